Context: an optimization exercise on an open-source flow, tuned for small area, a short achievable clock period and few clock cycles per item. The choices shown serve that exercise and are no tape-out recipe. Only simulation tests tie the RTL to the original design; equivalence was not proved. The runs stand in the order in which they began. Some may have run side by side, so a run need not build on the results above it, and the first need not be the original design. Not every run is shown, and edits may drop behaviour that the tests do not exercise. Power and IR drop assume default switching activity.

==> flow/design.v <==
`timescale 1ns / 1ps
package fsc_pkg;
  localparam int FSC_FRAC_BITS = 16;
  localparam int NUM_PLANES = 6;
  localparam logic [2:0] PLANE_NONE = 3'd6;
  localparam logic [2:0] LAST_PLANE = 3'(NUM_PLANES - 1);
  localparam logic [1:0] OP_VIEW = 2'd0;
  localparam logic [1:0] OP_PROJ = 2'd1;
  localparam logic [1:0] OP_TEST = 2'd2;
  localparam logic [1:0] MODE_CLIP = 2'd0;
  localparam logic [1:0] MODE_SQ   = 2'd1;
  localparam logic [1:0] MODE_DIST = 2'd2;
  localparam logic [1:0] MODE_OFS  = 2'd3;
  typedef struct packed {
    logic       latch;
    logic       view_we;
    logic       proj_we;
    logic [3:0] view_addr;
    logic [3:0] proj_addr;
    logic       beat;
    logic [1:0] mode;
    logic       first;
    logic [1:0] sel_idx;
    logic       clip_store;
    logic       clip_sel;
    logic       sub;
    logic [1:0] co_j;
    logic       sqrt_start;
    logic       div_start;
    logic [1:0] div_j;
    logic       plane_we;
    logic [4:0] plane_addr;
  } fsc_cmd_t;
  typedef struct packed {
    logic sqrt_busy;
    logic div_busy;
    logic len_zero;
    logic acc_le0;
  } fsc_stat_t;
endpackage
`timescale 1ns / 1ps
module fsc_ram #(
  parameter int WIDTH = 32,
  parameter int DEPTH = 16
) (
  input  logic                     clk,
  input  logic                     we,
  input  logic [$clog2(DEPTH)-1:0] waddr,
  input  logic [WIDTH-1:0]         wdata,
  input  logic [$clog2(DEPTH)-1:0] raddr,
  output logic [WIDTH-1:0]         rdata
);
  logic [WIDTH-1:0] mem [DEPTH];
  always_ff @(posedge clk) begin
    if (we) begin
      mem[waddr] <= wdata;
    end
    rdata <= mem[raddr];
  end
endmodule
`timescale 1ns / 1ps
module fsc_dp #(
  parameter int FRAC_BITS = fsc_pkg::FSC_FRAC_BITS
) (
  input  logic               clk,
  input  logic               rst,
  input  fsc_pkg::fsc_cmd_t  cmd,
  output fsc_pkg::fsc_stat_t stat,
  input  logic signed [31:0] elem_value,
  input  logic signed [31:0] center_x,
  input  logic signed [31:0] center_y,
  input  logic signed [31:0] center_z,
  input  logic [30:0]        sphere_radius
);
  localparam int DW  = 32 + FRAC_BITS;
  localparam int DCW = $clog2(DW + 1);
  function automatic logic signed [31:0] sat32(input logic signed [65:0] x);
    logic signed [31:0] r;
    if (x > 66'sd2147483647) begin
      r = 32'sh7fffffff;
    end else if (x < -66'sd2147483648) begin
      r = 32'sh80000000;
    end else begin
      r = x[31:0];
    end
    sat32 = r;
  endfunction
  logic [31:0] view_rd, proj_rd, plane_rd, norm_val;
  fsc_ram #(.WIDTH(32), .DEPTH(16)) u_view (
    .clk(clk), .we(cmd.view_we), .waddr(cmd.view_addr), .wdata(elem_value),
    .raddr(cmd.view_addr), .rdata(view_rd)
  );
  fsc_ram #(.WIDTH(32), .DEPTH(16)) u_proj (
    .clk(clk), .we(cmd.proj_we), .waddr(cmd.proj_addr), .wdata(elem_value),
    .raddr(cmd.proj_addr), .rdata(proj_rd)
  );
  fsc_ram #(.WIDTH(32), .DEPTH(4 * fsc_pkg::NUM_PLANES)) u_plane (
    .clk(clk), .we(cmd.plane_we), .waddr(cmd.plane_addr), .wdata(norm_val),
    .raddr(cmd.plane_addr), .rdata(plane_rd)
  );
  logic signed [31:0] cx, cy, cz;
  logic [30:0]        rad;
  logic signed [31:0] co [4];
  logic signed [31:0] w_reg;
  logic        b1_valid, b2_valid, b1_first, b2_first;
  logic [1:0]  b1_mode, b2_mode, b1_sel;
  logic signed [31:0] op_a, op_b;
  logic signed [63:0] mul, ofs, prod;
  logic signed [65:0] term, acc;
  logic signed [31:0] acc_sat;
  logic signed [65:0] co_sum;
  always_comb begin
    case (b1_mode)
      fsc_pkg::MODE_CLIP: begin
        op_a = signed'(view_rd);
        op_b = signed'(proj_rd);
      end
      fsc_pkg::MODE_SQ: begin
        op_a = co[b1_sel];
        op_b = co[b1_sel];
      end
      fsc_pkg::MODE_DIST: begin
        op_a = signed'(plane_rd);
        case (b1_sel)
          2'd0:    op_b = cx;
          2'd1:    op_b = cy;
          default: op_b = cz;
        endcase
      end
      default: begin
        op_a = '0;
        op_b = '0;
      end
    endcase
  end
  assign mul  = op_a * op_b;
  assign ofs  = (64'(signed'(plane_rd)) + signed'(64'(rad))) <<< FRAC_BITS;
  assign term = (b2_mode == fsc_pkg::MODE_CLIP) ? 66'(prod >>> FRAC_BITS) : 66'(prod);
  assign acc_sat = sat32(acc);
  assign co_sum = cmd.sub ? (66'(w_reg) - 66'(acc_sat)) : (66'(w_reg) + 66'(acc_sat));
  always_ff @(posedge clk) begin
    if (rst) begin
      b1_valid <= 1'b0;
      b2_valid <= 1'b0;
    end else begin
      b1_valid <= cmd.beat;
      b2_valid <= b1_valid;
    end
  end
  always_ff @(posedge clk) begin
    b1_mode  <= cmd.mode;
    b1_first <= cmd.first;
    b1_sel   <= cmd.sel_idx;
    b2_mode  <= b1_mode;
    b2_first <= b1_first;
    if (b1_valid) begin
      prod <= (b1_mode == fsc_pkg::MODE_OFS) ? ofs : mul;
    end
    if (b2_valid) begin
      acc <= b2_first ? term : acc + term;
    end
    if (cmd.latch) begin
      cx  <= center_x;
      cy  <= center_y;
      cz  <= center_z;
      rad <= sphere_radius;
    end
    if (cmd.clip_store) begin
      if (!cmd.clip_sel) begin
        w_reg <= acc_sat;
      end else begin
        co[cmd.co_j] <= sat32(co_sum);
      end
    end
  end
  logic [63:0] sq_n, sq_res, sq_bit;
  logic        sq_busy;
  always_ff @(posedge clk) begin
    if (rst) begin
      sq_busy <= 1'b0;
    end else if (cmd.sqrt_start) begin
      sq_busy <= 1'b1;
    end else if (sq_busy && sq_bit == 64'd1) begin
      sq_busy <= 1'b0;
    end
  end
  always_ff @(posedge clk) begin
    if (cmd.sqrt_start) begin
      sq_n   <= acc[63:0];
      sq_res <= '0;
      sq_bit <= 64'd1 << 62;
    end else if (sq_busy) begin
      if (sq_n >= sq_res + sq_bit) begin
        sq_n   <= sq_n - (sq_res + sq_bit);
        sq_res <= (sq_res >> 1) + sq_bit;
      end else begin
        sq_res <= sq_res >> 1;
      end
      sq_bit <= sq_bit >> 2;
    end
  end
  logic [DW-1:0]  dv_q;
  logic [32:0]    dv_rem, dv_shift;
  logic [DCW-1:0] dv_cnt;
  logic           dv_busy, dv_neg, dv_big;
  logic [31:0]    dv_mag, len;
  logic signed [31:0] dv_x;
  assign len      = sq_res[31:0];
  assign dv_x     = co[cmd.div_j];
  assign dv_mag   = dv_x[31] ? (~dv_x + 32'd1) : dv_x;
  assign dv_shift = {dv_rem[31:0], dv_q[DW-1]};
  assign dv_big   = |dv_q[DW-1:31];
  always_ff @(posedge clk) begin
    if (rst) begin
      dv_busy <= 1'b0;
    end else if (cmd.div_start) begin
      dv_busy <= 1'b1;
    end else if (dv_busy && dv_cnt == DCW'(1)) begin
      dv_busy <= 1'b0;
    end
  end
  always_ff @(posedge clk) begin
    if (cmd.div_start) begin
      dv_neg <= dv_x[31];
      dv_q   <= {dv_mag, {FRAC_BITS{1'b0}}};
      dv_rem <= '0;
      dv_cnt <= DCW'(DW);
    end else if (dv_busy) begin
      if (dv_shift >= {1'b0, len}) begin
        dv_rem <= dv_shift - {1'b0, len};
        dv_q   <= {dv_q[DW-2:0], 1'b1};
      end else begin
        dv_rem <= dv_shift;
        dv_q   <= {dv_q[DW-2:0], 1'b0};
      end
      dv_cnt <= dv_cnt - DCW'(1);
    end
  end
  always_comb begin
    if (dv_big) begin
      norm_val = dv_neg ? 32'h80000000 : 32'h7fffffff;
    end else begin
      norm_val = dv_neg ? (~dv_q[31:0] + 32'd1) : dv_q[31:0];
    end
  end
  assign stat.sqrt_busy = sq_busy;
  assign stat.div_busy  = dv_busy;
  assign stat.len_zero  = (len == 32'd0);
  assign stat.acc_le0   = acc[65] || (acc == '0);
endmodule
`timescale 1ns / 1ps
module fsc_ctrl (
  input  logic              clk,
  input  logic              rst,
  input  logic              start,
  input  logic [1:0]        op,
  input  logic [3:0]        elem_index,
  input  fsc_pkg::fsc_stat_t stat,
  output fsc_pkg::fsc_cmd_t  cmd,
  output logic              busy,
  output logic              done,
  output logic              inside_res,
  output logic [2:0]        culling_plane
);
  localparam logic [3:0] S_IDLE     = 4'd0;
  localparam logic [3:0] S_EX_MAC   = 4'd1;
  localparam logic [3:0] S_WAIT     = 4'd2;
  localparam logic [3:0] S_EX_STORE = 4'd3;
  localparam logic [3:0] S_SQ_MAC   = 4'd4;
  localparam logic [3:0] S_SQRT_GO  = 4'd5;
  localparam logic [3:0] S_SQRT_RUN = 4'd6;
  localparam logic [3:0] S_DIV_GO   = 4'd7;
  localparam logic [3:0] S_DIV_RUN  = 4'd8;
  localparam logic [3:0] S_NEXT     = 4'd9;
  localparam logic [3:0] S_T_MAC    = 4'd10;
  localparam logic [3:0] S_T_CHK    = 4'd11;
  logic [3:0] state, state_next, ret_state, ret_state_next;
  logic       wcnt, wcnt_next;
  logic [2:0] p, p_next;
  logic [1:0] j, j_next, k, k_next;
  logic       sel, sel_next;
  logic       stale, stale_next;
  logic [5:0] degen, degen_next;
  logic       done_next, inside_next;
  logic [2:0] plane_next;
  logic [1:0] col;
  logic       sub;
  assign busy = (state != S_IDLE);
  assign col  = sel ? p[2:1] : 2'd3;
  assign sub  = (p == 3'd0) || (p == 3'd3) || (p == 3'd4);
  always_comb begin
    state_next     = state;
    ret_state_next = ret_state;
    wcnt_next      = wcnt;
    p_next         = p;
    j_next         = j;
    k_next         = k;
    sel_next       = sel;
    stale_next     = stale;
    degen_next     = degen;
    done_next      = 1'b0;
    inside_next    = 1'b0;
    plane_next     = fsc_pkg::PLANE_NONE;
    cmd            = '0;
    cmd.view_addr  = elem_index;
    cmd.proj_addr  = elem_index;
    case (state)
      S_IDLE: begin
        if (start) begin
          case (op)
            fsc_pkg::OP_VIEW: begin
              cmd.view_we = 1'b1;
              stale_next  = 1'b1;
              done_next   = 1'b1;
            end
            fsc_pkg::OP_PROJ: begin
              cmd.proj_we = 1'b1;
              stale_next  = 1'b1;
              done_next   = 1'b1;
            end
            fsc_pkg::OP_TEST: begin
              cmd.latch = 1'b1;
              p_next    = 3'd0;
              j_next    = 2'd0;
              k_next    = 2'd0;
              sel_next  = 1'b0;
              if (stale) begin
                degen_next = '0;
                state_next = S_EX_MAC;
              end else begin
                state_next = S_T_MAC;
              end
            end
            default: begin
              done_next = 1'b1;
            end
          endcase
        end
      end
      S_EX_MAC: begin
        cmd.beat      = 1'b1;
        cmd.mode      = fsc_pkg::MODE_CLIP;
        cmd.first     = (k == 2'd0);
        cmd.view_addr = {j, k};
        cmd.proj_addr = {k, col};
        k_next        = k + 2'd1;
        if (k == 2'd3) begin
          wcnt_next      = 1'b0;
          ret_state_next = S_EX_STORE;
          state_next     = S_WAIT;
        end
      end
      S_WAIT: begin
        wcnt_next = 1'b1;
        if (wcnt) begin
          wcnt_next  = 1'b0;
          state_next = ret_state;
        end
      end
      S_EX_STORE: begin
        cmd.clip_store = 1'b1;
        cmd.clip_sel   = sel;
        cmd.sub        = sub;
        cmd.co_j       = j;
        if (!sel) begin
          sel_next   = 1'b1;
          state_next = S_EX_MAC;
        end else begin
          sel_next = 1'b0;
          j_next   = j + 2'd1;
          if (j == 2'd3) begin
            state_next = S_SQ_MAC;
          end else begin
            state_next = S_EX_MAC;
          end
        end
      end
      S_SQ_MAC: begin
        cmd.beat    = 1'b1;
        cmd.mode    = fsc_pkg::MODE_SQ;
        cmd.first   = (j == 2'd0);
        cmd.sel_idx = j;
        j_next      = j + 2'd1;
        if (j == 2'd2) begin
          j_next         = 2'd0;
          wcnt_next      = 1'b0;
          ret_state_next = S_SQRT_GO;
          state_next     = S_WAIT;
        end
      end
      S_SQRT_GO: begin
        cmd.sqrt_start = 1'b1;
        state_next     = S_SQRT_RUN;
      end
      S_SQRT_RUN: begin
        if (!stat.sqrt_busy) begin
          if (stat.len_zero) begin
            degen_next[p] = 1'b1;
            state_next    = S_NEXT;
          end else begin
            j_next     = 2'd0;
            state_next = S_DIV_GO;
          end
        end
      end
      S_DIV_GO: begin
        cmd.div_start = 1'b1;
        cmd.div_j     = j;
        state_next    = S_DIV_RUN;
      end
      S_DIV_RUN: begin
        cmd.plane_addr = {p, j};
        if (!stat.div_busy) begin
          cmd.plane_we = 1'b1;
          j_next       = j + 2'd1;
          if (j == 2'd3) begin
            state_next = S_NEXT;
          end else begin
            state_next = S_DIV_GO;
          end
        end
      end
      S_NEXT: begin
        j_next   = 2'd0;
        k_next   = 2'd0;
        sel_next = 1'b0;
        if (p == fsc_pkg::LAST_PLANE) begin
          p_next     = 3'd0;
          stale_next = 1'b0;
          state_next = S_T_MAC;
        end else begin
          p_next     = p + 3'd1;
          state_next = S_EX_MAC;
        end
      end
      S_T_MAC: begin
        if (degen[p]) begin
          if (p == fsc_pkg::LAST_PLANE) begin
            done_next   = 1'b1;
            inside_next = 1'b1;
            state_next  = S_IDLE;
          end else begin
            p_next = p + 3'd1;
          end
        end else begin
          cmd.beat       = 1'b1;
          cmd.mode       = (k == 2'd3) ? fsc_pkg::MODE_OFS : fsc_pkg::MODE_DIST;
          cmd.first      = (k == 2'd0);
          cmd.sel_idx    = k;
          cmd.plane_addr = {p, k};
          k_next         = k + 2'd1;
          if (k == 2'd3) begin
            wcnt_next      = 1'b0;
            ret_state_next = S_T_CHK;
            state_next     = S_WAIT;
          end
        end
      end
      S_T_CHK: begin
        if (stat.acc_le0) begin
          done_next  = 1'b1;
          plane_next = p;
          state_next = S_IDLE;
        end else if (p == fsc_pkg::LAST_PLANE) begin
          done_next   = 1'b1;
          inside_next = 1'b1;
          state_next  = S_IDLE;
        end else begin
          p_next     = p + 3'd1;
          state_next = S_T_MAC;
        end
      end
      default: begin
        state_next = S_IDLE;
      end
    endcase
  end
  always_ff @(posedge clk) begin
    if (rst) begin
      state         <= S_IDLE;
      ret_state     <= S_IDLE;
      wcnt          <= 1'b0;
      p             <= 3'd0;
      j             <= 2'd0;
      k             <= 2'd0;
      sel           <= 1'b0;
      stale         <= 1'b1;
      degen         <= '0;
      done          <= 1'b0;
      inside_res    <= 1'b0;
      culling_plane <= fsc_pkg::PLANE_NONE;
    end else begin
      state         <= state_next;
      ret_state     <= ret_state_next;
      wcnt          <= wcnt_next;
      p             <= p_next;
      j             <= j_next;
      k             <= k_next;
      sel           <= sel_next;
      stale         <= stale_next;
      degen         <= degen_next;
      done          <= done_next;
      inside_res    <= inside_next;
      culling_plane <= plane_next;
    end
  end
endmodule
`timescale 1ns / 1ps
module frustum_sphere_cull_unit #(
  parameter int FRAC_BITS = fsc_pkg::FSC_FRAC_BITS
) (
  input  logic               clk,
  input  logic               rst,
  input  logic               start,
  output logic               busy,
  input  logic [1:0]         op,
  input  logic [3:0]         elem_index,
  input  logic signed [31:0] elem_value,
  input  logic signed [31:0] center_x,
  input  logic signed [31:0] center_y,
  input  logic signed [31:0] center_z,
  input  logic [30:0]        sphere_radius,
  output logic               done,
  output logic               inside_res,
  output logic [2:0]         culling_plane
);
  fsc_pkg::fsc_cmd_t  cmd;
  fsc_pkg::fsc_stat_t stat;
  fsc_ctrl u_ctrl (
    .clk(clk), .rst(rst), .start(start), .op(op), .elem_index(elem_index),
    .stat(stat), .cmd(cmd), .busy(busy), .done(done), .inside_res(inside_res),
    .culling_plane(culling_plane)
  );
  fsc_dp #(.FRAC_BITS(FRAC_BITS)) u_dp (
    .clk(clk), .rst(rst), .cmd(cmd), .stat(stat), .elem_value(elem_value),
    .center_x(center_x), .center_y(center_y), .center_z(center_z),
    .sphere_radius(sphere_radius)
  );
endmodule
==> flow/run.sh <==
#!/bin/bash
# synth_recipe.tcl (not shown) runs the flow's synth.tcl, then flattens the netlist and writes it again
# the make line also repeats each setting of config.mk as NAME=value (left out here)
make -C /OpenROAD-flow-scripts/flow DESIGN_CONFIG=/design/flow/config.mk WORK_HOME=/design/flow/orfs CLKGATE_MAP_FILE= SYNTH_SCRIPT=/design/flow/synth_recipe.tcl finish
==> flow/config.mk <==
export PLATFORM = sky130hd
export DESIGN_NAME = frustum_sphere_cull_unit
export DESIGN_NICKNAME = frustum_sphere_cull_unit
export VERILOG_FILES = /design/flow/design.v
export SDC_FILE = /design/flow/constraint.sdc
export NUM_CORES = 4
export LEC_CHECK = 0
export CAP_MARGIN = 20
export CORE_MARGIN = 2
export CORE_UTILIZATION = 35
export GPL_ROUTABILITY_DRIVEN = 1
export SLEW_MARGIN = 20
==> flow/constraint.sdc <==
create_clock -name core_clock -period 12.0 [get_ports {clk}]
set_input_delay 2.4000 -clock core_clock [delete_from_list [all_inputs] [get_ports {clk}]]
set_output_delay 2.4000 -clock core_clock [all_outputs]
set_load 0.01 [all_outputs]
==> results of run 1 <==
==> worst max-delay path by stage <==
stage | end | slack (ns) | startpoint
6_report | u_dp.prod[62] | 0.51 | u_dp.b1_sel[1]
3_5_place_dp | u_dp.prod[62] | 0.86 | u_dp.b1_sel[1]
3_3_place_gp | u_dp.prod[62] | 0.86 | u_dp.b1_sel[1]
4_1_cts | u_dp.prod[62] | 0.83 | u_dp.b1_sel[1]
2_1_floorplan | u_dp.sq_n[0] | 2.06 | u_dp.sq_res[0]
5_1_grt | u_dp.prod[62] | 0.37 | u_dp.b1_sel[0]
==> through the flow <==
stage	cells	util	instance area, um^2	setup WS (ns)	hold WS, ns
3_5_place_dp	18900	0.373	165000	0.857	0.405
3_3_place_gp	18900	0.373	165000	0.861	0.401
2_1_floorplan	13200	-	155000	2.06	0.310
6_report	19500	0.395	174000	0.513	0.433
4_1_cts	19500	0.395	174000	0.834	0.436
5_1_grt	19500	0.395	174000	0.370	0.457
==> layout make-up <==
class | instances | area [um^2] | share of cell area
inverters | 1176 | 4420 | 0.0253
flip-flops and latches | 2593 | 75000 | 0.430
repair buffers | 505 | 4280 | 0.0246
clock buffers | 392 | 7990 | 0.0458
multi-input cells | 8764 | 73500 | 0.422
well taps | 5904 | 7390 | 0.0424
diodes | 15 | 37.5 | 0.000215
clock inverters | 144 | 1640 | 0.00941
==> worst max-delay path, delay by kind of cell, from the launching register on <==
family | cells | cell delay, ns
muxes | 1 | 0.31
AOI/OAI and AO/OA | 9 | 2.94
buffers and inverters | 5 | 1.10
and+or+nand+nor | 5 | 1.34
adders and majority gates | 9 | 4.47
DFF | 1 | 0.89
==> cell families after synthesis <==
kind of cell,count (synthesis)
and+or+nand+nor,3667
AOI/OAI and AO/OA,2659
DFF,2593
buffers and inverters,1887
adders and majority gates,1579
muxes,445
xor gates and xnor gates,414
==> placed cells by master, fill, tap and decap left out, types with 48 or more instances in the layout <==
cell             count
edfxtp_1          2306
nand2_1           1557
inv_1             1167
fa_1              1086
nor2_1             982
a21oi_1            803
ha_1               492
o21ai_0            483
buf_4              320
clkbuf_16          296
a22oi_1            289
dfxtp_1            278
mux4_2             273
xnor2_1            257
nand3_1            219
a21o_1             193
a31oi_1            168
clkdlybuf4s50_1    158
xor2_1             156
mux2i_1            153
and2_1             147
a211oi_1           105
and3_1             101
nand2b_1            99
nor2b_1             96
o21a_1              87
nor3_1              81
clkbuf_1            74
nand4_1             73
o211ai_1            65
nor4_1              57
a311oi_1            53
o31ai_1             51
nor2_4              48
o21bai_1            48
==> metal layers <==
metal,vias to the layer above,GRT usage
met5,-,0
met4,4,0.107
met3,960,0.0388
met2,4652,0.351
met1,54500,0.287
li1,47200,-
==> summary.txt, run 1 <==
Final layout
  • Largest regs: u_dp.u_plane.mem x768, u_dp.u_proj.mem x512, u_dp.u_view.mem x512
  • Final nets: between 15k and 20k
  • # fillers: between 40k and 50k
  • Largest reg by FF count: u_dp.u_plane.mem
  • Max reg flops: about 770
  • Layout cell share with drive strength beyond 1: 0.0947
  • Layout area overhead: 12.7%

Synthesis
  • Synth area leader: edfxtp_1
  • Synth Register Bits: between 2k and 3k
  • Synthesized area per cell: 11.7 um^2
  • Synth Warn #: 4
  • Dominant cells by area after synthesis: edfxtp_1 (45%), fa_1 (14%), ha_1 (4.0%), mux4_2 (4.0%), nand2_1 (3.8%)
  • Simple-Gate Fraction of Synth Area: 0.105
  • Sequential share of the synthesized area: 0.485
  • Main combinational cell family by area after synthesis: adder cells
  • Compound-Gate Fraction of Synth Area: 0.108
  • Post-synth top cells: edfxtp_1 (2306), nand2_1 (1561), inv_1 (1170)
  • Post-synth top area share: 0.448
  • Cell variety after synth: 93
  • Synth Flop Type: edfxtp_1
  • Top-count cell post-synth: edfxtp_1
  • Fraction of registers with async set/reset: 0
  • Post-synth EDFFs: ~2.3k
  • Syn_nets: between 10k and 15k
  • Proportion of synthesized area in mux cells: 0.0510
  • XOR/XNOR Fraction of Synth Area: 0.0236
  • Netlist Area Pre-Place: 155000 um^2
  • Mapped Cells: about 13k
  • Adder-cell share of the synthesized area: 0.181

Flow run
  • Max-Cap Viols: 0

Placement
  • IO buf count: between 150 and 200
  • Gp weighted congestion: 1.01
  • Post-DP HPWL: around 350000 um

Floorplanning
  • Die area: about 450000 um^2
  • Num rows: roughly 240
  • Die Wd: between 600 and 700 um
  • Die H: ~670 um
  • Initial core utilization: 0.351
  • Top-Level Pins: roughly 170
  • Core footprint: approximately 440000 um^2

Setup path
  • CP max FO: 51
  • CP endpoint kind: flop
  • Worst R2R Path Depth: 29
  • Reg-to-Reg Start: u_dp.b1_sel[1]
  • Startpoint types: flop
  • Top cell by count, worst path: fa_1
  • Data arrival, critical path: between 10 and 15 ns
  • Reg-to-reg endpoint: u_dp.prod[62]
  • CP Class: flop to flop
  • Reg2Reg Setup Slack: 0.51 ns
  • CP max-delay cell: a21oi_1
  • CP peak stage delay: ~0.94 ns
  • WP data required: between 10 and 15 ns

Hold path
  • WHS Endpoint: u_dp.b2_first
  • Hold depth: 0
  • Hold_sp: u_dp.b1_first
  • HP Class: flop to flop

CTS
  • Clock sink count: 2593
  • Clk buf depth: 4
  • Hold-fix buffers, CTS: 0
  • Reg clk slew, reported paths: around 0.070 ns
  • Worst skew pair latency: approximately 0.96 ns
  • Total setup buffers inserted after CTS: 0
  • CTS root buffer: clkbuf_16
  • TritonCTS Buffers: 292
  • # resized after CTS: 0
  • CTS tree: built
  • H-tree levels: 5

STA
  • Clk_skew: about 0.066 ns
  • Relative slew slack: 0.133
  • Pin slew with the least headroom to its limit: 1.29 ns
  • Period utilization: 0.957
  • RSZ-0062 raised after global routing: false
  • Setup-failing EPs final: 0
  • Fin Setup TNS: 0 ns
  • Min Tclk post-route: about 11 ns
  • Final Slew Violations: 0
  • Peak Freq: between 80 and 90 MHz
  • Final hold vios: 0

Detailed routing
  • Routed wire length: between 400000 and 500000 um
  • Post-route ant nets: 0
  • Routed via count: between 100k and 150k
  • Routed met1 length: ~200000 um
  • DRC: 0
  • First-pass DRT Iterations: 6
  • WL per Instance: between 20 and 30 um
  • Top sig layer: met5
  • Vias/cell: 5.50
  • Met2 wire length: 231000 um
  • Wire length on met3: 41900 um
  • Initial DRC Count: around 12k

Global route
  • Vias in the first global route: ~110k
  • Largest net degree at the start of global routing: between 100 and 150
  • Total gr overflow: 0
  • Antenna violations before repair: between 40 and 50
  • Global Route Usage Sum: 0.219
  • First-pass GRT wire length: roughly 720000 um

Run status
  • Status: complete, no violations
Testbench counts, summed over its fixed seeds: cycles 148,407, tests 2,304.
Power of run 1 is left out: the tool's default activity adds up to more than one toggle a clock period on the data nets, which glitch-free logic cannot reach.
==> inputs of run 2 (changes only) <==
==> flow/design.v (replaced) <==
`timescale 1ns / 1ps
package fsc_pkg;
  localparam int FSC_FRAC_BITS = 16;
  localparam int NUM_PLANES = 6;
  localparam logic [2:0] PLANE_NONE = 3'd6;
  localparam logic [2:0] LAST_PLANE = 3'(NUM_PLANES - 1);
  localparam logic [1:0] OP_VIEW = 2'd0;
  localparam logic [1:0] OP_PROJ = 2'd1;
  localparam logic [1:0] OP_TEST = 2'd2;
  localparam logic [1:0] MODE_CLIP = 2'd0;
  localparam logic [1:0] MODE_SQ   = 2'd1;
  localparam logic [1:0] MODE_DIST = 2'd2;
  localparam logic [1:0] MODE_OFS  = 2'd3;
  typedef struct packed {
    logic       latch;
    logic       view_we;
    logic       proj_we;
    logic [3:0] view_addr;
    logic [3:0] proj_addr;
    logic       beat;
    logic [1:0] mode;
    logic       first;
    logic [1:0] sel_idx;
    logic       clip_store;
    logic       clip_sel;
    logic       sub;
    logic [1:0] co_j;
    logic       sqrt_start;
    logic       div_start;
    logic [1:0] div_j;
    logic       plane_we;
    logic [4:0] plane_addr;
  } fsc_cmd_t;
  typedef struct packed {
    logic sqrt_busy;
    logic div_busy;
    logic len_zero;
    logic acc_le0;
  } fsc_stat_t;
endpackage
`timescale 1ns / 1ps
module fsc_bmul (
  input  logic [31:0] a,
  input  logic [17:0] b,
  output logic [50:0] s,
  output logic [50:0] c
);
  localparam int W = 51;
  logic [W-1:0] r9;
  logic [W-1:0] rw [9];
  logic [8:0]   ng;
  genvar gi;
  for (gi = 0; gi < 9; gi++) begin : g_pp
    wire bm = (gi == 0) ? 1'b0 : b[2*gi-1];
    wire b0 = b[2*gi];
    wire b1 = b[2*gi+1];
    wire one = b0 ^ bm;
    wire two = (b1 & ~b0 & ~bm) | (~b1 & b0 & bm);
    wire neg = b1 & ~(b0 & bm);
    wire [33:0] m = one ? {{2{a[31]}}, a} : (two ? {a[31], a, 1'b0} : 34'd0);
    wire [33:0] x = neg ? ~m : m;
    assign rw[gi] = W'({~x[33], x[32:0]}) << (2 * gi);
    assign ng[gi] = neg;
  end
  assign r9 = W'({ng[8], 1'b0, ng[7], 1'b0, ng[6], 1'b0, ng[5], 1'b0, ng[4], 1'b0,
                  ng[3], 1'b0, ng[2], 1'b0, ng[1], 1'b0, ng[0]});
  function automatic logic [2*W-1:0] csa(input logic [W-1:0] x, input logic [W-1:0] y,
                                          input logic [W-1:0] z);
    logic [W-1:0] sm, cy;
    sm = x ^ y ^ z;
    cy = ((x & y) | (x & z) | (y & z)) << 1;
    csa = {sm, cy};
  endfunction
  logic [W-1:0] a1, b1, c1, d1, e1, f1;
  logic [W-1:0] a2, b2, c2, d2;
  logic [W-1:0] a3, b3;
  logic [W-1:0] a4, b4;
  assign {a1, b1} = csa(rw[0], rw[1], rw[2]);
  assign {c1, d1} = csa(rw[3], rw[4], rw[5]);
  assign {e1, f1} = csa(rw[6], rw[7], rw[8]);
  assign {a2, b2} = csa(a1, b1, c1);
  assign {c2, d2} = csa(d1, e1, f1);
  assign {a3, b3} = csa(a2, b2, c2);
  assign {a4, b4} = csa(a3, b3, d2);
  assign {s, c}   = csa(a4, b4, r9);
endmodule
`timescale 1ns / 1ps
module frustum_sphere_cull_unit #(
  parameter int FRAC_BITS = fsc_pkg::FSC_FRAC_BITS
) (
  input  logic               clk,
  input  logic               rst,
  input  logic               start,
  output logic               busy,
  input  logic [1:0]         op,
  input  logic [3:0]         elem_index,
  input  logic signed [31:0] elem_value,
  input  logic signed [31:0] center_x,
  input  logic signed [31:0] center_y,
  input  logic signed [31:0] center_z,
  input  logic [30:0]        sphere_radius,
  output logic               done,
  output logic               inside_res,
  output logic [2:0]         culling_plane
);
  function automatic logic signed [31:0] sat32(input logic signed [65:0] x);
    logic signed [31:0] r;
    if (x > 66'sd2147483647) begin
      r = 32'sh7fffffff;
    end else if (x < -66'sd2147483648) begin
      r = 32'sh80000000;
    end else begin
      r = x[31:0];
    end
    sat32 = r;
  endfunction
  localparam logic [65:0] KC_TEST = 66'h3fff80001ffffffff;   
  localparam logic [65:0] KC_ZERO = 66'h3fff8000200000000;   
  localparam logic [65:0] KC_SHFT = 66'h3fffd5550aaac0000;   
  logic signed [31:0] vm [16];
  logic signed [31:0] pm [16];
  logic signed [31:0] cm [16];           
  logic signed [17:0] pn0 [6];
  logic signed [17:0] pn1 [6];
  logic signed [17:0] pn2 [6];
  logic signed [31:0] pn3 [6];
  logic [5:0]         pdeg;
  logic               stale;
  logic               n_valid, n_test;
  logic signed [31:0] nx, ny, nz;
  logic [30:0]        nr;
  logic               a_valid;
  logic [2:0]         a_p;
  logic signed [31:0] ax, ay, az;
  logic [30:0]        ar;
  logic signed [17:0] pf0, pf1, pf2;
  logic signed [31:0] pf3;
  logic               pfd;
  localparam logic [1:0] K_NONE = 2'd0;
  localparam logic [1:0] K_TEST = 2'd1;
  localparam logic [1:0] K_CLIP = 2'd2;
  localparam logic [1:0] K_SQ   = 2'd3;
  logic [1:0]         s1_kind;
  logic               s1_first, s1_last, s1_deg;
  logic [2:0]         s1_plane;
  logic [3:0]         s1_cidx;
  logic [2:0]         s1_f;
  logic signed [32:0] s1_n3r;
  logic [50:0]        ps0, pc0, ps1, pc1, ps2, pc2;
  logic signed [65:0] acc;
  logic               st_pend;       
  logic [3:0]         st_idx;
  logic               ss_pend;       
  logic               rb_active;
  logic [3:0]  mt;           
  logic [1:0]  m_col;        
  logic [1:0]  mj, mph;      
  logic        msq_lo;       
  logic [1:0]  mgap;         
  logic        sq_inflight;
  logic        ss_valid;
  logic [63:0] ss_buf;
  logic [2:0]  ss_plane;
  logic        sq_busy, sq_done;
  logic [3:0]  sq_cnt;
  logic [35:0] sq_rem;
  logic [31:0] sq_root;
  logic [63:0] sq_sh;
  logic [2:0]  sq_plane;
  logic        dv_busy;
  logic [4:0]  dv_cnt;
  logic [2:0]  dv_plane;
  logic [31:0] dv_len;
  logic [31:0] dv_rem [4];
  logic [16:0] dv_q0, dv_q1, dv_q2;
  logic [31:0] dv_q3;
  logic [2:0]  dv_bit;       
  logic [15:0] dv_sh3;       
  logic [3:0]  dv_neg;
  logic        dv_sat;
  logic [2:0]         qp_r, qr_plane;
  logic signed [31:0] qv [4];
  logic signed [31:0] qr [4];
  logic [1:0]         q_axis;
  logic               q_sub;
  assign q_axis = qp_r[2:1];
  assign q_sub  = (qp_r == 3'd0) || (qp_r == 3'd3) || (qp_r == 3'd4);
  always_comb begin
    for (int j = 0; j < 4; j++) begin
      logic signed [65:0] w, o;
      w = 66'(cm[j*4+3]);
      o = 66'(cm[j*4+q_axis]);
      qv[j] = sat32(q_sub ? (w - o) : (w + o));
    end
  end
  always_ff @(posedge clk) begin
    for (int j = 0; j < 4; j++) qr[j] <= qv[j];
    qr_plane <= qp_r;
  end
  logic        accept;
  logic        s1_le0, s1_cull, squash, issue_test, a_free, pull_test, pull_nt;
  logic        rb_start;
  logic        m_clip, m_sq;      
  logic        m_is_sq;
  logic [2:0]  m_sq_plane;
  logic        div_start, sq_start, sq_hand, plane_fin, dv_last;
  logic [2:0]  fin_plane;
  logic [65:0] x_sum;
  assign busy   = n_valid | rb_active;
  assign accept = start & ~busy;
  logic [31:0]        ma0, ma1, ma2;
  logic [17:0]        mb0, mb1, mb2;
  logic [2:0]         mf;
  logic               m_first, m_last;
  logic [31:0]        vj [4];
  logic [17:0]        ph [4];
  logic [17:0]        pl [4];
  logic signed [17:0] tb0, tb1, tb2;
  logic signed [31:0] tb3;
  logic               tdeg;
  logic [50:0]        s0, c0, s1, c1, s2, c2;
  always_comb begin
    for (int k = 0; k < 4; k++) begin
      logic [31:0] pe;
      vj[k] = vm[{mj, 2'(k)}];
      pe    = pm[{2'(k), m_col}];
      ph[k] = {{2{pe[31]}}, pe[31:16]};
      pl[k] = {2'b00, pe[15:0]};
    end
  end
  always_comb begin
    if (a_p == 3'd0) begin
      tb0 = pn0[0]; tb1 = pn1[0]; tb2 = pn2[0]; tb3 = pn3[0]; tdeg = pdeg[0];
    end else begin
      tb0 = pf0; tb1 = pf1; tb2 = pf2; tb3 = pf3; tdeg = pfd;
    end
  end
  always_comb begin
    ma0 = '0; ma1 = '0; ma2 = '0;
    mb0 = '0; mb1 = '0; mb2 = '0;
    mf = '0;
    m_first = 1'b0;
    m_last  = 1'b0;
    if (m_clip) begin
      case (mph)
        2'd0: begin
          ma0 = vj[0]; mb0 = ph[0];
          ma1 = vj[1]; mb1 = ph[1];
          ma2 = vj[2]; mb2 = ph[2];
          m_first = 1'b1;
        end
        2'd1: begin
          ma0 = vj[3]; mb0 = ph[3];
          ma1 = vj[0]; mb1 = pl[0];
          ma2 = vj[1]; mb2 = pl[1];
          mf = 3'b110;
        end
        default: begin
          ma0 = vj[2]; mb0 = pl[2];
          ma1 = vj[3]; mb1 = pl[3];
          mf = 3'b011;
          m_last = 1'b1;
        end
      endcase
    end else if (m_sq) begin
      ma0 = qr[0]; ma1 = qr[1]; ma2 = qr[2];
      if (!msq_lo) begin
        mb0 = {{2{qr[0][31]}}, qr[0][31:16]};
        mb1 = {{2{qr[1][31]}}, qr[1][31:16]};
        mb2 = {{2{qr[2][31]}}, qr[2][31:16]};
        m_first = 1'b1;
      end else begin
        mb0 = {2'b00, qr[0][15:0]};
        mb1 = {2'b00, qr[1][15:0]};
        mb2 = {2'b00, qr[2][15:0]};
        m_last = 1'b1;
      end
    end else begin
      ma0 = ax; mb0 = tb0;
      ma1 = ay; mb1 = tb1;
      ma2 = az; mb2 = tb2;
    end
  end
  fsc_bmul u_m0 (.a(ma0), .b(mb0), .s(s0), .c(c0));
  fsc_bmul u_m1 (.a(ma1), .b(mb1), .s(s1), .c(c1));
  fsc_bmul u_m2 (.a(ma2), .b(mb2), .s(s2), .c(c2));
  always_ff @(posedge clk) begin
    ps0      <= s0;
    pc0      <= c0;
    ps1      <= s1;
    pc1      <= c1;
    ps2      <= s2;
    pc2      <= c2;
    s1_f     <= mf;
    s1_first <= m_first;
    s1_last  <= m_last;
    s1_cidx  <= {mj, m_col};
    s1_plane <= a_p;
    s1_deg   <= tdeg;
    s1_n3r   <= 33'(tb3) + 33'(signed'({1'b0, ar}));
  end
  function automatic logic [131:0] csa(input logic [65:0] x, input logic [65:0] y,
                                       input logic [65:0] z);
    csa = {x ^ y ^ z, ((x & y) | (x & z) | (y & z)) << 1};
  endfunction
  always_comb begin
    logic [65:0] base, kc, u0, v0, u1, v1, u2, v2;
    logic [65:0] a1, b1, c1, d1, a2, b2, c2, d2, a3, b3, a4, b4;
    logic [16:0] l0, l1, l2;
    logic        e0, e1, e2;
    case (s1_kind)
      K_TEST:  base = 66'(s1_n3r) << 16;
      K_CLIP:  base = s1_first ? 66'd0 : acc;
      default: base = s1_first ? 66'd0 : (acc << 16);
    endcase
    if (s1_kind == K_TEST)  kc = KC_TEST;
    else if (s1_f != 3'b0)  kc = KC_SHFT;
    else                    kc = KC_ZERO;
    l0 = {1'b0, ps0[15:0]} + {1'b0, pc0[15:0]};
    l1 = {1'b0, ps1[15:0]} + {1'b0, pc1[15:0]};
    l2 = {1'b0, ps2[15:0]} + {1'b0, pc2[15:0]};
    e0 = s1_f[0] & l0[16];
    e1 = s1_f[1] & l1[16];
    e2 = s1_f[2] & l2[16];
    u0 = s1_f[0] ? 66'(ps0[50:16]) : 66'(ps0);
    v0 = s1_f[0] ? 66'(pc0[50:16]) : 66'(pc0);
    u1 = s1_f[1] ? 66'(ps1[50:16]) : 66'(ps1);
    v1 = s1_f[1] ? 66'(pc1[50:16]) : 66'(pc1);
    u2 = s1_f[2] ? 66'(ps2[50:16]) : 66'(ps2);
    v2 = s1_f[2] ? 66'(pc2[50:16]) : 66'(pc2);
    {a1, b1} = csa(u0, v0, u1);
    {c1, d1} = csa(v1, u2, v2);
    b1[0] = e0;
    d1[0] = e1;
    {a2, b2} = csa(a1, b1, c1);
    {c2, d2} = csa(d1, base, kc);
    b2[0] = e2;
    {a3, b3} = csa(a2, b2, c2);
    {a4, b4} = csa(a3, b3, d2);
    x_sum = a4 + b4;
  end
  assign s1_le0  = x_sum[65];
  assign s1_cull = (s1_kind == K_TEST) && !s1_deg && s1_le0;
  assign squash  = s1_cull && (s1_plane != 3'd5);
  always_ff @(posedge clk) begin
    if (s1_kind != K_NONE) acc <= signed'(x_sum);
    st_idx <= s1_cidx;
    if (st_pend) cm[st_idx] <= sat32(acc);
    if (ss_pend) ss_buf <= acc[63:0];
  end
  assign issue_test = a_valid && !squash;
  assign a_free     = !a_valid || squash || (issue_test && a_p == 3'd5);
  assign pull_test  = n_valid && n_test && !stale && a_free;
  assign pull_nt    = n_valid && !n_test && !a_valid && (s1_kind != K_TEST);
  assign rb_start   = n_valid && n_test && stale && !rb_active && !a_valid &&
                      (s1_kind != K_TEST);
  always_ff @(posedge clk) begin
    if (accept && op == 2'd0) vm[elem_index] <= elem_value;
    if (accept && op == 2'd1) pm[elem_index] <= elem_value;
    if (accept && op == 2'd2) begin
      nx <= center_x;
      ny <= center_y;
      nz <= center_z;
      nr <= sphere_radius;
    end
    if (pull_test) begin
      ax <= nx;
      ay <= ny;
      az <= nz;
      ar <= nr;
    end
    begin
      logic [2:0] nxt;
      nxt = (a_p == 3'd5) ? 3'd0 : a_p + 3'd1;
      pf0 <= pn0[nxt];
      pf1 <= pn1[nxt];
      pf2 <= pn2[nxt];
      pf3 <= pn3[nxt];
      pfd <= pdeg[nxt];
    end
  end
  always_ff @(posedge clk) begin
    if (rst) begin
      n_valid       <= 1'b0;
      n_test        <= 1'b0;
      a_valid       <= 1'b0;
      a_p           <= 3'd0;
      s1_kind       <= K_NONE;
      stale         <= 1'b1;
      done          <= 1'b0;
      inside_res    <= 1'b0;
      culling_plane <= 3'd6;
    end else begin
      done          <= 1'b0;
      inside_res    <= 1'b0;
      culling_plane <= 3'd6;
      if (s1_kind == K_TEST && (s1_cull || s1_plane == 3'd5)) begin
        done          <= 1'b1;
        inside_res    <= !s1_cull;
        culling_plane <= s1_cull ? s1_plane : 3'd6;
      end
      if (pull_nt) begin
        done <= 1'b1;
      end
      if (pull_test || pull_nt) begin
        n_valid <= 1'b0;
      end
      if (accept) begin
        if (op == 2'd0 || op == 2'd1) stale <= 1'b1;
        if (op == 2'd2) begin
          n_valid <= 1'b1;
          n_test  <= 1'b1;
        end else if (a_valid || s1_kind == K_TEST) begin
          n_valid <= 1'b1;
          n_test  <= 1'b0;
        end else begin
          done <= 1'b1;
        end
      end
      if (plane_fin && fin_plane == 3'd5) stale <= 1'b0;
      if (pull_test) begin
        a_valid <= 1'b1;
        a_p     <= 3'd0;
      end else if (a_free) begin
        a_valid <= 1'b0;
      end else if (issue_test) begin
        a_p <= a_p + 3'd1;
      end
      if (issue_test) s1_kind <= K_TEST;
      else if (m_clip) s1_kind <= K_CLIP;
      else if (m_sq) s1_kind <= K_SQ;
      else s1_kind <= K_NONE;
    end
  end
  always_comb begin
    m_is_sq = 1'b0;
    m_sq_plane = 3'd0;
    case (mt)
      4'd2: begin m_is_sq = 1'b1; m_sq_plane = 3'd0; end
      4'd3: begin m_is_sq = 1'b1; m_sq_plane = 3'd1; end
      4'd5: begin m_is_sq = 1'b1; m_sq_plane = 3'd2; end
      4'd6: begin m_is_sq = 1'b1; m_sq_plane = 3'd3; end
      4'd8: begin m_is_sq = 1'b1; m_sq_plane = 3'd4; end
      4'd9: begin m_is_sq = 1'b1; m_sq_plane = 3'd5; end
      default: ;
    endcase
  end
  assign m_clip = rb_active && (mgap == 2'd0) && !m_is_sq && (mt != 4'd10);
  assign m_sq   = rb_active && m_is_sq && (mgap == 2'd0) && (qr_plane == m_sq_plane) &&
                  (msq_lo || (!ss_valid && !sq_inflight));
  always_ff @(posedge clk) begin
    if (rst) begin
      rb_active   <= 1'b0;
      mt          <= 4'd0;
      m_col       <= 2'd3;
      mj          <= 2'd0;
      mph         <= 2'd0;
      msq_lo      <= 1'b0;
      mgap        <= 2'd0;
      sq_inflight <= 1'b0;
      ss_valid    <= 1'b0;
      st_pend     <= 1'b0;
      ss_pend     <= 1'b0;
    end else begin
      st_pend <= (s1_kind == K_CLIP) && s1_last;
      ss_pend <= (s1_kind == K_SQ) && s1_last;
      if (rb_start) begin
        rb_active <= 1'b1;
        mt        <= 4'd0;
        m_col     <= 2'd3;
        mj        <= 2'd0;
        mph       <= 2'd0;
        msq_lo    <= 1'b0;
        mgap      <= 2'd0;
      end
      if (plane_fin && fin_plane == 3'd5) rb_active <= 1'b0;
      if (mgap != 2'd0) mgap <= mgap - 2'd1;
      if (m_clip) begin
        if (mph == 2'd2) begin
          mph <= 2'd0;
          mj  <= mj + 2'd1;
          if (mj == 2'd3) begin
            mt   <= mt + 4'd1;
            mgap <= 2'd3;
          end
        end else begin
          mph <= mph + 2'd1;
        end
      end
      if (m_sq) begin
        msq_lo <= !msq_lo;
        if (msq_lo) begin
          mt <= mt + 4'd1;
          if (mt == 4'd3) m_col <= 2'd1;
          if (mt == 4'd6) m_col <= 2'd2;
        end else begin
          sq_inflight <= 1'b1;
        end
      end
      if (m_clip && mph == 2'd2 && mj == 2'd3 && mt == 4'd0) m_col <= 2'd0;
      if (ss_pend) begin
        ss_valid    <= 1'b1;
        sq_inflight <= 1'b0;
      end
      if (sq_start) ss_valid <= 1'b0;
    end
  end
  always_ff @(posedge clk) begin
    if (m_sq && !msq_lo) ss_plane <= m_sq_plane;
    qp_r <= (sq_done || (sq_busy && sq_cnt >= 4'd14)) ? sq_plane : m_sq_plane;
  end
  assign sq_start = ss_valid && !sq_busy && !sq_done;
  assign sq_hand   = sq_done && !dv_busy && ((sq_root == 32'd0) || (qr_plane == sq_plane));
  assign div_start = sq_hand && (sq_root != 32'd0);
  function automatic logic [67:0] sq_step(input logic [35:0] rem, input logic [31:0] root,
                                          input logic [1:0] b);
    logic [35:0] r1, t;
    r1 = {rem[33:0], b};
    t  = {2'b00, root, 2'b01};
    if (r1 >= t) sq_step = {r1 - t, root[30:0], 1'b1};
    else         sq_step = {r1, root[30:0], 1'b0};
  endfunction
  always_ff @(posedge clk) begin
    if (rst) begin
      sq_busy <= 1'b0;
      sq_done <= 1'b0;
    end else begin
      if (sq_start) begin
        sq_busy <= 1'b1;
      end else if (sq_busy && sq_cnt == 4'd15) begin
        sq_busy <= 1'b0;
        sq_done <= 1'b1;
      end
      if (sq_hand) sq_done <= 1'b0;
    end
  end
  always_ff @(posedge clk) begin
    if (sq_start) begin
      sq_sh    <= ss_buf;
      sq_rem   <= '0;
      sq_root  <= '0;
      sq_cnt   <= 4'd0;
      sq_plane <= ss_plane;
    end else if (sq_busy) begin
      logic [67:0] t1, t2;
      t1 = sq_step(sq_rem, sq_root, sq_sh[63:62]);
      t2 = sq_step(t1[67:32], t1[31:0], sq_sh[61:60]);
      sq_rem  <= t2[67:32];
      sq_root <= t2[31:0];
      sq_sh   <= {sq_sh[59:0], 4'b0};
      sq_cnt  <= sq_cnt + 4'd1;
    end
  end
  function automatic logic [32:0] dv_step(input logic [31:0] rem, input logic [31:0] d,
                                          input logic b);
    logic [32:0] r2;
    r2 = {rem, b};
    if (r2 >= {1'b0, d}) dv_step = {r2[31:0] - d, 1'b1};
    else                 dv_step = {r2[31:0], 1'b0};
  endfunction
  logic [31:0] qmag [4];
  always_comb begin
    for (int j = 0; j < 4; j++) begin
      qmag[j] = qr[j][31] ? (~qr[j] + 32'd1) : qr[j];
    end
  end
  assign dv_last = dv_busy && (dv_cnt == 5'd16);
  always_ff @(posedge clk) begin
    if (rst) begin
      dv_busy <= 1'b0;
    end else begin
      if (div_start) dv_busy <= 1'b1;
      else if (dv_last) dv_busy <= 1'b0;
    end
  end
  logic [32:0] r0, r1, r2;
  always_comb begin
    r0 = dv_step(dv_rem[0], dv_len, dv_bit[0]);
    r1 = dv_step(dv_rem[1], dv_len, dv_bit[1]);
    r2 = dv_step(dv_rem[2], dv_len, dv_bit[2]);
  end
  always_ff @(posedge clk) begin
    if (div_start) begin
      dv_len   <= sq_root;
      dv_plane <= sq_plane;
      dv_cnt   <= 5'd0;
      for (int j = 0; j < 3; j++) begin
        dv_rem[j] <= {1'b0, qmag[j][31:1]};
        dv_neg[j] <= qr[j][31];
      end
      dv_bit    <= {qmag[2][0], qmag[1][0], qmag[0][0]};
      dv_rem[3] <= {16'd0, qmag[3][31:16]};
      dv_sh3    <= qmag[3][15:0];
      dv_neg[3] <= qr[3][31];
      dv_sat    <= ({15'd0, qmag[3][31:15]} >= sq_root);
      dv_q0 <= '0;
      dv_q1 <= '0;
      dv_q2 <= '0;
      dv_q3 <= '0;
    end else if (dv_busy) begin
      logic [32:0] r3a, r3b;
      dv_cnt <= dv_cnt + 5'd1;
      dv_rem[0] <= r0[32:1];
      dv_rem[1] <= r1[32:1];
      dv_rem[2] <= r2[32:1];
      dv_q0 <= {dv_q0[15:0], r0[0]};
      dv_q1 <= {dv_q1[15:0], r1[0]};
      dv_q2 <= {dv_q2[15:0], r2[0]};
      dv_bit <= 3'b000;
      if (dv_cnt != 5'd16) begin
        r3a = dv_step(dv_rem[3], dv_len, dv_sh3[15]);
        r3b = dv_step(r3a[32:1], dv_len, dv_sh3[14]);
        dv_rem[3] <= r3b[32:1];
        dv_q3     <= {dv_q3[29:0], r3a[0], r3b[0]};
        dv_sh3    <= {dv_sh3[13:0], 2'b00};
      end
    end
  end
  assign plane_fin = dv_last || (sq_hand && sq_root == 32'd0);
  assign fin_plane = dv_last ? dv_plane : sq_plane;
  always_ff @(posedge clk) begin
    if (dv_last) begin
      logic [16:0] q0, q1, q2;
      q0 = {dv_q0[15:0], r0[0]};
      q1 = {dv_q1[15:0], r1[0]};
      q2 = {dv_q2[15:0], r2[0]};
      pn0[dv_plane] <= dv_neg[0] ? (18'sd0 - {1'b0, q0}) : {1'b0, q0};
      pn1[dv_plane] <= dv_neg[1] ? (18'sd0 - {1'b0, q1}) : {1'b0, q1};
      pn2[dv_plane] <= dv_neg[2] ? (18'sd0 - {1'b0, q2}) : {1'b0, q2};
      if (dv_sat) pn3[dv_plane] <= dv_neg[3] ? 32'sh80000000 : 32'sh7fffffff;
      else        pn3[dv_plane] <= dv_neg[3] ? -dv_q3 : dv_q3;
      pdeg[dv_plane] <= 1'b0;
    end else if (sq_hand && sq_root == 32'd0) begin
      pdeg[sq_plane] <= 1'b1;
    end
  end
endmodule
==> run 2 against run 1 <==
Still clean on timing, DRC and antenna. Count of clock-buffer cells in the layout grew 104. Global-route usage is 2.4 points higher. First-iteration DRC count grew 48%. Critical path depth down 4. Critical endpoint is now pc1[15].
==> summary.txt, run 2 <==
CTS
  • # resized after CTS: 0
  • Hold-fix buffers, CTS: 0
  • Worst skew pair latency: around 1.1 ns
  • Total setup buffers inserted after CTS: 0
  • Clock sink count: approximately 3.5k
  • CTS root buffer: clkbuf_16
  • Clk buf depth: 4
  • CTS tree: built
  • TritonCTS Buffers: 375
  • H-tree levels: 5
  • Reg clk slew, reported paths: 0.06 ns

Detailed routing
  • Initial DRC Count: between 15k and 20k
  • Routed via count: between 100k and 150k
  • DRC: 0
  • Post-route ant nets: 0
  • First-pass DRT Iterations: 7
  • WL per Instance: ~29 um
  • Vias/cell: ~5.6
  • Routed wire length: roughly 750000 um

Final layout
  • Fin util: 0.392
  • Final nets: about 20k
  • # fillers: between 50k and 60k
  • Commonest non-fill, non-tap cells in the layout: edfxtp_1 (2680), inv_1 (1618), a21oi_1 (1225)
  • Register area: ~96000 um^2
  • Area occupied by multi-input gates: slightly above 100000 um^2
  • Layout cell share with drive strength beyond 1: 0.114
  • Layout area overhead: 11.8%
  • Largest regs: cm x512, pm x512, vm x512
  • Most common cell after layout, fill and taps aside: edfxtp_1

Flow run
  • Max-Cap Viols: 0

Synthesis
  • Post-synth EDFFs: approximately 2.7k
  • Top-count cell post-synth: edfxtp_1
  • Fraction of registers with async set/reset: 0
  • Mapped Cells: between 15k and 20k
  • Post-synth top area share: 0.389
  • Dominant cells by area after synthesis: edfxtp_1 (39%), fa_1 (9.3%), dfxtp_1 (7.5%), ha_1 (5.1%), xnor2_1 (4.8%)
  • Cell variety after synth: between 100 and 150
  • Sequential share of the synthesized area: 0.464
  • Syn_nets: between 15k and 20k
  • Netlist Area Pre-Place: about 210000 um^2
  • Synth Flop Type: edfxtp_1
  • Synth area leader: edfxtp_1
  • Synth Warn #: 10
  • Synth Register Bits: 3454
  • Synthesized area per cell: 11.5 um^2
  • Post-synth top cells: edfxtp_1 (2680), inv_1 (1624), a21oi_1 (1238)

STA
  • Final Slew Violations: 0
  • Setup-failing EPs final: 0
  • Period utilization: 0.773
  • Final hold slack: approximately 0.33 ns
  • Worst setup margin: 2.72 ns
  • Min Tclk post-route: just over 9 ns
  • Relative slew slack: 0.161
  • Final hold vios: 0
  • Clk_skew: around 0.11 ns
  • Peak Freq: ~110 MHz
  • RSZ-0062 raised after global routing: false
  • Fin Setup TNS: 0 ns
  • Pin slew with the least headroom to its limit: 1.26 ns

Setup path
  • Startpoint types: flop
  • Reg-to-Reg Start: mt[0]
  • Data arrival, critical path: ~10 ns
  • CP endpoint kind: flop
  • WP data required: around 13 ns
  • CP Class: flop to flop
  • CP max FO: between 60 and 70
  • Setup crit start: mt[0]

Placement
  • Post-DP HPWL: between 500000 and 600000 um
  • Gp weighted congestion: 0.990
  • Post-place setup slack: 2.94 ns
  • IO buf count: approximately 170

Floorplanning
  • Num rows: about 280
  • Top-Level Pins: 174
  • Die H: between 700 and 800 um
  • Die area: ~600000 um^2
  • Die Wd: 773 um
  • Initial core utilization: 0.351
  • Core footprint: just under 600000 um^2

Global route
  • Total gr overflow: 0
  • Antenna violations before repair: 73
  • Vias in the first global route: 140k
  • Global Route Usage Sum: 0.243
  • First-pass GRT wire length: between 1000000 and 1500000 um
  • Largest net degree at the start of global routing: roughly 130

Power and ir drop
  • Pwr/cell area: between 200 and 250 nW/um^2
  • Pwr Total: 0.0490 W
  • Leakage: roughly 85 nW
  • Worst vdd ir: 756 uV

Run status
  • Status: complete, no violations

Hold path
  • Hold_sp: s1_cidx[3]
  • HP Class: flop to flop
==> run 2: worst max-delay path: stages (launching register included) <==
cell and delay (ns):
dfxtp_1 0.35, inv_1 0.10, ha_1 0.33, nor2_1 0.09, nor3b_1 0.83, xnor2_1 0.19, and4bb_2 0.35, o21ai_4 0.17
buf_4 0.61, buf_4 0.74, a211oi_1 0.18, a221oi_4 0.30, buf_4 0.70, nor3_1 0.21, nor2_2 0.12, buf_4 0.45
nor3_1 0.11, a21oi_1 0.20, xnor2_1 0.11, fa_1 0.63, inv_1 0.10, fa_1 0.55, inv_1 0.06, fa_1 0.53
fa_1 0.52, fa_1 0.48
==> run 2: routing by layer <==
| layer | vias up | GRT usage | routed length, um |
|---|---|---|---|
| met5 | - | 0 | 123 |
| li1 | 64200 | - | - |
| met4 | 20 | 0.129 | 48000 |
| met2 | 7158 | 0.369 | 324000 |
| met3 | 1330 | 0.0573 | 75900 |
| met1 | 73500 | 0.324 | 299000 |
==> run 2: kinds of logic after synthesis <==
logic type	share of synthesized area
AOI/OAI and AO/OA	0.113
and+or+nand+nor	0.0816
DFF	0.464
buffers and inverters	0.0505
adders and majority gates	0.146
xor gates and xnor gates	0.0676
muxes	0.0778
==> run 2: final timing paths <==
kind / slack [ns] / endpoint / cells after the start
min reg2reg: 0.33 / st_idx[3] / 0
min: 0.33 / st_idx[3] / 0
max: 2.72 / pc1[15] / 25
max reg2reg: 2.72 / pc1[15] / 25
==> run 2: cell type report <==
type	instances	share of cell area
inverters	1640	0.0267
diodes	36	0.000390
repair buffers	615	0.0226
clock buffers	496	0.0440
well taps	7810	0.0423
multi-input cells	11800	0.440
flip-flops and latches	3454	0.415
clock inverters	193	0.00918
==> run 2: metrics by stage <==
step                cells  area [um^2]
CTS                 26000       231000
floorplan           18000       207000
global placement    25300       219000
detailed placement  25300       219000
finish              26000       231000
global route        26000       231000
==> run 2: power breakdown <==
| group | switching, W | leakage [nW] | total [W] | internal (W) |
|---|---|---|---|---|
| combinational | 0.0133 | 48.9 | 0.0222 | 0.00892 |
| sequential | 0.000927 | 30.6 | 0.0151 | 0.0142 |
| clock | 0.00509 | 5.99 | 0.0117 | 0.00660 |
Testbench counts for the RTL of run 2, summed over its fixed seeds: cycles 19,329, tests 2,304.
==> inputs of run 3 (changes only) <==
--- a/flow/design.v
+++ b/flow/design.v
@@ -127,13 +127,19 @@
   logic [5:0]         pdeg;
+  logic [5:0]         prdy;      
   logic               stale;
-  logic               n_valid, n_test;
-  logic signed [31:0] nx, ny, nz;
-  logic [30:0]        nr;
-  logic               a_valid;
-  logic [2:0]         a_p;
-  logic signed [31:0] ax, ay, az;
-  logic [30:0]        ar;
-  logic signed [17:0] pf0, pf1, pf2;
-  logic signed [31:0] pf3;
-  logic               pfd;
+  logic [1:0]         occ;       
+  logic [1:0]         nrb;       
+  logic [2:0]         sp [2];    
+  logic [1:0]         srq [2];   
+  logic signed [31:0] sx [2];
+  logic signed [31:0] sy [2];
+  logic signed [31:0] sz [2];
+  logic [30:0]        sr [2];
+  logic               old;       
+  logic               s1_slot;
+  logic [3:0]         rq_done;
+  logic [3:0]         rq_in;
+  logic [2:0]         rq_pl [4];
+  logic [1:0]         rq_h, rq_t;
+  logic [2:0]         rq_n;
   localparam logic [1:0] K_NONE = 2'd0;
@@ -200,3 +206,6 @@
   logic        accept;
-  logic        s1_le0, s1_cull, squash, issue_test, a_free, pull_test, pull_nt;
+  logic        s1_le0, s1_cull, s1_test, s1_end, emit;
+  logic [1:0]  can;
+  logic        iss, sel, sel_ok;
+  logic [2:0]  sel_p;
   logic        rb_start;
@@ -208,3 +217,4 @@
   logic [65:0] x_sum;
-  assign busy   = n_valid | rb_active;
+  assign busy   = (occ[0] & occ[1]) | (rq_n == 3'd4) | (rb_active & ~mt[3]) |
+                  (occ[0] & nrb[0]) | (occ[1] & nrb[1]);
   assign accept = start & ~busy;
@@ -231,7 +241,19 @@
   always_comb begin
-    if (a_p == 3'd0) begin
-      tb0 = pn0[0]; tb1 = pn1[0]; tb2 = pn2[0]; tb3 = pn3[0]; tdeg = pdeg[0];
-    end else begin
-      tb0 = pf0; tb1 = pf1; tb2 = pf2; tb3 = pf3; tdeg = pfd;
+    logic [1:0] pend, free_to_go;
+    for (int i = 0; i < 2; i++) begin
+      can[i]  = occ[i] && !nrb[i] && (sp[i] != 3'd6) && prdy[sp[i]] && !m_clip && !m_sq;
+      pend[i] = (s1_kind == K_TEST) && (s1_slot == 1'(i));
+      free_to_go[i] = can[i] && !pend[i];
     end
+    if (free_to_go[0] && free_to_go[1]) sel = old;
+    else if (free_to_go[0])             sel = 1'b0;
+    else if (free_to_go[1])             sel = 1'b1;
+    else                                sel = !can[0];
+    sel_ok = can[0] || can[1];
+    sel_p  = sp[sel];
+    tb0  = pn0[sel_p];
+    tb1  = pn1[sel_p];
+    tb2  = pn2[sel_p];
+    tb3  = pn3[sel_p];
+    tdeg = pdeg[sel_p];
   end
@@ -278,5 +300,5 @@
     end else begin
-      ma0 = ax; mb0 = tb0;
-      ma1 = ay; mb1 = tb1;
-      ma2 = az; mb2 = tb2;
+      ma0 = sx[sel]; mb0 = tb0;
+      ma1 = sy[sel]; mb1 = tb1;
+      ma2 = sz[sel]; mb2 = tb2;
     end
@@ -297,5 +319,6 @@
     s1_cidx  <= {mj, m_col};
-    s1_plane <= a_p;
+    s1_plane <= sel_p;
+    s1_slot  <= sel;
     s1_deg   <= tdeg;
-    s1_n3r   <= 33'(tb3) + 33'(signed'({1'b0, ar}));
+    s1_n3r   <= 33'(tb3) + 33'(signed'({1'b0, sr[sel]}));
   end
@@ -342,6 +365,7 @@
   assign s1_le0  = x_sum[65];
-  assign s1_cull = (s1_kind == K_TEST) && !s1_deg && s1_le0;
-  assign squash  = s1_cull && (s1_plane != 3'd5);
+  assign s1_test = (s1_kind == K_TEST);
+  assign s1_cull = s1_test && !s1_deg && s1_le0;
+  assign s1_end  = s1_test && (s1_cull || s1_plane == 3'd5);
   always_ff @(posedge clk) begin
-    if (s1_kind != K_NONE) acc <= signed'(x_sum);
+    if (s1_kind == K_CLIP || s1_kind == K_SQ) acc <= signed'(x_sum);
     st_idx <= s1_cidx;
@@ -350,8 +374,6 @@
   end
-  assign issue_test = a_valid && !squash;
-  assign a_free     = !a_valid || squash || (issue_test && a_p == 3'd5);
-  assign pull_test  = n_valid && n_test && !stale && a_free;
-  assign pull_nt    = n_valid && !n_test && !a_valid && (s1_kind != K_TEST);
-  assign rb_start   = n_valid && n_test && stale && !rb_active && !a_valid &&
-                      (s1_kind != K_TEST);
+  assign iss       = sel_ok && !(s1_cull && s1_slot == sel);
+  assign emit      = rq_done[rq_h];
+  assign rb_start  = !rb_active && !s1_test &&
+                     ((occ[0] && nrb[0] && !occ[1]) || (occ[1] && nrb[1] && !occ[0]));
   always_ff @(posedge clk) begin
@@ -359,22 +381,9 @@
     if (accept && op == 2'd1) pm[elem_index] <= elem_value;
-    if (accept && op == 2'd2) begin
-      nx <= center_x;
-      ny <= center_y;
-      nz <= center_z;
-      nr <= sphere_radius;
-    end
-    if (pull_test) begin
-      ax <= nx;
-      ay <= ny;
-      az <= nz;
-      ar <= nr;
-    end
-    begin
-      logic [2:0] nxt;
-      nxt = (a_p == 3'd5) ? 3'd0 : a_p + 3'd1;
-      pf0 <= pn0[nxt];
-      pf1 <= pn1[nxt];
-      pf2 <= pn2[nxt];
-      pf3 <= pn3[nxt];
-      pfd <= pdeg[nxt];
+    for (int i = 0; i < 2; i++) begin
+      if (accept && op == 2'd2 && occ[0] == 1'(i)) begin
+        sx[i] <= center_x;
+        sy[i] <= center_y;
+        sz[i] <= center_z;
+        sr[i] <= sphere_radius;
+      end
     end
@@ -383,8 +392,12 @@
     if (rst) begin
-      n_valid       <= 1'b0;
-      n_test        <= 1'b0;
-      a_valid       <= 1'b0;
-      a_p           <= 3'd0;
+      occ           <= 2'b00;
+      nrb           <= 2'b00;
+      old           <= 1'b0;
+      rq_done       <= 4'b0000;
+      rq_h          <= 2'd0;
+      rq_t          <= 2'd0;
+      rq_n          <= 3'd0;
       s1_kind       <= K_NONE;
       stale         <= 1'b1;
+      prdy          <= 6'b0;
       done          <= 1'b0;
@@ -393,41 +406,41 @@
     end else begin
-      done          <= 1'b0;
-      inside_res    <= 1'b0;
-      culling_plane <= 3'd6;
-      if (s1_kind == K_TEST && (s1_cull || s1_plane == 3'd5)) begin
-        done          <= 1'b1;
-        inside_res    <= !s1_cull;
-        culling_plane <= s1_cull ? s1_plane : 3'd6;
-      end
-      if (pull_nt) begin
-        done <= 1'b1;
+      done          <= emit;
+      inside_res    <= rq_in[rq_h];
+      culling_plane <= rq_pl[rq_h];
+      if (emit) begin
+        rq_done[rq_h] <= 1'b0;
+        rq_h          <= rq_h + 2'd1;
       end
-      if (pull_test || pull_nt) begin
-        n_valid <= 1'b0;
+      rq_n <= rq_n + 3'(accept) - 3'(emit);
+      if (s1_end) begin
+        rq_done[srq[s1_slot]] <= 1'b1;
+        rq_in[srq[s1_slot]]   <= !s1_cull;
+        rq_pl[srq[s1_slot]]   <= s1_cull ? s1_plane : 3'd6;
+        occ[s1_slot]          <= 1'b0;
       end
+      if (iss) sp[sel] <= sp[sel] + 3'd1;
       if (accept) begin
-        if (op == 2'd0 || op == 2'd1) stale <= 1'b1;
+        rq_t          <= rq_t + 2'd1;
+        rq_done[rq_t] <= (op != 2'd2);
+        rq_in[rq_t]   <= 1'b0;
+        rq_pl[rq_t]   <= 3'd6;
         if (op == 2'd2) begin
-          n_valid <= 1'b1;
-          n_test  <= 1'b1;
-        end else if (a_valid || s1_kind == K_TEST) begin
-          n_valid <= 1'b1;
-          n_test  <= 1'b0;
-        end else begin
-          done <= 1'b1;
+          occ[occ[0]] <= 1'b1;
+          nrb[occ[0]] <= stale;
+          sp[occ[0]]  <= 3'd0;
+          srq[occ[0]] <= rq_t;
+          old         <= !occ[0];
         end
+        if (op == 2'd0 || op == 2'd1) stale <= 1'b1;
       end
-      if (plane_fin && fin_plane == 3'd5) stale <= 1'b0;
-      if (pull_test) begin
-        a_valid <= 1'b1;
-        a_p     <= 3'd0;
-      end else if (a_free) begin
-        a_valid <= 1'b0;
-      end else if (issue_test) begin
-        a_p <= a_p + 3'd1;
+      if (rb_start) begin
+        stale <= 1'b0;
+        nrb   <= 2'b00;
       end
-      if (issue_test) s1_kind <= K_TEST;
-      else if (m_clip) s1_kind <= K_CLIP;
+      if (m_clip) s1_kind <= K_CLIP;
       else if (m_sq) s1_kind <= K_SQ;
+      else if (iss) s1_kind <= K_TEST;
       else s1_kind <= K_NONE;
+      if (rb_start) prdy <= 6'b0;
+      else if (plane_fin) prdy[fin_plane] <= 1'b1;
     end
==> run 3 against run 2 <==
Still clean. Worst setup slack worse by 0.72 ns. Via count increased by 3.4%. Critical path depth is 2 higher. Maximum frequency fell by 7.2%. Routed wire length rose by 3.9%. Synthesized cell count rose by 1.0%. Sequential share of layout area is 0.63 points lower. First-iteration DRC count rose by 17%. Hold slack got worse by 0.0020 ns. Die area rose by 0.69%. Final cell count rose by 1.0%. Global-route usage rose by 0.69 points. Highest routed layer unchanged.
==> summary.txt, run 3 <==
Synthesis
  • Adder-cell share of the synthesized area: 0.146
  • Post-synth top area share: 0.388
  • Synth Flop Type: edfxtp_1
  • Syn_nets: 20.1k
  • Cell variety after synth: between 100 and 150
  • Post-synth top cells: edfxtp_1 (2688), nand2_1 (1698), inv_1 (1403)
  • Synth area leader: edfxtp_1
  • Synthesized area per cell: approximately 11 um^2
  • Sequential share of the synthesized area: 0.457
  • Top-count cell post-synth: edfxtp_1
  • XOR/XNOR Fraction of Synth Area: 0.0636
  • Main combinational cell family by area after synthesis: adder cells
  • Post-synth EDFFs: ~2.7k
  • Fraction of registers with async set/reset: 0
  • Mapped Cells: approximately 18k
  • Netlist Area Pre-Place: 208000 um^2
  • Synth Register Bits: approximately 3.4k
  • Compound-Gate Fraction of Synth Area: 0.124
  • Simple-Gate Fraction of Synth Area: 0.0876
  • Proportion of synthesized area in mux cells: 0.0751
  • Synth Warn #: 15
  • Dominant cells by area after synthesis: edfxtp_1 (39%), fa_1 (9.2%), dfxtp_1 (6.9%), ha_1 (5.2%), mux4_2 (4.6%)

Setup path
  • Startpoint types: flop
  • CP endpoint kind: flop
  • Data arrival, critical path: between 10 and 15 ns
  • CP Class: flop to flop
  • CP max FO: 35
  • WP data required: between 10 and 15 ns
  • Worst R2R Path Depth: 27

Detailed routing
  • First-pass DRT Iterations: 11
  • DRC: 0
  • Post-route ant nets: 0
  • WL per Instance: a little under 30 um
  • Vias/cell: 5.75
  • Initial DRC Count: ~20k
  • Routed wire length: about 780000 um
  • Routed via count: 151k

Global route
  • Vias in the first global route: around 140k
  • Total gr overflow: 0
  • First-pass GRT wire length: 1090000 um
  • Largest net degree at the start of global routing: about 140
  • Global Route Usage Sum: 0.250
  • Antenna violations before repair: between 60 and 70

STA
  • Relative slew slack: 0.136
  • Setup-failing EPs final: 0
  • Pin slew with the least headroom to its limit: roughly 1.3 ns
  • Min Tclk post-route: ~10 ns
  • RSZ-0062 raised after global routing: false
  • Period utilization: 0.833
  • Worst setup margin: about 2.0 ns
  • Peak Freq: between 100 and 150 MHz
  • Final Slew Violations: 0
  • Final hold vios: 0
  • Fin Setup TNS: 0 ns
  • Clk_skew: 0.115 ns

Floorplanning
  • Die Wd: slightly below 800 um
  • Top-Level Pins: about 170
  • Num rows: 283
  • Die area: 601000 um^2
  • Initial core utilization: 0.351
  • Die H: a little under 800 um
  • Core footprint: between 500000 and 600000 um^2

Hold path
  • Hold depth: 0
  • HP Class: flop to flop

Placement
  • DP Area: roughly 220000 um^2
  • IO buf count: between 150 and 200
  • Post-place setup slack: about 2.4 ns
  • Gp weighted congestion: around 1
  • Post-DP HPWL: between 500000 and 600000 um

Final layout
  • Most common cell after layout, fill and taps aside: edfxtp_1
  • Layout cell share with drive strength beyond 1: 0.115
  • Final nets: 20.1k
  • Largest regs: cm x512, pm x512, vm x512
  • Commonest non-fill, non-tap cells in the layout: edfxtp_1 (2688), nand2_1 (1694), inv_1 (1398)
  • Post-route cell area: about 230000 um^2
  • Layout area overhead: 11.8%

Run status
  • Status: complete, no violations

CTS
  • CTS tree: built
  • Worst skew pair latency: around 1.1 ns
  • Reg clk slew, reported paths: 0.07 ns
  • # resized after CTS: 0
  • H-tree levels: 5
  • Clock sink count: 3410
  • CTS root buffer: clkbuf_16
  • TritonCTS Buffers: 368
  • Clk buf depth: 4
  • Total setup buffers inserted after CTS: 0
  • Hold-fix buffers, CTS: 0

Flow run
  • Max-Cap Viols: 0
## run 3: cell type report
cell class / count / area (um^2)
Tap cell: 7837 / 9810
Clock inverter: 219 / 2560
Sequential cell: 3410 / 95200
Multi-Input combinational cell: 12200 / 104000
Timing Repair Buffer: 658 / 5400
Fill cell: 56400 / 361000
Inverter: 1444 / 5450
Antenna cell: 30 / 75.1
Clock buffer: 460 / 9900
## run 3: logic make-up after synthesis
kind of cell             Yosys count
buffers and inverters           2494
XOR/XNOR                        1510
adder cells (fa/ha/maj)         1855
multiplexers                    1001
AND/OR/NAND/NOR                 3983
flip-flops                      3410
AO/OA/AOI/OAI                   3886
## run 3: routing by layer
| layer | part of all wire | vias to the layer above | routed length (um) | track usage |
|---|---|---|---|---|
| met5 | 0.00025 | - | 192 | 0 |
| met4 | 0.066 | 28 | 51000 | 0.134 |
| met3 | 0.12 | 1581 | 92000 | 0.0757 |
| met2 | 0.43 | 8310 | 331000 | 0.374 |
| met1 | 0.39 | 75900 | 302000 | 0.326 |
| li1 | - | 65300 | - | - |
## run 3: per-stage QoR
| stage | util | hold slack [ns] | cells |
|---|---|---|---|
| floorplan | - | 0.310 | 18100 |
| global placement | 0.371 | 0.315 | 25600 |
| detailed placement | 0.371 | 0.312 | 25600 |
| CTS | 0.392 | 0.327 | 26300 |
| global route | 0.392 | 0.332 | 26300 |
| finish | 0.392 | 0.328 | 26300 |
## run 3: final timing paths
check              from   endpoint  slack, ns
max               mt[0]    ps0[16]       2.00
min          s1_cidx[2]  st_idx[2]       0.33
max reg2reg       mt[0]    ps0[16]       2.00
min reg2reg  s1_cidx[2]  st_idx[2]       0.33
## run 3: worst max-delay path, stage by stage (launching register included)
cell and delay, ns:
dfxtp_1 0.36, inv_1 0.10, ha_1 0.45, o21bai_4 0.14
a221oi_4 0.35, a211oi_4 0.06, buf_4 0.31, a41o_2 0.50
buf_4 0.34, or4_1 0.54, nand2_1 0.72, a311oi_1 0.19
a21oi_1 0.97, inv_1 0.15, ha_1 0.40, inv_1 0.07
buf_4 0.39, o21ai_2 0.35, buf_4 0.34, o22ai_1 0.17
xor2_1 0.11, fa_1 0.52, inv_1 0.07, fa_1 0.53
fa_1 0.53, fa_1 0.51, fa_1 0.52, inv_1 0.04
Testbench counts for the RTL of run 3, summed over its fixed seeds: cycles 17,466, tests 2,304.
Power of run 3 is not shown: the default activity estimate is doubtful for this run.
==> inputs of run 4 (changes only) <==
--- a/flow/design.v
+++ b/flow/design.v
@@ -106,11 +106,8 @@
   function automatic logic signed [31:0] sat32(input logic signed [65:0] x);
-    logic signed [31:0] r;
-    if (x > 66'sd2147483647) begin
-      r = 32'sh7fffffff;
-    end else if (x < -66'sd2147483648) begin
-      r = 32'sh80000000;
-    end else begin
-      r = x[31:0];
-    end
-    sat32 = r;
+    if (&x[65:31] || ~|x[65:31]) sat32 = x[31:0];
+    else                         sat32 = x[65] ? 32'sh80000000 : 32'sh7fffffff;
+  endfunction
+  function automatic logic signed [31:0] sat33(input logic signed [32:0] x);
+    if (x[32] == x[31]) sat33 = x[31:0];
+    else                sat33 = x[32] ? 32'sh80000000 : 32'sh7fffffff;
   endfunction
@@ -195,6 +192,6 @@
     for (int j = 0; j < 4; j++) begin
-      logic signed [65:0] w, o;
-      w = 66'(cm[j*4+3]);
-      o = 66'(cm[j*4+q_axis]);
-      qv[j] = sat32(q_sub ? (w - o) : (w + o));
+      logic signed [32:0] w, o;
+      w = 33'(cm[j*4+3]);
+      o = 33'(cm[j*4+q_axis]);
+      qv[j] = sat33(q_sub ? (w - o) : (w + o));
     end
@@ -240,15 +237,55 @@
   end
+  logic       sel_r, ok_r;
+  logic [2:0] psel_r;
+  function automatic logic [4:0] choose(input logic [1:0] cn, input logic [1:0] pd,
+                                        input logic od, input logic [2:0] p0,
+                                        input logic [2:0] p1);
+    logic [1:0] go;
+    logic       sl;
+    go = cn & ~pd;
+    if (go[0] && go[1]) sl = od;
+    else if (go[0])     sl = 1'b0;
+    else if (go[1])     sl = 1'b1;
+    else                sl = !cn[0];
+    choose = {sl, cn[0] || cn[1], sl ? p1 : p0};
+  endfunction
+  logic       acc_t;
+  logic [5:0] prdy_n;
+  logic [4:0] ch [4];
   always_comb begin
-    logic [1:0] pend, free_to_go;
-    for (int i = 0; i < 2; i++) begin
-      can[i]  = occ[i] && !nrb[i] && (sp[i] != 3'd6) && prdy[sp[i]] && !m_clip && !m_sq;
-      pend[i] = (s1_kind == K_TEST) && (s1_slot == 1'(i));
-      free_to_go[i] = can[i] && !pend[i];
+    acc_t  = accept && (op == 2'd2);
+    prdy_n = prdy;
+    if (rb_start) prdy_n = 6'b0;
+    else if (plane_fin) prdy_n[fin_plane] = 1'b1;
+    for (int h = 0; h < 4; h++) begin
+      logic       cl, en, is, old_n;
+      logic [1:0] oc, nr, cn, pd;
+      logic [2:0] pp [2];
+      cl = h[0] && s1_test && !s1_deg;
+      en = s1_test && (cl || s1_plane == 3'd5);
+      is = sel_ok && !(cl && s1_slot == sel);
+      old_n = h[1] ? !occ[0] : old;
+      for (int i = 0; i < 2; i++) begin
+        logic nw;
+        nw    = h[1] && !busy && (occ[0] == 1'(i));
+        oc[i] = (occ[i] && !(en && s1_slot == 1'(i))) || nw;
+        nr[i] = rb_start ? 1'b0 : (nw ? stale : nrb[i]);
+        pp[i] = nw ? 3'd0 : ((is && sel == 1'(i)) ? sp[i] + 3'd1 : sp[i]);
+        pd[i] = is && (sel == 1'(i));
+        cn[i] = oc[i] && !nr[i] && (pp[i] != 3'd6) && prdy_n[pp[i]];
+      end
+      ch[h] = choose(cn, pd, old_n, pp[0], pp[1]);
     end
-    if (free_to_go[0] && free_to_go[1]) sel = old;
-    else if (free_to_go[0])             sel = 1'b0;
-    else if (free_to_go[1])             sel = 1'b1;
-    else                                sel = !can[0];
-    sel_ok = can[0] || can[1];
-    sel_p  = sp[sel];
+  end
+  always_ff @(posedge clk) begin
+    if (rst) begin
+      ok_r <= 1'b0;
+    end else begin
+      {sel_r, ok_r, psel_r} <= ch[{acc_t, s1_cull}];
+    end
+  end
+  always_comb begin
+    sel    = sel_r;
+    sel_ok = ok_r;
+    sel_p  = psel_r;
     tb0  = pn0[sel_p];
@@ -265,3 +302,3 @@
     m_last  = 1'b0;
-    if (m_clip) begin
+    if (!sel_ok && !m_is_sq) begin
       case (mph)
@@ -286,3 +323,3 @@
       endcase
-    end else if (m_sq) begin
+    end else if (!sel_ok) begin
       ma0 = qr[0]; ma1 = qr[1]; ma2 = qr[2];
@@ -460,4 +497,4 @@
   end
-  assign m_clip = rb_active && (mgap == 2'd0) && !m_is_sq && (mt != 4'd10);
-  assign m_sq   = rb_active && m_is_sq && (mgap == 2'd0) && (qr_plane == m_sq_plane) &&
+  assign m_clip = rb_active && !sel_ok && (mgap == 2'd0) && !m_is_sq && (mt != 4'd10);
+  assign m_sq   = rb_active && !sel_ok && m_is_sq && (mgap == 2'd0) && (qr_plane == m_sq_plane) &&
                   (msq_lo || (!ss_valid && !sq_inflight));
@@ -529,6 +566,7 @@
                                           input logic [1:0] b);
-    logic [35:0] r1, t;
+    logic [35:0] r1;
+    logic [36:0] df;
     r1 = {rem[33:0], b};
-    t  = {2'b00, root, 2'b01};
-    if (r1 >= t) sq_step = {r1 - t, root[30:0], 1'b1};
+    df = {1'b0, r1} - {3'b000, root, 2'b01};
+    if (!df[36]) sq_step = {df[35:0], root[30:0], 1'b1};
     else         sq_step = {r1, root[30:0], 1'b0};
@@ -569,5 +607,7 @@
     logic [32:0] r2;
+    logic [33:0] df;
     r2 = {rem, b};
-    if (r2 >= {1'b0, d}) dv_step = {r2[31:0] - d, 1'b1};
-    else                 dv_step = {r2[31:0], 1'b0};
+    df = {1'b0, r2} - {2'b00, d};
+    if (!df[33]) dv_step = {df[31:0], 1'b1};
+    else         dv_step = {r2[31:0], 1'b0};
   endfunction
--- a/flow/config.mk
+++ b/flow/config.mk
@@ -11,2 +11,3 @@
 export GPL_ROUTABILITY_DRIVEN = 1
+export SETUP_SLACK_MARGIN = 5
 export SLEW_MARGIN = 20
==> run 4 against run 3 <==
Count of clock-buffer cells in the layout up 10. First-iteration DRC count down 15%. Largest cell class unchanged. Routed wire length down 4.3%. Cell area increased by 1.0%. Via count shrank 1.9%. Core utilization up 0.43 points. Clock skew grew 0.049 ns. Global-route usage shrank 1.2 points. Final cell count increased by 0.46%. Synthesized cell count about the same. Non-clock buffer count is 53 higher.
==> summary.txt, run 4 <==
Setup path
  • CP top delay family: adder cells
  • Worst-path cell chain: buf_6 -> buf_12 -> mux2i_2 -> o22ai_1 -> a21oi_1 -> a21oi_1 -> xnor2_1 -> fa_1 -> inv_1 -> fa_1 -> inv_1 -> fa_1 -> inv_1 -> fa_1 -> inv_1 -> ha_1
  • Reg-to-Reg Start: mph[0]
  • CP endpoint kind: flop
  • Startpoint types: flop
  • CP Class: flop to flop
  • Data arrival, critical path: about 8.0 ns
  • CP peak stage delay: approximately 1.1 ns
  • WP data required: between 10 and 15 ns
  • CP max FO: 95
  • WP buf/inv: 6
  • CP max-delay cell: mux2i_2
  • Setup crit start: mph[0]

STA
  • RSZ-0062 raised after global routing: true
  • Period utilization: 0.589
  • Relative slew slack: 0.132
  • Min Tclk post-route: a little over 7 ns
  • Clk_skew: 0.164 ns
  • Final Slew Violations: 0
  • Setup-failing EPs final: 0
  • Peak Freq: around 140 MHz
  • Final hold vios: 0
  • Pin slew with the least headroom to its limit: approximately 1.3 ns
  • Fin Setup TNS: 0 ns

Run status
  • Status: complete, no violations

Global route
  • First-pass GRT wire length: between 1000000 and 1500000 um
  • Antenna violations before repair: between 50 and 60
  • Largest net degree at the start of global routing: roughly 150
  • Total gr overflow: 0
  • Vias in the first global route: 142k
  • Global Route Usage Sum: 0.238

Placement
  • DP Cell Count: roughly 26k
  • Gp weighted congestion: 0.989
  • IO buf count: around 170
  • Post-DP HPWL: ~540000 um

Floorplanning
  • Die H: a little under 800 um
  • Top-Level Pins: 174
  • Initial core utilization: 0.351
  • Num rows: 283
  • Die Wd: between 700 and 800 um
  • Core footprint: ~600000 um^2
  • Die area: roughly 600000 um^2

Detailed routing
  • DRC: 0
  • First-pass DRT Iterations: 9
  • Post-route ant nets: 0
  • Initial DRC Count: around 17k
  • Vias/cell: between 5 and 6
  • Routed via count: between 100k and 150k
  • Routed wire length: between 700000 and 800000 um
  • WL per Instance: approximately 28 um

CTS
  • CTS root buffer: clkbuf_16
  • Worst skew pair latency: about 1.1 ns
  • Clk buf depth: 4
  • CTS tree: built
  • H-tree levels: 5
  • Reg clk slew, reported paths: ~0.060 ns
  • Clock sink count: between 3k and 4k
  • TritonCTS Buffers: ~380

Power and ir drop
  • Sequential group share of total power: 0.292
  • Switching Share: 0.403
  • P_sw: between 0.02 and 0.025 W
  • Clock power frac: 0.225
  • Pwr/cell area: ~230 nW/um^2
  • Pint: between 0.03 and 0.04 W
  • Logic gate share of total power: 0.483
  • Leakage: between 80 and 90 nW
  • Worst vdd ir: 598 uV

Synthesis
  • Netlist Area Pre-Place: approximately 210000 um^2
  • Mapped Cells: ~18k
  • Synth Register Bits: roughly 3.4k
  • Dominant cells by area after synthesis: edfxtp_1 (39%), fa_1 (9.3%), dfxtp_1 (7.0%), ha_1 (5.2%), mux4_2 (5.2%)
  • Top-count cell post-synth: edfxtp_1
  • Post-synth top cells: edfxtp_1 (2692), inv_1 (1705), a21oi_1 (1561)
  • Synth Flop Type: edfxtp_1
  • Cell variety after synth: 110
  • Post-synth EDFFs: 2692
  • Synth area leader: edfxtp_1
  • Synth Warn #: 20
  • Post-synth top area share: 0.389
  • Syn_nets: a little over 20k
  • Fraction of registers with async set/reset: 0
  • Synthesized area per cell: ~11 um^2
  • Sequential share of the synthesized area: 0.459

Final layout
  • Largest regs: cm x512, pm x512, vm x512
  • # fillers: ~56k
  • Final nets: 20.2k
  • Layout cell share with drive strength beyond 1: 0.125
  • Layout area overhead: 13.1%
  • Most common cell after layout, fill and taps aside: edfxtp_1
  • Finished Layout Cells: about 26k
  • Commonest non-fill, non-tap cells in the layout: edfxtp_1 (2692), inv_1 (1684), a21oi_1 (1511)

Hold path
  • HP Class: flop to flop
  • Hold_sp: s1_cidx[2]

Flow run
  • Max-Cap Viols: 0
-- run 4: stage by stage --
| step | util | cell area [um^2] | setup slack (ns) | power (W) | hold slack [ns] |
|---|---|---|---|---|---|
| floorplan | - | 208000 | 5.21 | 0.0327 | 0.310 |
| global placement | 0.371 | 220000 | 3.41 | 0.0398 | 0.403 |
| detailed placement | 0.371 | 220000 | 3.37 | 0.0399 | 0.405 |
| CTS | 0.394 | 234000 | 4.89 | 0.0524 | 0.396 |
| global route | 0.397 | 235000 | 4.98 | 0.0563 | 0.377 |
| finish | 0.397 | 235000 | 4.93 | 0.0530 | 0.382 |
-- run 4: worst paths after layout --
path	to	slack, ns	depth (start not counted)
worst max-delay path	ps2[25]	4.93	16
worst min register to register	st_idx[2]	0.38	0
worst min-delay path	st_idx[2]	0.38	0
worst max register to register	ps2[25]	4.93	16
-- run 4: cell families (layout without fill, tap and decap cells) --
family          count (synthesis)  count (layout)  share of synthesized area
compound gates               3960            3960                      0.114
fa+ha+maj                    1854            1854                      0.146
xor+xnor                     1539            1540                     0.0650
flops                        3419            3419                      0.459
buf+inv                      2737            3133                     0.0509
other cells                     0              22                          0
simple gates                 3386            3390                     0.0755
mux                          1260            1260                     0.0906
-- run 4: worst reg2reg max path: cells and delay by family (launching register included) --
family                     cells  cell delay [ns]
buffers and inverters          6             1.42
AOI/OAI and AO/OA              3             1.11
xor gates and xnor gates       1             0.18
DFF                            1             0.67
muxes                          1             1.18
adders and majority gates      5             2.40
-- run 4: area by class of cell --
type	instances	area, um^2	share of cell area
clock inverter	230	2610	0.0111
antenna	22	55.1	0.000234
multi-input combinational	12000	104000	0.442
inverter	1719	6540	0.0278
clock buffer	470	10100	0.0430
timing repair inverter	3	20.0	0.0000851
timing repair buffer	711	6690	0.0285
tap	7837	9810	0.0417
sequential	3419	95500	0.406
-- run 4: power groups by stage --
stage | Combinational (W) | Sequential, W | Clock (W)
floorplan | 0.0179 | 0.0148 | 0
global placement | 0.0241 | 0.0157 | 0
detailed placement | 0.0242 | 0.0157 | 0
CTS | 0.0249 | 0.0154 | 0.0121
global route | 0.0283 | 0.0154 | 0.0126
finish | 0.0256 | 0.0155 | 0.0120
-- run 4: repair_timing --
action / CTS / global route
pin swaps: 11 / 37
endpoints found under the setup margin: 440 / 343
gates cloned: 8 / 9
setup buffers: 38 / 52
gates resized for setup: 167 / 164
hold buffers: 0 / 0
-- run 4: routing by layer --
layer / vias to the layer above / share of wire / global-route usage
li1: 64900 / - / -
met1: 74400 / 0.40 / 0.320
met2: 7440 / 0.43 / 0.360
met3: 1486 / 0.093 / 0.0457
met4: 8 / 0.073 / 0.139
met5: - / 0.000074 / 0
Testbench counts for the RTL of run 4, summed over its fixed seeds: cycles 17,475, tests 2,304.
==> inputs of run 5 (changes only) <==
--- a/flow/config.mk
+++ b/flow/config.mk
@@ -9,3 +9,3 @@
 export CORE_MARGIN = 2
-export CORE_UTILIZATION = 35
+export CORE_UTILIZATION = 45
 export GPL_ROUTABILITY_DRIVEN = 1
==> run 5 against run 4 <==
Final cell count is 6.3% lower. Core utilization is 11 points higher. Maximum frequency is 1.1% higher. Via count is 0.15% higher. Sequential power hardly changed. Synthesized area stayed put. Clock skew is 0.064 ns lower. Sequential share of layout area is 0.30 points higher. Cell area is 0.74% lower. Critical endpoint is now ps0[16]. Largest cell class unchanged.
==> summary.txt, run 5 <==
Power and ir drop
  • Worst vdd ir: between 800 and 900 uV
  • Pwr Total: around 0.053 W
  • Pwr/cell area: 229 nW/um^2
  • Leakage: between 80 and 90 nW

Global route
  • Vias in the first global route: between 100k and 150k
  • Global Route Usage Sum: 0.304
  • First-pass GRT wire length: ~1000000 um
  • Largest net degree at the start of global routing: about 160
  • Antenna violations before repair: 68
  • Total gr overflow: 0

CTS
  • Clock sink count: 3419
  • TritonCTS Buffers: ~370
  • Reg clk slew, reported paths: about 0.06 ns
  • CTS root buffer: clkbuf_16
  • Clk buf depth: 4
  • Worst skew pair latency: between 1 and 1.5 ns
  • H-tree levels: 5
  • CTS tree: built

Placement
  • Gp weighted congestion: about 1
  • DP Cell Count: 23.9k
  • IO buf count: ~170
  • Post-DP HPWL: 520000 um

Final layout
  • Largest regs: cm x512, pm x512, vm x512
  • # fillers: about 40k
  • Most common cell after layout, fill and taps aside: edfxtp_1
  • Final nets: slightly above 20k
  • Layout area overhead: 12.2%
  • Layout cell share with drive strength beyond 1: 0.126
  • Finished Layout Cells: about 25k
  • Commonest non-fill, non-tap cells in the layout: edfxtp_1 (2692), inv_1 (1688), a21oi_1 (1514)

Setup path
  • CP max-delay cell: o211ai_1
  • Worst R2R Path Depth: 19
  • Top cell by count, worst path: fa_1
  • WP data required: roughly 13 ns
  • Data arrival, critical path: 7.83 ns
  • Reg-to-reg endpoint: ps0[16]
  • Reg2Reg Setup Slack: about 5 ns
  • Startpoint types: flop
  • CP max FO: 30
  • CP Class: flop to flop
  • Worst-path cell chain: buf_12 -> buf_6 -> mux4_2 -> o211ai_1 -> o221ai_4 -> buf_4 -> ha_2 -> or2_2 -> clkinv_1 -> clkbuf_8 -> xnor2_1 -> fa_1 -> fa_1 -> inv_1 -> fa_1 -> inv_1 -> fa_1 -> inv_1 -> fa_1
  • CP peak stage delay: around 0.99 ns
  • CP endpoint kind: flop

Synthesis
  • Post-synth top cells: edfxtp_1 (2692), inv_1 (1705), a21oi_1 (1561)
  • Netlist Area Pre-Place: between 200000 and 250000 um^2
  • Synthesized area per cell: ~11 um^2
  • Synth Register Bits: approximately 3.4k
  • Sequential share of the synthesized area: 0.459
  • Synth area leader: edfxtp_1
  • Synth Flop Type: edfxtp_1
  • Post-synth EDFFs: ~2.7k
  • Cell variety after synth: 110
  • Top-count cell post-synth: edfxtp_1
  • Fraction of registers with async set/reset: 0
  • Syn_nets: between 20k and 25k
  • Synth Warn #: 20
  • Mapped Cells: about 18k
  • Post-synth top area share: 0.389
  • Dominant cells by area after synthesis: edfxtp_1 (39%), fa_1 (9.3%), dfxtp_1 (7.0%), ha_1 (5.2%), mux4_2 (5.2%)

STA
  • Min Tclk post-route: roughly 7 ns
  • Final Slew Violations: 0
  • Peak Freq: 143 MHz
  • Final hold vios: 0
  • Period utilization: 0.582
  • Pin slew with the least headroom to its limit: ~1.3 ns
  • Setup-failing EPs final: 0
  • Relative slew slack: 0.128
  • RSZ-0062 raised after global routing: true
  • Clk_skew: about 0.10 ns
  • Fin Setup TNS: 0 ns

Floorplanning
  • Num rows: 249
  • Die Wd: between 600 and 700 um
  • Top-Level Pins: 174
  • Die area: ~470000 um^2
  • Die H: about 680 um
  • Core footprint: ~460000 um^2
  • Initial core utilization: 0.452

Detailed routing
  • Vias/cell: 5.99
  • WL per Instance: between 20 and 30 um
  • Routed wire length: ~730000 um
  • Initial DRC Count: ~19k
  • First-pass DRT Iterations: 12
  • DRC: 0
  • Post-route ant nets: 0
  • Routed via count: roughly 150k

Hold path
  • Hold_sp: s1_cidx[2]
  • WHS Endpoint: st_idx[2]
  • Hold depth: 0
  • HP Class: flop to flop

Run status
  • Status: complete, no violations

Flow run
  • Max-Cap Viols: 0
==> run 5: cell counts after synthesis <==
Identical to the previous run, type by type.
==> run 5: critical path, delay by kind of cell (launching register included) <==
family,cells,cell delay [ns]
simple gates,1,0.40
fa+ha+maj,6,2.67
flops,1,0.35
xor+xnor,1,0.20
mux,1,0.54
compound gates,2,1.20
buf+inv,8,1.38
==> run 5: cell type report <==
type	instances	area, um^2	area share
Clock inverter	241	2810	0.0120
Timing Repair Buffer	713	6800	0.0291
Tap cell	6149	7690	0.0330
Sequential cell	3419	95500	0.409
Multi-Input combinational cell	12000	104000	0.446
Inverter	1719	6540	0.0280
Timing Repair inverter	2	15.0	0.0000643
Clock buffer	457	9890	0.0424
Antenna cell	61	153	0.000654
==> run 5: logic make-up after synthesis <==
kind of cell             count (synthesis)  share of synthesized area
flip-flops                            3419                      0.459
buffers and inverters                 2737                     0.0509
AND/OR/NAND/NOR                       3386                     0.0755
adder cells (fa/ha/maj)               1854                      0.146
AO/OA/AOI/OAI                         3960                      0.114
XOR/XNOR                              1539                     0.0650
multiplexers                          1260                     0.0906
==> run 5: how the worst max path moves through the flow <==
stage / startpoint / to / slack, ns / depth (start not counted)
final: flop / ps0[16] / 5.01 / 19
after global routing: dv_len[22] / dv_rem[3][11] / 4.96 / 27
after CTS: mt[0] / ps0[16] / 4.89 / 21
after detailed placement: s1_f[1] / rq_pl[2][2] / 3.55 / 19
after global placement: s1_f[1] / rq_pl[2][2] / 3.54 / 19
after floorplan: s1_f[1] / acc[64] / 5.21 / 26
==> run 5: metal layers <==
layer	part of all wire	global-route usage	up-vias	wire [um]
met2	0.43	0.449	7692	314000
met5	0.00055	0	-	402
li1	-	-	64900	-
met1	0.40	0.408	74200	290000
met4	0.069	0.180	32	50300
met3	0.11	0.0732	1566	77900
==> run 5: timing repair <==
| action | in CTS | in global routing |
|---|---|---|
| setup buffers | 24 | 59 |
| setup endpoints to repair | 437 | 382 |
| gates resized for setup | 177 | 193 |
| gates cloned | 7 | 12 |
| hold buffers | 0 | 0 |
| pin swaps | 25 | 59 |
==> run 5: power breakdown <==
group | total (W) | switching (W) | internal [W]
combinational | 0.0261 | 0.0153 | 0.0108
clock | 0.0119 | 0.00517 | 0.00677
sequential | 0.0153 | 0.000965 | 0.0143
total | 0.0534 | 0.0214 | 0.0319
==> run 5: per-stage QoR <==
| step | hold slack [ns] | worst slack [ns] | utilization | area [um^2] |
|---|---|---|---|---|
| final | 0.330 | 5.01 | 0.507 | 233000 |
| after global routing | 0.332 | 4.96 | 0.507 | 233000 |
| after CTS | 0.331 | 4.89 | 0.504 | 232000 |
| after detailed placement | 0.316 | 3.55 | 0.474 | 218000 |
| after global placement | 0.311 | 3.54 | 0.473 | 218000 |
| after floorplan | 0.310 | 5.21 | - | 208000 |

-- separate check: timing with driven ports --
The results above use ideal ports. As a check the final layouts listed here were re-extracted and re-timed, cells and wires unchanged.
Step 1, drivers: a clkbuf_16 drives clk and a buf_2 each remaining input, both assumed.
Step 2, shift: input delay + t, output delay - t, t = (earliest + latest rising clock arrival at the registers) / 2. This alone moves slack from input paths to output paths.
Slacks: no drivers / after step 1 / after step 2; pairs: no drivers / after step 1.
run | t, ns | setup WS [ns] | clock arrival spread, ns | slew at the worst register clock pin (ns)
run 1 | 1.060 | 0.513 / 0.513 / 0.513 | 0.068 / 0.067 | 0.07 / 0.07
run 2 | 1.129 | 2.719 / 2.719 / 2.719 | 0.109 / 0.109 | 0.07 / 0.07
run 3 | 1.172 | 2.002 / 2.002 / 2.002 | 0.120 / 0.120 | 0.07 / 0.07
run 4 | 1.164 | 4.933 / 4.933 / 4.933 | 0.165 / 0.164 | 0.07 / 0.07
run 5 | 1.128 | 5.011 / 5.011 / 5.011 | 0.106 / 0.106 | 0.07 / 0.07
After both steps setup and hold are still met in every run listed.
